From an optimization exercise on the open Yosys and OpenROAD flow, aimed at a short achievable clock period and few clock cycles per item; shortcuts taken in it are not production practice.
At most, simulation tests tie the RTL to the original design; equivalence was not proved.
Runs are listed by start time; runs that overlapped did not see each other's results, and the first one shown may already differ from the original design.
The series may have gaps, and a smaller design here may also do less where the tests do not look.
No functional check of the RTL was part of runs 2 and 3.
No activity file was given, so power comes from the tool's default toggle rates.

==> design/flow/design.v <==
`timescale 1ns/1ps
package hash_pkg;
  localparam logic [1:0] OP_NOP    = 2'd0;
  localparam logic [1:0] OP_SEARCH = 2'd1;
  localparam logic [1:0] OP_INSERT = 2'd2;
  localparam logic [1:0] OP_DELETE = 2'd3;
  localparam logic [2:0] RES_MISS     = 3'd0;   
  localparam logic [2:0] RES_FOUND    = 3'd1;
  localparam logic [2:0] RES_INSERTED = 3'd2;   
  localparam logic [2:0] RES_UPDATED  = 3'd3;   
  localparam logic [2:0] RES_FULL     = 3'd4;
  localparam logic [2:0] RES_DELETED  = 3'd5;
  localparam int KEY_WIDTH       = 16;
  localparam int VAL_WIDTH       = 16;
  localparam int NUM_SLOTS       = 4;
  localparam int SLOT_WIDTH      = KEY_WIDTH + VAL_WIDTH;   
  localparam int LINE_WIDTH      = NUM_SLOTS * SLOT_WIDTH;   
  localparam int SLOT_SEL_WIDTH  = $clog2(NUM_SLOTS);
  localparam int MAX_INDEX_WIDTH = 8;
  localparam int CTX_INDEX_LSB = 0;
  localparam int CTX_DATA_LSB  = MAX_INDEX_WIDTH;
  localparam int CTX_KEY_LSB   = CTX_DATA_LSB + VAL_WIDTH;
  localparam int CTX_OP_LSB    = CTX_KEY_LSB + KEY_WIDTH;
  localparam int CTX_WIDTH     = CTX_OP_LSB + 2;
  localparam int RESULT_WIDTH = 3 + VAL_WIDTH;
endpackage
`timescale 1ns/1ps
module process_engine #(
  parameter int INDEX_WIDTH  = 4,
  parameter int READ_LATENCY = 2
) (
  input  logic                           clock,
  input  logic                           reset,
  input  logic                           input_valid,
  input  logic [1:0]                     opcode,
  input  logic [hash_pkg::KEY_WIDTH-1:0] key,
  input  logic [hash_pkg::VAL_WIDTH-1:0] wr_data,
  output logic                           stall,
  output logic                           output_valid,
  output logic [hash_pkg::VAL_WIDTH-1:0] val_out,
  output logic [2:0]                     rescode
);
  localparam int NB = 16;                   
  localparam int NS = hash_pkg::NUM_SLOTS;  
  localparam int NE = NB * NS;              
  localparam int KW = hash_pkg::KEY_WIDTH;
  localparam int VW = hash_pkg::VAL_WIDTH;
  logic [NE-1:0]    t_valid;
  logic [NE*KW-1:0] t_key;
  logic [NE*VW-1:0] t_val;
  assign stall = 1'b0;
  logic [3:0]  in_hash;
  assign in_hash = key[3:0] ^ key[7:4] ^ key[11:8] ^ key[15:12];
  logic          a_v;
  logic [1:0]    a_op;
  logic [KW-1:0] a_key;
  logic [VW-1:0] a_data;
  logic [NB-1:0] a_boh;    
  logic          a_kz;     
  always_ff @(posedge clock) begin
    a_v    <= !reset && input_valid && (opcode != hash_pkg::OP_NOP);
    a_op   <= opcode;
    a_key  <= key;
    a_data <= wr_data;
    a_boh  <= NB'(1) << in_hash;
    a_kz   <= (key == '0);
  end
  logic [NE-1:0] a_match;
  logic [NS-1:0] a_hit;     
  logic [NS-1:0] a_free;    
  always_comb begin
    for (int e = 0; e < NE; e++) begin
      a_match[e] = t_valid[e] && (t_key[e*KW +: KW] == a_key);
    end
    for (int s = 0; s < NS; s++) begin
      a_hit[s]  = 1'b0;
      a_free[s] = 1'b1;
      for (int b = 0; b < NB; b++) begin
        a_hit[s]  = a_hit[s] | a_match[b*NS+s];
        a_free[s] = a_free[s] & !(a_boh[b] && t_valid[b*NS+s]);
      end
    end
  end
  logic          b_v;
  logic [1:0]    b_op;
  logic [KW-1:0] b_key;
  logic [VW-1:0] b_data;
  logic [NB-1:0] b_boh;
  logic          b_kz;
  logic [NS-1:0] b_hit;
  logic [NS-1:0] b_free;
  logic          b_sk;     
  logic          b_sb;     
  always_ff @(posedge clock) begin
    b_v    <= !reset && a_v;
    b_op   <= a_op;
    b_key  <= a_key;
    b_data <= a_data;
    b_boh  <= a_boh;
    b_kz   <= a_kz;
    b_hit  <= a_hit;
    b_free <= a_free;
    b_sk   <= b_v && (b_key == a_key);
    b_sb   <= b_v && (b_boh == a_boh);
  end
  logic          c_v;
  logic [2:0]    c_code;
  logic          c_prs;    
  logic [NS-1:0] c_slot;   
  logic [NS-1:0] c_free;   
  logic [NB-1:0] c_boh;
  logic [NS-1:0] c_rd;     
  logic [NS-1:0] hit, free, flo, wr_slot, del_slot, free_after;
  logic          any_hit, any_free, is_s, is_i, is_d, ins_new, upd, del;
  logic [2:0]    code;
  always_comb begin
    hit      = b_sk ? (c_prs ? c_slot : '0) : b_hit;
    free     = b_sb ? c_free : b_free;
    any_hit  = |hit;
    any_free = |free;
    flo[0]   = free[0];
    flo[1]   = free[1] && !free[0];
    flo[2]   = free[2] && !free[1] && !free[0];
    flo[3]   = free[3] && !free[2] && !free[1] && !free[0];
    is_s     = (b_op == hash_pkg::OP_SEARCH);
    is_i     = (b_op == hash_pkg::OP_INSERT);
    is_d     = (b_op == hash_pkg::OP_DELETE);
    upd      = b_v && is_i && any_hit;
    ins_new  = b_v && is_i && !any_hit && any_free && !b_kz;
    del      = b_v && is_d && any_hit;
    wr_slot  = (upd ? hit : '0) | (ins_new ? flo : '0);
    del_slot = del ? hit : '0;
    free_after = (free & ~(ins_new ? flo : '0)) | del_slot;
    if (is_s)      code = any_hit ? hash_pkg::RES_FOUND : hash_pkg::RES_MISS;
    else if (is_i) code = any_hit ? hash_pkg::RES_UPDATED :
                          (any_free ? hash_pkg::RES_INSERTED : hash_pkg::RES_FULL);
    else if (is_d) code = any_hit ? hash_pkg::RES_DELETED : hash_pkg::RES_MISS;
    else           code = hash_pkg::RES_MISS;
  end
  always_ff @(posedge clock) begin
    c_v    <= !reset && b_v;
    c_code <= code;
    c_prs  <= is_s ? any_hit : (is_i ? (any_hit || (any_free && !b_kz)) : 1'b0);
    c_slot <= any_hit ? hit : flo;
    c_free <= free_after;
    c_boh  <= b_boh;
    c_rd   <= is_s ? hit : '0;
  end
  for (genvar e = 0; e < NE; e++) begin : g_entry
    always_ff @(posedge clock) begin
      if (reset) begin
        t_valid[e] <= 1'b0;
      end else if (b_boh[e/NS] && wr_slot[e%NS]) begin
        t_valid[e] <= 1'b1;
      end else if (b_boh[e/NS] && del_slot[e%NS]) begin
        t_valid[e] <= 1'b0;
      end
    end
    always_ff @(posedge clock) begin
      if (b_boh[e/NS] && wr_slot[e%NS]) begin
        t_key[e*KW +: KW] <= b_key;
        t_val[e*VW +: VW] <= b_data;
      end
    end
  end
  logic [VW-1:0] rd_val;
  always_comb begin
    rd_val = '0;
    for (int e = 0; e < NE; e++) begin
      if (c_boh[e/NS] && c_rd[e%NS]) rd_val = rd_val | t_val[e*VW +: VW];
    end
  end
  always_ff @(posedge clock) begin
    output_valid <= !reset && c_v;
    rescode      <= c_code;
    val_out      <= rd_val;
  end
endmodule
==> design/flow/run.sh <==
#!/bin/bash
# synth_recipe.tcl (not shown) runs the flow's synth.tcl, then flattens the netlist and writes it again
# the make line also repeats each setting of config.mk as NAME=value (left out here)
make -C /OpenROAD-flow-scripts/flow DESIGN_CONFIG=/design/flow/config.mk WORK_HOME=/design/flow/orfs CLKGATE_MAP_FILE= SYNTH_SCRIPT=/design/flow/synth_recipe.tcl finish
==> design/flow/config.mk <==
export PLATFORM = sky130hd
export DESIGN_NAME = process_engine
export DESIGN_NICKNAME = process_engine
export VERILOG_FILES = /design/flow/design.v
export SDC_FILE = /design/flow/constraint.sdc
export NUM_CORES = 4
export LEC_CHECK = 0
export CAP_MARGIN = 20
export CORE_MARGIN = 2
export CORE_UTILIZATION = 40
export SLEW_MARGIN = 20
==> design/flow/constraint.sdc <==
create_clock -name core_clock -period 5.0 [get_ports {clock}]
set_input_delay 1.0000 -clock core_clock [delete_from_list [all_inputs] [get_ports {clock}]]
set_output_delay 1.0000 -clock core_clock [all_outputs]
set_load 0.01 [all_outputs]
==> results.toml, run 1 <==
[critical_path]
rr_worst_depth = 8
r2r-start = "c_slot[1]$_DFF_P_"
r2r-end = "t_val[826]$_DFFE_PP_"
endpoint_kind = "flip-flop"
crit_type = "flip-flop to flip-flop"
worst-path-max-fanout = 17
cp.arrival_ns = 4.55
worstPathRequired_ns = 5.58
cp-start-kind = "flip-flop"
ff2ff_setup_slack_ns = 1.02

[logic_synthesis]
synth_fp_nets = 5251
synthTopCellsByArea = "edfxtp_1 (70%), xor2_1 (10%), dfxtp_1 (5.3%)"
syn_inst = 5214
synth.distinct_cells = 45
synth_edf_count = 2048
yosys_warnings = 1
synth_top_area_share = 0.703
ys_ff_latch = 2279
synth_top_flop_cell = "edfxtp_1"
postSynthAreaPerCell_sq_um = 16.8
async_flop_share = 0
synth-seq-area-share = 0.756
yosysTopAreaCell = "edfxtp_1"
synth_area_sq_um = 87500

[sta]
fmax_mhz = 252
worst_pin_slew_ns = 1.34
skew_ns = 0.0579
timing.setup.tns_ns = 0
rsz0062_at_grt = "false"
post-route-min-period_ns = 3.98
slew_violations = 0
finalHoldViolCount = 0
setup_viol = 0
fin_crit_sh = 0.795
relSlewSlack = 0.105

[global_routing]
use_met3 = 0.0756
grt_use_met2 = 0.437
grt_max_degree = 80
antenna_found_initial = 23
met1_usage = 0.385
overflow = 0
grt_busiest_layer = "met2"
grt_pass1_wl_um = 442000
track_usage = 0.292
grt_pass1_vias = 49700

[clocking]
clockBufferDepth = 3
cts_tree = "built"
post_cts_resized = 0
clk_latency_ns = 0.89
cts_root_buf = "clkbuf_16"
clock-sinks = 2279
postCtsHoldBufs = 0
post_cts_buffers = 0
htree_levels = 4
numCtsBuffers = 225
clkTransAtPathRegs_ns = 0.06

[hold_path]
min_from = "c_code[0]$_DFF_P_"
whs_endpoint = "rescode[0]$_DFF_P_"
hold_path_class = "flip-flop to flip-flop"
whs_path_depth = 0

[floorplan]
start_util = 0.403
design.die.area_sq_um = 222000
core_sq_um = 217000
die_height_um = 472
die_x_um = 472
io-pin-count = 58
rows = 171

[power_and_ir_drop]
p_sw_frac = 0.222
comb_power_share = 0.026
intPower_mw = 30.8
peakVddDrop_v = 0.000337
p_seq_frac = 0.540
p_leak_nw = 32.7
total_power_mw = 39.6
p_clk_frac = 0.434
p_switching_mw = 8.78
p_per_area_nw_per_um2 = 394

[routing]
vias = 53400
ant_nets = 0
wire_per_inst_um = 38.9
drc = 0
viasPerCell = 6.26
routed_wl_um = 332000
drt_iter0_markers = 8966
drt_pass1_iterations = 5

[layout]
area_delta_synth_final_pct = 15.0
fin_nets = 5496
drive_gt1_frac = 0.130
stdcell_area_sq_um = 101000
fillerInstances = 18300
final_util = 0.463

[placement]
placed_area_sq_um = 93100
dpl.hpwl_um = 207000
gp_congestion = 1.01
io_buffer_count = 56

[flow_run]
cap_viol_max_count = 0

[status]
status = "complete, no violations"
-- cell type report --
class | instances | area [sq um] | area share
Sequential cell | 2279 | 66300 | 0.659
Multi-Input combinational cell | 2584 | 20100 | 0.200
Clock buffer | 307 | 6230 | 0.0620
Tap cell | 2854 | 3570 | 0.0355
Timing Repair Buffer | 303 | 2880 | 0.0286
Clock inverter | 118 | 1200 | 0.0119
Inverter | 66 | 248 | 0.00246
Antenna cell | 14 | 35.0 | 0.000348
-- kinds of logic (layout without fill, tap and decap cells) --
group | Yosys count | in the layout | synth area share
buffers and inverters | 351 | 794 | 0.0158
AND/OR/NAND/NOR | 811 | 811 | 0.0530
XOR/XNOR | 1072 | 1072 | 0.107
other | 1 | 15 | 0.0000429
flip-flops | 2279 | 2279 | 0.756
multiplexers | 4 | 4 | 0.000472
AO/OA/AOI/OAI | 696 | 696 | 0.0672
-- cells in the mapped netlist (all sizes together), types with 32 or more instances --
master / count
nand4: 140
a2111oi: 64
a22o: 253
inv: 66
edfxtp: 2048
nor2: 96
a22oi: 38
buf: 98
xnor2: 32
nand2: 33
a21oi: 64
xor2: 1040
clkbuf: 187
dfxtp: 231
a221oi: 253
nor4: 218
nor3: 132
and2: 128
-- sequential cells by signal (all words and copies together), names as in the netlist, 4 cells and up --
name,flops
t_val,1024
a_data,16
a_key,16
b_key,16
c_boh,16
b_hit,4
c_slot,4
c_rd,4
b_data,16
c_free,4
b_boh,16
t_valid,64
val_out,16
b_free,4
t_key,1024
a_boh,16
-- stage by stage --
stage                     hold WS [ns]  worst slack (ns)  instances
after detailed placement         0.312              1.16       8085
after global placement           0.309              1.12       8082
after CTS                        0.278              1.12       8510
after global routing             0.293             0.981       8519
final                            0.276              1.02       8525
after floorplan                  0.310              1.82       5214
-- power groups by stage --
| stage | Clock, mW | Combinational (mW) | Sequential, mW |
|---|---|---|---|
| after floorplan | 0 | 0.584 | 21.4 |
| after global placement | 0 | 1.01 | 21.8 |
| after detailed placement | 0 | 1.02 | 21.8 |
| after CTS | 17.2 | 1.02 | 21.4 |
| after global routing | 18.0 | 1.08 | 21.4 |
| final | 17.2 | 1.03 | 21.4 |
-- cells in the final DEF, fill, tap and decap left out, types with 10 or more instances in the layout --
cell type,instances
a2111oi_0,54
a2111oi_2,10
a21oi_1,64
a221oi_1,252
a22o_1,253
a22oi_1,38
and2_1,57
and2_2,66
and3_1,16
buf_12,38
buf_4,206
bufinv_16,18
clkbuf_1,56
clkbuf_16,228
clkbuf_8,23
clkdlybuf4s50_1,55
clkinv_1,36
clkinv_2,38
dfxtp_1,182
dfxtp_4,49
diode_2,14
edfxtp_1,2048
inv_1,66
nand2_1,33
nand3_1,10
nand4_1,140
nor2_1,96
nor3_1,131
nor4_1,215
o21ai_0,10
or4_1,17
xnor2_1,32
xor2_1,1040
-- routing by layer --
| layer | wire length, um | share of wire | vias up |
|---|---|---|---|
| met2 | 145000 | 0.44 | 4061 |
| li1 | - | - | 20800 |
| met5 | 113 | 0.00034 | - |
| met3 | 38500 | 0.12 | 903 |
| met1 | 125000 | 0.38 | 27700 |
| met4 | 23100 | 0.070 | 16 |
-- critical path: stages (launching register included) --
cell and delay [ns]:
dfxtp_1 0.33, or4_1 0.57, nand3_2 0.13, o21ai_4 0.16, o41ai_4 0.40, nor3b_4 1.02, buf_4 0.29, and2_2 0.50
buf_12 0.24
-- worst max path at each step --
| stage | startpoint | end | slack, ns |
|---|---|---|---|
| floorplan | c_slot[1]$_DFF_P_ | t_key[1008]$_DFFE_PP_ | 1.82 |
| global placement | c_slot[1]$_DFF_P_ | t_val[757]$_DFFE_PP_ | 1.12 |
| detailed placement | c_slot[1]$_DFF_P_ | t_val[824]$_DFFE_PP_ | 1.16 |
| CTS | c_slot[1]$_DFF_P_ | t_val[819]$_DFFE_PP_ | 1.12 |
| global route | b_sb$_DFF_P_ | t_val[758]$_DFFE_PP_ | 0.98 |
| finish | c_slot[1]$_DFF_P_ | t_val[826]$_DFFE_PP_ | 1.02 |
Testbench counts, summed over its fixed seeds: cycles 16,032, items 16,000.
==> run 2, diff against run 1 <==
--- a/design/flow/design.v
+++ b/design/flow/design.v
@@ -51,31 +51,37 @@
   assign stall = 1'b0;
-  logic [3:0]  in_hash;
-  assign in_hash = key[3:0] ^ key[7:4] ^ key[11:8] ^ key[15:12];
-  logic          a_v;
-  logic [1:0]    a_op;
-  logic [KW-1:0] a_key;
-  logic [VW-1:0] a_data;
-  logic [NB-1:0] a_boh;    
-  logic          a_kz;     
-  always_ff @(posedge clock) begin
-    a_v    <= !reset && input_valid && (opcode != hash_pkg::OP_NOP);
-    a_op   <= opcode;
-    a_key  <= key;
-    a_data <= wr_data;
-    a_boh  <= NB'(1) << in_hash;
-    a_kz   <= (key == '0);
-  end
-  logic [NE-1:0] a_match;
-  logic [NS-1:0] a_hit;     
-  logic [NS-1:0] a_free;    
+  logic          b_v, c_v, d_v;
+  logic [1:0]    b_op;
+  logic [KW-1:0] b_key, c_key;
+  logic [VW-1:0] b_data, c_data;
+  logic [NB-1:0] b_boh, c_boh;           
+  logic          b_kz;                   
+  logic [NS-1:0] b_hit;                  
+  logic [NS-1:0] b_free;                 
+  logic          b_sk1, b_sb1;           
+  logic          b_sk2, b_sb2;           
+  logic [2:0]    c_code, d_code;
+  logic          c_prs, d_prs;           
+  logic [NS-1:0] c_slot, d_slot;         
+  logic [NS-1:0] c_free, d_free;         
+  logic [NS-1:0] c_wr;                   
+  logic [NS-1:0] c_del;                  
+  logic [NS-1:0] c_rd;                   
+  logic [VW-1:0] d_part [4];             
+  logic [3:0]    in_hash;
+  logic [NB-1:0] in_boh;
+  logic [NE-1:0] in_match;
+  logic [NS-1:0] in_hit;
+  logic [NS-1:0] in_free;
   always_comb begin
+    in_hash = key[3:0] ^ key[7:4] ^ key[11:8] ^ key[15:12];
+    in_boh  = NB'(1) << in_hash;
     for (int e = 0; e < NE; e++) begin
-      a_match[e] = t_valid[e] && (t_key[e*KW +: KW] == a_key);
+      in_match[e] = t_valid[e] && (t_key[e*KW +: KW] == key);
     end
     for (int s = 0; s < NS; s++) begin
-      a_hit[s]  = 1'b0;
-      a_free[s] = 1'b1;
+      in_hit[s]  = 1'b0;
+      in_free[s] = 1'b1;
       for (int b = 0; b < NB; b++) begin
-        a_hit[s]  = a_hit[s] | a_match[b*NS+s];
-        a_free[s] = a_free[s] & !(a_boh[b] && t_valid[b*NS+s]);
+        in_hit[s]  = in_hit[s] | in_match[b*NS+s];
+        in_free[s] = in_free[s] & !(in_boh[b] && t_valid[b*NS+s]);
       end
@@ -83,32 +89,17 @@
   end
-  logic          b_v;
-  logic [1:0]    b_op;
-  logic [KW-1:0] b_key;
-  logic [VW-1:0] b_data;
-  logic [NB-1:0] b_boh;
-  logic          b_kz;
-  logic [NS-1:0] b_hit;
-  logic [NS-1:0] b_free;
-  logic          b_sk;     
-  logic          b_sb;     
   always_ff @(posedge clock) begin
-    b_v    <= !reset && a_v;
-    b_op   <= a_op;
-    b_key  <= a_key;
-    b_data <= a_data;
-    b_boh  <= a_boh;
-    b_kz   <= a_kz;
-    b_hit  <= a_hit;
-    b_free <= a_free;
-    b_sk   <= b_v && (b_key == a_key);
-    b_sb   <= b_v && (b_boh == a_boh);
+    b_v    <= !reset && input_valid && (opcode != hash_pkg::OP_NOP);
+    b_op   <= opcode;
+    b_key  <= key;
+    b_data <= wr_data;
+    b_boh  <= in_boh;
+    b_kz   <= (key == '0);
+    b_hit  <= in_hit;
+    b_free <= in_free;
+    b_sk1  <= b_v && (b_key == key);
+    b_sb1  <= b_v && (b_boh == in_boh);
+    b_sk2  <= c_v && (c_key == key);
+    b_sb2  <= c_v && (c_boh == in_boh);
   end
-  logic          c_v;
-  logic [2:0]    c_code;
-  logic          c_prs;    
-  logic [NS-1:0] c_slot;   
-  logic [NS-1:0] c_free;   
-  logic [NB-1:0] c_boh;
-  logic [NS-1:0] c_rd;     
-  logic [NS-1:0] hit, free, flo, wr_slot, del_slot, free_after;
+  logic [NS-1:0] hit, free, flo, wr_slot, del_slot;
   logic          any_hit, any_free, is_s, is_i, is_d, ins_new, upd, del;
@@ -116,4 +107,8 @@
   always_comb begin
-    hit      = b_sk ? (c_prs ? c_slot : '0) : b_hit;
-    free     = b_sb ? c_free : b_free;
+    if (b_sk1)      hit = c_prs ? c_slot : '0;
+    else if (b_sk2) hit = d_prs ? d_slot : '0;
+    else            hit = b_hit;
+    if (b_sb1)      free = c_free;
+    else if (b_sb2) free = d_free;
+    else            free = b_free;
     any_hit  = |hit;
@@ -132,3 +127,2 @@
     del_slot = del ? hit : '0;
-    free_after = (free & ~(ins_new ? flo : '0)) | del_slot;
     if (is_s)      code = any_hit ? hash_pkg::RES_FOUND : hash_pkg::RES_MISS;
@@ -141,2 +135,5 @@
     c_v    <= !reset && b_v;
+    c_key  <= b_key;
+    c_data <= b_data;
+    c_boh  <= b_boh;
     c_code <= code;
@@ -144,4 +141,5 @@
     c_slot <= any_hit ? hit : flo;
-    c_free <= free_after;
-    c_boh  <= b_boh;
+    c_free <= (free & ~(ins_new ? flo : '0)) | del_slot;
+    c_wr   <= wr_slot;
+    c_del  <= del_slot;
     c_rd   <= is_s ? hit : '0;
@@ -152,5 +150,5 @@
         t_valid[e] <= 1'b0;
-      end else if (b_boh[e/NS] && wr_slot[e%NS]) begin
+      end else if (c_v && c_boh[e/NS] && c_wr[e%NS]) begin
         t_valid[e] <= 1'b1;
-      end else if (b_boh[e/NS] && del_slot[e%NS]) begin
+      end else if (c_v && c_boh[e/NS] && c_del[e%NS]) begin
         t_valid[e] <= 1'b0;
@@ -159,5 +157,5 @@
     always_ff @(posedge clock) begin
-      if (b_boh[e/NS] && wr_slot[e%NS]) begin
-        t_key[e*KW +: KW] <= b_key;
-        t_val[e*VW +: VW] <= b_data;
+      if (c_v && c_boh[e/NS] && c_wr[e%NS]) begin
+        t_key[e*KW +: KW] <= c_key;
+        t_val[e*VW +: VW] <= c_data;
       end
@@ -165,7 +163,9 @@
   end
-  logic [VW-1:0] rd_val;
+  logic [VW-1:0] rd_part [4];
   always_comb begin
-    rd_val = '0;
-    for (int e = 0; e < NE; e++) begin
-      if (c_boh[e/NS] && c_rd[e%NS]) rd_val = rd_val | t_val[e*VW +: VW];
+    for (int g = 0; g < 4; g++) begin
+      rd_part[g] = '0;
+      for (int e = g*NE/4; e < (g+1)*NE/4; e++) begin
+        if (c_boh[e/NS] && c_rd[e%NS]) rd_part[g] = rd_part[g] | t_val[e*VW +: VW];
+      end
     end
@@ -173,5 +173,13 @@
   always_ff @(posedge clock) begin
-    output_valid <= !reset && c_v;
-    rescode      <= c_code;
-    val_out      <= rd_val;
+    d_v    <= !reset && c_v;
+    d_code <= c_code;
+    d_prs  <= c_prs;
+    d_slot <= c_slot;
+    d_free <= c_free;
+    for (int g = 0; g < 4; g++) d_part[g] <= rd_part[g];
+  end
+  always_ff @(posedge clock) begin
+    output_valid <= !reset && d_v;
+    rescode      <= d_code;
+    val_out      <= d_part[0] | d_part[1] | d_part[2] | d_part[3];
   end
--- a/design/flow/config.mk
+++ b/design/flow/config.mk
@@ -7,5 +7,7 @@
 export LEC_CHECK = 0
+export ABC_CLOCK_PERIOD_IN_PS = 2000
 export CAP_MARGIN = 20
 export CORE_MARGIN = 2
-export CORE_UTILIZATION = 40
+export CORE_UTILIZATION = 55
+export SETUP_SLACK_MARGIN = 3.0
 export SLEW_MARGIN = 20
==> results.toml, run 2 <==
[status]
status = "complete, no violations"

[layout]
drive_gt1_frac = 0.212
stdcell_count = 8098
final_common_cell = "edfxtp_1"
most-common-layout-cells = "edfxtp_1 (2,048), xnor2_1 (951), buf_4 (297)"
fin_nets = 5764
area_delta_synth_final_pct = 19.9
stdcell_area_sq_um = 107000
fillerInstances = 11000
top_regs = "t_key x1024, t_val x1024"

[floorplan]
core_sq_um = 161000
rows = 147
die_x_um = 406
start_util = 0.554
io-pin-count = 58
die_height_um = 406
design.die.area_sq_um = 165000

[sta]
worst_slack_ns = 2.62
setup_viol = 0
post-route-min-period_ns = 2.38
worst_pin_slew_ns = 1.07
skew_ns = 0.0455
timing.setup.tns_ns = 0
rsz0062_at_grt = "true"
fmax_mhz = 420
relSlewSlack = 0.289
holdWs_ns = 0.324
finalHoldViolCount = 0
fin_crit_sh = 0.476
slew_violations = 0

[logic_synthesis]
yosys.area_share.simple = 0.0544
synth.distinct_cells = 57
synth_top_area_share = 0.691
synth-seq-area-share = 0.758
synthTopCellsByArea = "edfxtp_1 (69%), xnor2_1 (9.6%), dfxtp_1 (6.7%)"
synth-compound-area-share = 0.0609
syn_inst = 5277
synth_most_common_cell = "edfxtp_1"
synthXorXnorAreaFrac = 0.110
synthAdderAreaFrac = 0
yosys_warnings = 3
synth_mux_area_frac = 0.00115
yosysTopAreaCell = "edfxtp_1"
async_flop_share = 0
synthTopCellsByCount = "edfxtp_1 (2,048), xnor2_1 (974), dfxtp_1 (298)"
synth_fp_nets = 5314
postSynthAreaPerCell_sq_um = 16.9
synth_area_sq_um = 89000
synth_top_flop_cell = "edfxtp_1"
synth_comb_area_leader = "XOR/XNOR gates"
ys_ff_latch = 2346
synth_edf_count = 2048

[hold_path]
whs_endpoint = "c_data[8]$_DFF_P_"
min_from = "b_data[8]$_DFF_P_"
whs_path_depth = 0
hold_path_class = "flip-flop to flip-flop"

[routing]
drt_iter0_markers = 7810
routed_wl_um = 294000
drc = 0
wire_per_inst_um = 36.3
ant_nets = 0
drt_pass1_iterations = 7
viasPerCell = 6.47
vias = 52400

[global_routing]
grt_pass1_vias = 48600
track_usage = 0.351
overflow = 0
use_met3 = 0.0705
grt_max_degree = 70
met1_usage = 0.517
antenna_found_initial = 22
grt_busiest_layer = "met2"
grt_use_met2 = 0.529
grt_pass1_wl_um = 397000

[flow_run]
cap_viol_max_count = 0

[clocking]
postCtsHoldBufs = 0
clkTransAtPathRegs_ns = 0.06
cts_root_buf = "clkbuf_16"
clockBufferDepth = 3
clock-sinks = 2346
numCtsBuffers = 228
clk_latency_ns = 0.90
cts_tree = "built"
htree_levels = 4

[power_and_ir_drop]
p_per_area_nw_per_um2 = 381
p_leak_nw = 34.4
peakVddDrop_v = 0.000385

[critical_path]
cp_slowest_cell = "dfxtp_4"
endpoint_kind = "output pin"
worstPathRequired_ns = 4.00
cp-start-kind = "flip-flop"
rr_worst_depth = 6
critPathTopFamily = "flip-flops"
ff2ff_setup_slack_ns = 2.70
worst-path-max-fanout = 1
cp.arrival_ns = 1.38
path_cells = "buf_6"
critPathMaxStageDelay_ns = 0.38
r2r-start = "c_rd[0]$_SDFF_PN0_"
worst-path-buf-inv = 1
crit_type = "flip-flop to output pin"
r2r-end = "d_part[2][5]$_DFF_P_"

[placement]
dpl.hpwl_um = 150000
placed_area_sq_um = 92600
io_buffer_count = 56
gp_congestion = 0.894
dp.cells = 7330
pre_cts_ws_ns = 1.29
run 2: changes by cell type after synthesis, moves of 72 or more:
cell	previous run	this run
buf_2	46	122
nand4_1	140	280
nor4_1	218	100
nor3_1	132	9
xnor2_1	32	974
xor2_1	1040	111
nand2_1	33	105
run 2: worst reg2reg max path, cell delays in order (launching register included):
cell      delay [ns]
dfxtp_4         0.35
buf_12          0.14
and2_4          0.23
buf_6           0.14
a22o_1          0.18
a221oi_2        0.19
nand4_1         0.65
run 2: what timing repair did:
action	in CTS	in global routing
pin swaps	86	153
endpoints found under the setup margin	2011	1018
setup buffers	177	102
gates resized for setup	542	210
gates cloned	39	9
run 2: kinds of logic after synthesis:
family,after synthesis
buffers and inverters,311
other,1
xor gates and xnor gates,1100
and+or+nand+nor,844
AOI/OAI and AO/OA,665
muxes,10
DFF,2346
run 2: worst max-delay path by stage:
stage / end / slack, ns / from / cells past startpoint
after global routing: val_out[11] / 2.59 / val_out[11]$_DFF_P_ / 1
after CTS: val_out[11] / 2.57 / val_out[11]$_DFF_P_ / 1
after detailed placement: b_hit[2]$_DFF_P_ / 1.29 / key[9] / 9
final: val_out[7] / 2.62 / val_out[7]$_DFF_P_ / 1
after floorplan: b_sb1$_DFF_P_ / 2.25 / key[4] / 9
after global placement: b_hit[2]$_DFF_P_ / 0.61 / key[9] / 8
run 2: stage by stage:
stage          power [mW]  utilization
6_report             40.6        0.665
5_1_grt              41.5        0.665
4_1_cts              40.5        0.651
3_5_place_dp         23.4        0.577
3_3_place_gp         23.4        0.576
2_1_floorplan        22.8            -
run 2: area by class of cell:
cell class | instances | area [sq um] | area share
antenna | 9 | 22.5 | 0.000211
inverter | 3 | 11.3 | 0.000106
tap | 2160 | 2700 | 0.0253
timing repair buffer | 515 | 6240 | 0.0584
multi-input combinational | 2633 | 22700 | 0.212
sequential | 2346 | 67600 | 0.634
clock buffer | 339 | 6500 | 0.0609
clock inverter | 93 | 958 | 0.00898
run 2: layer usage:
metal	wire [um]	part of all wire
met5	67	0.00023
met4	9680	0.033
met3	32200	0.11
met2	133000	0.45
met1	119000	0.40
run 2: power by group:
group / internal [mW] / switching [mW] / total, mW / leakage (nW)
logic: 0.820 / 1.16 / 1.98 / 9.94
registers: 21.3 / 0.243 / 21.6 / 20.9
clock network: 9.59 / 7.52 / 17.1 / 3.63
==> run 3, diff against run 2 <==
--- a/design/flow/config.mk
+++ b/design/flow/config.mk
@@ -10,3 +10,3 @@
 export CORE_MARGIN = 2
-export CORE_UTILIZATION = 55
+export CORE_UTILIZATION = 70
 export SETUP_SLACK_MARGIN = 3.0
==> results.toml, run 3 <==
[status]
status = "complete, no violations"

[layout]
most-common-layout-cells = "edfxtp_1 (2,048), xnor2_1 (971), nand4_1 (280)"
drive_gt1_frac = 0.185
top_regs = "t_key x1024, t_val x1024"
area_delta_synth_final_pct = 16.4
final_common_cell = "edfxtp_1"
fin_nets = 5616
final_util = 0.823
stdcell_area_sq_um = 104000

[logic_synthesis]
yosys_warnings = 3
syn_inst = 5277
synth-seq-area-share = 0.758
synth_fp_nets = 5314
yosysTopAreaCell = "edfxtp_1"
synth_edf_count = 2048
ys_ff_latch = 2346
synth.distinct_cells = 57
postSynthAreaPerCell_sq_um = 16.9
synth_top_flop_cell = "edfxtp_1"
synth_area_sq_um = 89000
synth_top_area_share = 0.691
async_flop_share = 0
synthTopCellsByCount = "edfxtp_1 (2,048), xnor2_1 (974), dfxtp_1 (298)"
synth_most_common_cell = "edfxtp_1"
synthTopCellsByArea = "edfxtp_1 (69%), xnor2_1 (9.6%), dfxtp_1 (6.7%)"

[global_routing]
grt_pass1_wl_um = 378000
grt_max_degree = 65
overflow = 0
antenna_found_initial = 11
grt_pass1_vias = 50400
track_usage = 0.417

[floorplan]
core_sq_um = 126000
io-pin-count = 58
die_height_um = 361
die_x_um = 361
rows = 130
design.die.area_sq_um = 130000
start_util = 0.707

[routing]
drc = 0
ant_nets = 0
routed_wl_um = 274000
wire_per_inst_um = 36.9
drt_iter0_markers = 9228
drt_pass1_iterations = 7
vias = 52900
viasPerCell = 7.12

[sta]
timing.setup.tns_ns = 0
setup_viol = 0
worst_pin_slew_ns = 1.19
rsz0062_at_grt = "true"
skew_ns = 0.0301
relSlewSlack = 0.204
finalHoldViolCount = 0
post-route-min-period_ns = 2.33
worst_slack_ns = 2.67
fin_crit_sh = 0.467
fmax_mhz = 429
slew_violations = 0

[clocking]
clock-sinks = 2346
clk_latency_ns = 0.87
clkTransAtPathRegs_ns = 0.07
cts_tree = "built"
cts_root_buf = "clkbuf_16"
htree_levels = 4
numCtsBuffers = 217
clockBufferDepth = 3

[power_and_ir_drop]
p_sw_frac = 0.217
peakVddDrop_v = 0.000428
comb_power_share = 0.047
p_per_area_nw_per_um2 = 387
p_clk_frac = 0.414
p_switching_mw = 8.70
p_seq_frac = 0.539
p_leak_nw = 33.1
intPower_mw = 31.4

[flow_run]
cap_viol_max_count = 0

[critical_path]
cp-start-kind = "flip-flop"
worst-path-max-fanout = 1
worst-path-buf-inv = 1
crit_type = "flip-flop to output pin"
path_cells = "buf_6"
cp.arrival_ns = 1.33
worstPathRequired_ns = 4.00
critPathMaxStageDelay_ns = 0.37
critPathTopFamily = "flip-flops"
endpoint_kind = "output pin"
cp_slowest_cell = "dfxtp_4"

[placement]
dpl.hpwl_um = 143000
io_buffer_count = 56
gp_congestion = 0.899
pre_cts_ws_ns = 1.07
placed_area_sq_um = 91600

[hold_path]
hold_path_class = "flip-flop to flip-flop"
-- run 3: cell counts after synthesis --
No cell type changed its count.
-- run 3: repair_timing --
item / in CTS / in global routing
resized for setup: 514 / 121
hold buffers: 0 / 0
gates cloned: 22 / 3
pin swaps: 79 / 60
setup buffers: 146 / 57
endpoints found under the setup margin: 2215 / 192
-- run 3: layout make-up --
| type | count | area [sq um] |
|---|---|---|
| flip-flops and latches | 2346 | 67700 |
| multi-input cells | 2622 | 22000 |
| inverters | 3 | 11.3 |
| well taps | 1650 | 2060 |
| diodes | 7 | 17.5 |
| repair buffers | 389 | 4800 |
| clock buffers | 304 | 6050 |
| clock inverters | 106 | 1030 |
| fillers | 6136 | 22300 |
-- run 3: power groups by stage --
stage / Combinational, mW / Sequential, mW / Clock, mW
after floorplan: 0.925 / 21.9 / 0
after global placement: 1.32 / 22.0 / 0
after detailed placement: 1.33 / 22.0 / 0
after CTS: 1.74 / 21.6 / 16.5
after global routing: 1.92 / 21.6 / 17.2
final: 1.87 / 21.6 / 16.6
-- run 3: per-stage QoR --
stage                     total power [mW]  std cells  hold WS, ns
after CTS                             39.8       7360        0.327
after detailed placement              23.3       6782        0.313
after floorplan                       22.8       5277        0.310
after global routing                  40.8       7421        0.331
after global placement                23.3       6781        0.310
final                                 40.1       7427        0.325
-- run 3: cells by family (layout without fill, tap and decap cells) --
family / count (synthesis) / count (layout) / share of synthesized area
DFF: 2346 / 2346 / 0.758
and+or+nand+nor: 844 / 846 / 0.0544
AOI/OAI and AO/OA: 665 / 665 / 0.0609
other: 1 / 8 / 0.0000421
xor gates and xnor gates: 1100 / 1100 / 0.110
muxes: 10 / 10 / 0.00115
buffers and inverters: 311 / 802 / 0.0152
-- run 3: path summary, 6_finish.rpt --
check	startpoint	endpoint	slack, ns	depth (start not counted)
setup / recovery	val_out[4]$_DFF_P_	val_out[4]	2.67	1
hold / removal	b_data[10]$_DFF_P_	c_data[10]$_DFF_P_	0.33	0
setup reg to reg	c_rd[3]$_SDFF_PN0_	d_part[1][5]$_DFF_P_	2.74	4
hold reg to reg	b_data[10]$_DFF_P_	c_data[10]$_DFF_P_	0.33	0
-- run 3: per-layer routing --
layer	GRT usage	wire length (um)	vias to the layer above
met1	0.591	98200	26600
met2	0.619	123000	4470
li1	-	-	21000
met5	0	23	-
met4	0.184	13300	4
met3	0.112	38900	775
==> run 4, diff against run 3 <==
--- a/design/flow/design.v
+++ b/design/flow/design.v
@@ -47,2 +47,3 @@
   localparam int VW = hash_pkg::VAL_WIDTH;
+  localparam int NP = 8;                    
   logic [NE-1:0]    t_valid;
@@ -68,3 +69,3 @@
   logic [NS-1:0] c_rd;                   
-  logic [VW-1:0] d_part [4];             
+  logic [VW-1:0] d_part [NP];            
   logic [3:0]    in_hash;
@@ -163,7 +164,7 @@
   end
-  logic [VW-1:0] rd_part [4];
+  logic [VW-1:0] rd_part [NP];
   always_comb begin
-    for (int g = 0; g < 4; g++) begin
+    for (int g = 0; g < NP; g++) begin
       rd_part[g] = '0;
-      for (int e = g*NE/4; e < (g+1)*NE/4; e++) begin
+      for (int e = g*NE/NP; e < (g+1)*NE/NP; e++) begin
         if (c_boh[e/NS] && c_rd[e%NS]) rd_part[g] = rd_part[g] | t_val[e*VW +: VW];
@@ -178,3 +179,3 @@
     d_free <= c_free;
-    for (int g = 0; g < 4; g++) d_part[g] <= rd_part[g];
+    for (int g = 0; g < NP; g++) d_part[g] <= rd_part[g];
   end
@@ -183,3 +184,4 @@
     rescode      <= d_code;
-    val_out      <= d_part[0] | d_part[1] | d_part[2] | d_part[3];
+    val_out      <= d_part[0] | d_part[1] | d_part[2] | d_part[3] |
+                    d_part[4] | d_part[5] | d_part[6] | d_part[7];
   end
--- a/design/flow/config.mk
+++ b/design/flow/config.mk
@@ -10,3 +10,3 @@
 export CORE_MARGIN = 2
-export CORE_UTILIZATION = 70
+export CORE_UTILIZATION = 55
 export SETUP_SLACK_MARGIN = 3.0
==> results.toml, run 4 <==
[status]
status = "complete, no violations"

[critical_path]
rr_worst_depth = 1
critPathTopFamily = "flip-flops"
worst-path-max-fanout = 1
critPathMaxStageDelay_ns = 0.39
path_cells = "buf_6"
ff2ff_setup_slack_ns = 2.86
cp-start-kind = "flip-flop"
worst-path-buf-inv = 1
endpoint_kind = "output pin"
worstPathRequired_ns = 4.00
crit_type = "flip-flop to output pin"
cp_num_cells = 1
cp_slowest_cell = "dfxtp_4"
cp.arrival_ns = 1.38

[sta]
rsz0062_at_grt = "true"
relSlewSlack = 0.169
slew_violations = 0
timing.setup.tns_ns = 0
finalHoldViolCount = 0
setup_viol = 0
worst_pin_slew_ns = 1.23
fmax_mhz = 419
post-route-min-period_ns = 2.38
fin_crit_sh = 0.477
skew_ns = 0.0280

[clocking]
cts_tree = "built"
clkTransAtPathRegs_ns = 0.06
postCtsHoldBufs = 0
htree_levels = 4
cts_root_buf = "clkbuf_16"
clockBufferDepth = 3
numCtsBuffers = 233
clock-sinks = 2410
clk_latency_ns = 0.88

[floorplan]
io-pin-count = 58
design.die.area_sq_um = 167000
die_height_um = 409
start_util = 0.554
core_sq_um = 163000
rows = 148
die_x_um = 409

[routing]
vias = 51500
drt_iter0_markers = 7382
drt_pass1_iterations = 6
ant_nets = 0
wire_per_inst_um = 34.8
viasPerCell = 6.37
routed_wl_um = 281000
drc = 0

[logic_synthesis]
synth_top_flop_cell = "edfxtp_1"
yosysTopAreaCell = "edfxtp_1"
synth.distinct_cells = 50
synth_fp_nets = 5459
synth_top_area_share = 0.683
synthTopCellsByCount = "edfxtp_1 (2,048), xnor2_1 (960), a22oi_1 (530)"
async_flop_share = 0
synth_area_sq_um = 90000
synth-seq-area-share = 0.764
synthTopCellsByArea = "edfxtp_1 (68%), xnor2_1 (9.3%), dfxtp_1 (8.1%)"
yosys_warnings = 3
ys_ff_latch = 2410
synth_edf_count = 2048
syn_inst = 5422
synth_most_common_cell = "edfxtp_1"
postSynthAreaPerCell_sq_um = 16.6

[placement]
placed_area_sq_um = 93400
dpl.hpwl_um = 146000
gp_congestion = 0.886
io_buffer_count = 56

[layout]
seqCellArea_sq_um = 68900
stdcell_area_sq_um = 105000
final_common_cell = "edfxtp_1"
drive_gt1_frac = 0.176
multi_input_area_sq_um = 22000
fin_nets = 5733
area_delta_synth_final_pct = 17.2
most-common-layout-cells = "edfxtp_1 (2,048), xnor2_1 (949), a22oi_1 (530)"
fillerInstances = 11500
top_regs = "t_key x1024, t_val x1024, d_part x128"

[global_routing]
track_usage = 0.331
grt_pass1_vias = 48500
grt_pass1_wl_um = 386000
grt_max_degree = 65
overflow = 0
antenna_found_initial = 11

[hold_path]
whs_path_depth = 0
hold_path_class = "flip-flop to flip-flop"

[flow_run]
cap_viol_max_count = 0

[power_and_ir_drop]
p_leak_nw = 33.2
p_per_area_nw_per_um2 = 394
peakVddDrop_v = 0.000393
==> run 4: logic make-up after synthesis <==
logic type | Yosys count | share of synthesized area
AO/OA/AOI/OAI | 662 | 0.0531
XOR/XNOR | 1099 | 0.108
buffers and inverters | 313 | 0.0151
flip-flops | 2410 | 0.764
multiplexers | 10 | 0.00117
other | 1 | 0.0000417
AND/OR/NAND/NOR | 927 | 0.0588
==> run 4: metrics by stage <==
| step | cells | util | hold slack (ns) | total power [mW] | setup slack, ns |
|---|---|---|---|---|---|
| 3_3_place_gp | 7449 | 0.574 | 0.310 | 23.9 | 1.26 |
| 2_1_floorplan | 5422 | - | 0.310 | 23.3 | 2.24 |
| 5_1_grt | 8080 | 0.649 | 0.321 | 42.6 | 2.60 |
| 6_report | 8086 | 0.649 | 0.320 | 41.6 | 2.62 |
| 3_5_place_dp | 7451 | 0.574 | 0.312 | 23.9 | 1.28 |
| 4_1_cts | 8037 | 0.643 | 0.326 | 41.6 | 2.57 |
==> run 4: power by group <==
group / internal [mW] / leakage, nW / switching, mW
logic: 0.744 / 8.05 / 1.15
registers: 21.8 / 21.4 / 0.198
clock network: 10.1 / 3.81 / 7.63
total: 32.6 / 33.2 / 8.97
==> run 4: layer usage <==
metal,track usage,part of all wire,vias to the layer above
met5,0,0.000025,-
met3,0.0566,0.095,460
met4,0.0961,0.034,2
li1,-,-,21400
met2,0.518,0.47,3000
met1,0.482,0.40,26600
==> run 4: worst paths after layout <==
check | startpoint | endpoint
worst max-delay path | output_valid$_DFF_P_ | output_valid
worst min-delay path | b_data[14]$_DFF_P_ | c_data[14]$_DFF_P_
worst max register to register | c_wr[0]$_DFF_P_ | t_val[259]$_DFFE_PP_
worst min register to register | b_data[14]$_DFF_P_ | c_data[14]$_DFF_P_
==> run 4: repair_timing <==
action | 4_1_cts | 5_1_grt
setup buffers | 102 | 31
endpoints found under the setup margin | 2184 | 714
pin swaps | 58 | 63
gates resized for setup | 418 | 128
cloned | 40 | 12
endpoints found under the hold margin | 0 | 0
==> run 4: cell type report <==
class / count / area share
clock buffer: 315 / 0.0614
inverter: 3 / 0.000107
antenna: 6 / 0.000142
tap: 2175 / 0.0258
sequential: 2410 / 0.653
multi-input combinational: 2729 / 0.209
timing repair buffer: 319 / 0.0389
clock inverter: 129 / 0.0118
Testbench counts for the RTL of run 4, summed over its fixed seeds: cycles 16,032, items 16,000.
==> run 5, diff against run 4 <==
--- a/design/flow/design.v
+++ b/design/flow/design.v
@@ -70,19 +70,29 @@
   logic [VW-1:0] d_part [NP];            
-  logic [3:0]    in_hash;
-  logic [NB-1:0] in_boh;
-  logic [NE-1:0] in_match;
-  logic [NS-1:0] in_hit;
-  logic [NS-1:0] in_free;
+  logic          a_v;
+  logic [1:0]    a_op;
+  logic [KW-1:0] a_key;
+  logic [VW-1:0] a_data;
+  logic [NB-1:0] a_boh;
+  logic          a_kz;
+  always_ff @(posedge clock) begin
+    a_v    <= !reset && input_valid && (opcode != hash_pkg::OP_NOP);
+    a_op   <= opcode;
+    a_key  <= key;
+    a_data <= wr_data;
+    a_boh  <= NB'(1) << (key[3:0] ^ key[7:4] ^ key[11:8] ^ key[15:12]);
+    a_kz   <= (key == '0);
+  end
+  logic [NE-1:0] a_match;
+  logic [NS-1:0] a_hit;
+  logic [NS-1:0] a_free;
   always_comb begin
-    in_hash = key[3:0] ^ key[7:4] ^ key[11:8] ^ key[15:12];
-    in_boh  = NB'(1) << in_hash;
     for (int e = 0; e < NE; e++) begin
-      in_match[e] = t_valid[e] && (t_key[e*KW +: KW] == key);
+      a_match[e] = t_valid[e] && (t_key[e*KW +: KW] == a_key);
     end
     for (int s = 0; s < NS; s++) begin
-      in_hit[s]  = 1'b0;
-      in_free[s] = 1'b1;
+      a_hit[s]  = 1'b0;
+      a_free[s] = 1'b1;
       for (int b = 0; b < NB; b++) begin
-        in_hit[s]  = in_hit[s] | in_match[b*NS+s];
-        in_free[s] = in_free[s] & !(in_boh[b] && t_valid[b*NS+s]);
+        a_hit[s]  = a_hit[s] | a_match[b*NS+s];
+        a_free[s] = a_free[s] & !(a_boh[b] && t_valid[b*NS+s]);
       end
@@ -91,14 +101,14 @@
   always_ff @(posedge clock) begin
-    b_v    <= !reset && input_valid && (opcode != hash_pkg::OP_NOP);
-    b_op   <= opcode;
-    b_key  <= key;
-    b_data <= wr_data;
-    b_boh  <= in_boh;
-    b_kz   <= (key == '0);
-    b_hit  <= in_hit;
-    b_free <= in_free;
-    b_sk1  <= b_v && (b_key == key);
-    b_sb1  <= b_v && (b_boh == in_boh);
-    b_sk2  <= c_v && (c_key == key);
-    b_sb2  <= c_v && (c_boh == in_boh);
+    b_v    <= !reset && a_v;
+    b_op   <= a_op;
+    b_key  <= a_key;
+    b_data <= a_data;
+    b_boh  <= a_boh;
+    b_kz   <= a_kz;
+    b_hit  <= a_hit;
+    b_free <= a_free;
+    b_sk1  <= b_v && (b_key == a_key);
+    b_sb1  <= b_v && (b_boh == a_boh);
+    b_sk2  <= c_v && (c_key == a_key);
+    b_sb2  <= c_v && (c_boh == a_boh);
   end
--- a/design/flow/config.mk
+++ b/design/flow/config.mk
@@ -11,2 +11,4 @@
 export CORE_UTILIZATION = 55
+export CTS_CLUSTER_DIAMETER = 100
+export CTS_CLUSTER_SIZE = 20
 export SETUP_SLACK_MARGIN = 3.0
==> results.toml, run 5 <==
[global_routing]
track_usage = 0.322
antenna_found_initial = 15
grt_max_degree = 70
overflow = 0
grt_pass1_wl_um = 379000
grt_pass1_vias = 47200

[power_and_ir_drop]
p_leak_nw = 32.1
p_per_area_nw_per_um2 = 354
peakVddDrop_v = 0.000340

[logic_synthesis]
synth_top_flop_cell = "edfxtp_1"
syn_inst = 5500
synth_mux_area_frac = 0.000440
synth_most_common_cell = "edfxtp_1"
synthTopCellsByCount = "edfxtp_1 (2,048), xnor2_1 (824), a22oi_1 (530)"
synth_edf_count = 2048
synthAdderAreaFrac = 0
synthTopCellsByArea = "edfxtp_1 (68%), dfxtp_1 (9.1%), xnor2_1 (7.9%)"
synthXorXnorAreaFrac = 0.106
synth-compound-area-share = 0.0510
async_flop_share = 0
ys_ff_latch = 2462
synth.distinct_cells = 36
synth_comb_area_leader = "XOR/XNOR gates"
postSynthAreaPerCell_sq_um = 16.6
yosys_warnings = 3
yosysTopAreaCell = "edfxtp_1"
synth_top_area_share = 0.675
synth_area_sq_um = 91100
synth_fp_nets = 5537
synth-seq-area-share = 0.766
yosys.area_share.simple = 0.0591

[routing]
drc = 0
vias = 51300
wire_per_inst_um = 35.5
viasPerCell = 6.41
drt_pass1_iterations = 6
ant_nets = 0
drt_iter0_markers = 7971
routed_wl_um = 284000

[sta]
setup_viol = 0
post-route-min-period_ns = 2.35
worst_pin_slew_ns = 1.09
worst_slack_ns = 2.65
rsz0062_at_grt = "true"
finalHoldViolCount = 0
fmax_mhz = 426
slew_violations = 0
fin_crit_sh = 0.470
relSlewSlack = 0.269
skew_ns = 0.0230
timing.setup.tns_ns = 0

[layout]
top_regs = "t_key x1024, t_val x1024, d_part x128"
area_delta_synth_final_pct = 12.6
drive_gt1_frac = 0.139
fin_nets = 5743
most-common-layout-cells = "edfxtp_1 (2,048), xnor2_1 (821), a22oi_1 (530)"
final_common_cell = "edfxtp_1"
stdcell_area_sq_um = 103000

[critical_path]
crit_path_frequent_cell = "nand4_1"
critPathMaxStageDelay_ns = 0.63
endpoint_kind = "flip-flop"
crit_type = "flip-flop to flip-flop"
worst-path-max-fanout = 7
cp.arrival_ns = 2.99
critPathTopFamily = "simple AND/OR/NAND/NOR gates"
worst-path-buf-inv = 3
cp-start-kind = "flip-flop"
worstPathRequired_ns = 5.65
cp_slowest_cell = "nor4_2"
path_cells = "buf_12 -> buf_16 -> buf_4 -> xnor2_1 -> nand4_1 -> nor4_4 -> nor4_2 -> nand4_1"

[placement]
placed_area_sq_um = 94000
io_buffer_count = 56
pre_cts_ws_ns = 1.62
gp_congestion = 0.872
dpl.hpwl_um = 150000

[clocking]
clock-sinks = 2462
cts_tree = "built"
clk_latency_ns = 0.81
clkTransAtPathRegs_ns = 0.09
clockBufferDepth = 3
htree_levels = 4
numCtsBuffers = 141
postCtsHoldBufs = 0
cts_root_buf = "clkbuf_16"

[flow_run]
cap_viol_max_count = 0

[floorplan]
io-pin-count = 58
die_height_um = 411
start_util = 0.553
rows = 149
design.die.area_sq_um = 169000
die_x_um = 411
core_sq_um = 165000

[hold_path]
hold_path_class = "flip-flop to flip-flop"

[status]
status = "complete, no violations"
-- run 5: cells by family (layout without fill, tap and decap cells) --
family | Yosys count | count (layout)
flops | 2462 | 2462
xor+xnor | 1104 | 1104
compound gates | 638 | 638
simple gates | 966 | 995
other cells | 1 | 5
buf+inv | 325 | 608
mux | 4 | 4
-- run 5: cell type report --
cell class	instances	area, sq um
Sequential cell	2462	70000
Multi-Input combinational cell	2742	21400
Clock inverter	12	191
Timing Repair Buffer	359	4260
Fill cell	11900	62100
Tap cell	2189	2740
Antenna cell	4	10.0
Clock buffer	237	3950
-- run 5: path summary, 6_finish.rpt --
kind | start | end | slack, ns | cells past startpoint
setup / recovery | a_key[6]$_DFF_P_ | b_hit[1]$_DFF_P_ | 2.65 | 8
hold / removal | b_data[3]$_DFF_P_ | c_data[3]$_DFF_P_ | 0.32 | 0
setup reg to reg | a_key[6]$_DFF_P_ | b_hit[1]$_DFF_P_ | 2.65 | 8
hold reg to reg | b_data[3]$_DFF_P_ | c_data[3]$_DFF_P_ | 0.32 | 0
-- run 5: power breakdown --
| group | total, mW | internal [mW] | switching (mW) |
|---|---|---|---|
| sequential | 22.5 | 22.2 | 0.240 |
| clock | 12.2 | 5.49 | 6.66 |
| combinational | 1.69 | 0.624 | 1.06 |
| total | 36.3 | 28.4 | 7.97 |
-- run 5: layer usage --
metal | routed length (um) | vias to the layer above | global-route usage | share of wire
met1 | 116000 | 26700 | 0.485 | 0.41
li1 | - | 21300 | - | -
met2 | 129000 | 2909 | 0.489 | 0.45
met3 | 29000 | 419 | 0.0558 | 0.10
met5 | 20 | - | 0 | 0.000070
met4 | 9750 | 4 | 0.0870 | 0.034
-- run 5: per-stage QoR --
step,hold slack [ns],power [mW],cells,util
global placement,0.310,24.2,7521,0.571
floorplan,0.310,23.6,5500,-
CTS,0.326,36.3,7910,0.614
detailed placement,0.312,24.2,7521,0.571
global route,0.328,37.1,8001,0.623
finish,0.320,36.3,8005,0.623
-- run 5: what timing repair did --
| action | CTS | global route |
|---|---|---|
| endpoints found under the setup margin | 2237 | 1965 |
| setup buffers | 127 | 60 |
| gates cloned | 13 | 31 |
| gates resized for setup | 344 | 132 |
| pin swaps | 46 | 58 |
Testbench counts for the RTL of run 5, summed over its fixed seeds: cycles 16,040, items 16,000.
==> run 6, diff against run 5 <==
--- a/design/flow/design.v
+++ b/design/flow/design.v
@@ -52,16 +52,18 @@
   assign stall = 1'b0;
-  logic          b_v, c_v, d_v;
-  logic [1:0]    b_op;
-  logic [KW-1:0] b_key, c_key;
-  logic [VW-1:0] b_data, c_data;
-  logic [NB-1:0] b_boh, c_boh;           
-  logic          b_kz;                   
+  logic          a_v, h_v, b_v, c_v, d_v;
+  logic [1:0]    a_op, h_op, b_op;
+  logic [KW-1:0] a_key, h_key, b_key, c_key, d_key;
+  logic [VW-1:0] a_data, h_data, b_data, c_data;
+  logic [NB-1:0] a_boh, h_boh, b_boh, c_boh, d_boh;   
+  logic          a_kz, h_kz, b_kz;                    
+  logic [NE-1:0] h_match;                
+  logic [NS-1:0] h_free, b_free;         
   logic [NS-1:0] b_hit;                  
-  logic [NS-1:0] b_free;                 
   logic          b_sk1, b_sb1;           
   logic          b_sk2, b_sb2;           
+  logic          b_sk3, b_sb3;           
   logic [2:0]    c_code, d_code;
-  logic          c_prs, d_prs;           
-  logic [NS-1:0] c_slot, d_slot;         
-  logic [NS-1:0] c_free, d_free;         
+  logic          c_prs, d_prs, e_prs;    
+  logic [NS-1:0] c_slot, d_slot, e_slot;   
+  logic [NS-1:0] c_free, d_free, e_free;   
   logic [NS-1:0] c_wr;                   
@@ -70,8 +72,2 @@
   logic [VW-1:0] d_part [NP];            
-  logic          a_v;
-  logic [1:0]    a_op;
-  logic [KW-1:0] a_key;
-  logic [VW-1:0] a_data;
-  logic [NB-1:0] a_boh;
-  logic          a_kz;
   always_ff @(posedge clock) begin
@@ -85,3 +81,2 @@
   logic [NE-1:0] a_match;
-  logic [NS-1:0] a_hit;
   logic [NS-1:0] a_free;
@@ -92,6 +87,4 @@
     for (int s = 0; s < NS; s++) begin
-      a_hit[s]  = 1'b0;
       a_free[s] = 1'b1;
       for (int b = 0; b < NB; b++) begin
-        a_hit[s]  = a_hit[s] | a_match[b*NS+s];
         a_free[s] = a_free[s] & !(a_boh[b] && t_valid[b*NS+s]);
@@ -101,14 +94,35 @@
   always_ff @(posedge clock) begin
-    b_v    <= !reset && a_v;
-    b_op   <= a_op;
-    b_key  <= a_key;
-    b_data <= a_data;
-    b_boh  <= a_boh;
-    b_kz   <= a_kz;
-    b_hit  <= a_hit;
-    b_free <= a_free;
-    b_sk1  <= b_v && (b_key == a_key);
-    b_sb1  <= b_v && (b_boh == a_boh);
-    b_sk2  <= c_v && (c_key == a_key);
-    b_sb2  <= c_v && (c_boh == a_boh);
+    h_v     <= !reset && a_v;
+    h_op    <= a_op;
+    h_key   <= a_key;
+    h_data  <= a_data;
+    h_boh   <= a_boh;
+    h_kz    <= a_kz;
+    h_match <= a_match;
+    h_free  <= a_free;
+  end
+  logic [NS-1:0] h_hit;
+  always_comb begin
+    for (int s = 0; s < NS; s++) begin
+      h_hit[s] = 1'b0;
+      for (int b = 0; b < NB; b++) begin
+        h_hit[s] = h_hit[s] | h_match[b*NS+s];
+      end
+    end
+  end
+  always_ff @(posedge clock) begin
+    b_v    <= !reset && h_v;
+    b_op   <= h_op;
+    b_key  <= h_key;
+    b_data <= h_data;
+    b_boh  <= h_boh;
+    b_kz   <= h_kz;
+    b_hit  <= h_hit;
+    b_free <= h_free;
+    b_sk1  <= b_v && (b_key == h_key);
+    b_sb1  <= b_v && (b_boh == h_boh);
+    b_sk2  <= c_v && (c_key == h_key);
+    b_sb2  <= c_v && (c_boh == h_boh);
+    b_sk3  <= d_v && (d_key == h_key);
+    b_sb3  <= d_v && (d_boh == h_boh);
   end
@@ -120,2 +134,3 @@
     else if (b_sk2) hit = d_prs ? d_slot : '0;
+    else if (b_sk3) hit = e_prs ? e_slot : '0;
     else            hit = b_hit;
@@ -123,2 +138,3 @@
     else if (b_sb2) free = d_free;
+    else if (b_sb3) free = e_free;
     else            free = b_free;
@@ -185,2 +201,4 @@
     d_v    <= !reset && c_v;
+    d_key  <= c_key;
+    d_boh  <= c_boh;
     d_code <= c_code;
@@ -196,2 +214,5 @@
                     d_part[4] | d_part[5] | d_part[6] | d_part[7];
+    e_prs        <= d_prs;
+    e_slot       <= d_slot;
+    e_free       <= d_free;
   end
==> results.toml, run 6 <==
[layout]
final_util = 0.606
final_common_cell = "edfxtp_1"
fillerInstances = 12700
drive_gt1_frac = 0.0993
area_delta_synth_final_pct = 9.93
most-common-layout-cells = "edfxtp_1 (2,048), xnor2_1 (847), a22oi_1 (534)"
fin_nets = 5836
top_regs = "t_key x1024, t_val x1024, d_part x128"

[critical_path]
path_cells = "buf_6"
worstPathRequired_ns = 4.00
critPathMaxStageDelay_ns = 0.33
cp.arrival_ns = 1.26
worst-path-max-fanout = 1
crit_start = "val_out[5]$_DFF_P_"
endpoint_kind = "output pin"
cp_slowest_cell = "dfxtp_2"
cp-start-kind = "flip-flop"
worst-path-buf-inv = 1
r2r-start = "c_v$_DFF_P_"
critPathTopFamily = "flip-flops"
crit_type = "flip-flop to output pin"

[logic_synthesis]
synth_edf_count = 2048
synth.distinct_cells = 45
syn_inst = 5699
synth_area_sq_um = 94400
yosys_warnings = 3
synthTopCellsByArea = "edfxtp_1 (65%), dfxtp_1 (12%), xnor2_1 (7.9%)"
synth_top_area_share = 0.651
synth-seq-area-share = 0.774
async_flop_share = 0
synth_top_flop_cell = "edfxtp_1"
synth_most_common_cell = "edfxtp_1"
postSynthAreaPerCell_sq_um = 16.6
synthTopCellsByCount = "edfxtp_1 (2,048), xnor2_1 (848), dfxtp_1 (577)"
synth_fp_nets = 5736
yosysTopAreaCell = "edfxtp_1"
ys_ff_latch = 2625

[clocking]
clockBufferDepth = 3
numCtsBuffers = 149
clkTransAtPathRegs_ns = 0.08
htree_levels = 4
cts_tree = "built"
clock-sinks = 2625
cts_root_buf = "clkbuf_16"
postCtsHoldBufs = 0
clk_latency_ns = 0.83

[sta]
rsz0062_at_grt = "true"
finalHoldViolCount = 0
skew_ns = 0.0310
post-route-min-period_ns = 2.26
setup_viol = 0
fin_crit_sh = 0.452
fmax_mhz = 443
slew_violations = 0
relSlewSlack = 0.170
worst_pin_slew_ns = 1.24
timing.setup.tns_ns = 0

[routing]
drt_pass1_iterations = 5
wire_per_inst_um = 34.5
drt_iter0_markers = 6336
routed_wl_um = 282000
ant_nets = 0
viasPerCell = 6.27
drc = 0
vias = 51200

[power_and_ir_drop]
total_power_mw = 38.2
peakVddDrop_v = 0.000414
p_leak_nw = 32.1
p_per_area_nw_per_um2 = 368

[hold_path]
min_from = "b_data[15]$_DFF_P_"
hold_path_class = "flip-flop to flip-flop"

[floorplan]
core_sq_um = 171000
die_x_um = 418
die_height_um = 418
io-pin-count = 58
design.die.area_sq_um = 175000
start_util = 0.552
rows = 152

[global_routing]
grt_pass1_vias = 48700
antenna_found_initial = 6
track_usage = 0.313
grt_pass1_wl_um = 380000
overflow = 0
grt_max_degree = 65

[status]
status = "complete, no violations"

[placement]
io_buffer_count = 56
gp_congestion = 0.860
dpl.hpwl_um = 154000

[flow_run]
cap_viol_max_count = 0
-- run 6: cell count changes after synthesis, sizes merged, moves of 5 or more --
cell / change
nand3: +10
xnor2: +24
nand4: +7
buf: -29
and3: -5
dfxtp: +163
xor2: +8
inv: +5
a21oi: +10
o21ai: +7
-- run 6: layout make-up --
cell class / instances / area (sq um) / area share
well taps: 2233 / 2790 / 0.0269
repair buffers: 226 / 2440 / 0.0235
flip-flops and latches: 2625 / 73200 / 0.705
diodes: 4 / 10.0 / 0.0000964
clock inverters: 10 / 136 / 0.00131
clock buffers: 265 / 4270 / 0.0411
inverters: 5 / 18.8 / 0.000181
multi-input cells: 2792 / 20900 / 0.201
-- run 6: report_power, final --
part | leakage (nW) | internal (mW) | total, mW | switching [mW]
clock network | 2.09 | 5.87 | 12.8 | 6.96
logic | 6.89 | 0.526 | 1.51 | 0.987
registers | 23.1 | 23.6 | 23.9 | 0.327
-- run 6: worst paths after layout --
kind	to	slack [ns]	depth (start not counted)
worst max register to register	t_val[790]$_DFFE_PP_	2.84	2
worst min-delay path	c_data[15]$_DFF_P_	0.32	0
worst min register to register	c_data[15]$_DFF_P_	0.32	0
worst max-delay path	val_out[5]	2.74	1
-- run 6: cell families after synthesis --
group | count (synthesis) | synth area share
other | 1 | 0.0000397
xor gates and xnor gates | 1136 | 0.105
and+or+nand+nor | 985 | 0.0584
DFF | 2625 | 0.774
buffers and inverters | 299 | 0.0127
AOI/OAI and AO/OA | 647 | 0.0492
muxes | 6 | 0.000663
-- run 6: per-layer routing --
metal	vias to the layer above	GRT usage	share of wire	wire length, um
met2	2337	0.521	0.49	137000
met4	2	0.124	0.045	12800
met1	26700	0.422	0.39	110000
li1	21700	-	-	-
met3	452	0.0392	0.077	21700
met5	-	0	0.000046	13
-- run 6: repair_timing --
action                                   CTS  global route
pin swaps                                  8            19
gates cloned                               0            19
resized for setup                        229            72
endpoints found under the setup margin  2339          1015
setup buffers                             76            10
endpoints found under the hold margin      0             0
-- run 6: through the flow --
stage	hold slack (ns)	instance area, sq um	instances	setup slack (ns)
final	0.317	104000	8160	2.74
after global routing	0.323	104000	8156	2.69
after CTS	0.319	103000	8127	2.66
after detailed placement	0.312	97500	7776	2.31
after global placement	0.310	97500	7776	2.23
after floorplan	0.310	94500	5699	3.01
Testbench counts for the RTL of run 6, summed over its fixed seeds: cycles 16,048, items 16,000.
==> run 7, diff against run 6 <==
--- a/design/flow/config.mk
+++ b/design/flow/config.mk
@@ -10,5 +10,5 @@
 export CORE_MARGIN = 2
-export CORE_UTILIZATION = 55
-export CTS_CLUSTER_DIAMETER = 100
-export CTS_CLUSTER_SIZE = 20
+export CORE_UTILIZATION = 70
+export CTS_CLUSTER_DIAMETER = 80
+export CTS_CLUSTER_SIZE = 25
 export SETUP_SLACK_MARGIN = 3.0
==> results.toml, run 7 <==
[clocking]
htree_levels = 3
numCtsBuffers = 117
clockBufferDepth = 3
clk_latency_ns = 0.83
postCtsHoldBufs = 0
cts_root_buf = "clkbuf_16"
clkTransAtPathRegs_ns = 0.10
clock-sinks = 2625
cts_tree = "built"

[floorplan]
design.die.area_sq_um = 138000
io-pin-count = 58
die_x_um = 371
start_util = 0.707
rows = 134
core_sq_um = 134000
die_height_um = 371

[global_routing]
grt_max_degree = 65
track_usage = 0.385
grt_pass1_vias = 48900
grt_pass1_wl_um = 368000
antenna_found_initial = 12
overflow = 0

[sta]
skew_ns = 0.0462
worst_pin_slew_ns = 1.28
holdWs_ns = 0.321
setup_viol = 0
post-route-min-period_ns = 2.29
finalHoldViolCount = 0
timing.setup.tns_ns = 0
fmax_mhz = 436
fin_crit_sh = 0.459
relSlewSlack = 0.136
slew_violations = 0
worst_slack_ns = 2.71
rsz0062_at_grt = "true"

[placement]
gp_congestion = 0.968
dpl.hpwl_um = 144000
pre_cts_ws_ns = 2.31
dp.cells = 7305
io_buffer_count = 56

[critical_path]
cp-start-kind = "flip-flop"
endpoint_kind = "output pin"
cp_slowest_cell = "dfxtp_4"
worstPathRequired_ns = 4.00
worst-path-buf-inv = 1
path_cells = "buf_6"
critPathTopFamily = "flip-flops"
worst-path-max-fanout = 1
cp.arrival_ns = 1.29
critPathMaxStageDelay_ns = 0.38
crit_type = "flip-flop to output pin"

[logic_synthesis]
synth_fp_nets = 5736
synth_top_flop_cell = "edfxtp_1"
synth_mux_area_frac = 0.000663
synthXorXnorAreaFrac = 0.105
postSynthAreaPerCell_sq_um = 16.6
synth_most_common_cell = "edfxtp_1"
ys_ff_latch = 2625
synthAdderAreaFrac = 0
yosys.area_share.simple = 0.0584
async_flop_share = 0
synthTopCellsByArea = "edfxtp_1 (65%), dfxtp_1 (12%), xnor2_1 (7.9%)"
synth.distinct_cells = 45
synth-compound-area-share = 0.0492
synth-seq-area-share = 0.774
yosysTopAreaCell = "edfxtp_1"
synthTopCellsByCount = "edfxtp_1 (2,048), xnor2_1 (848), dfxtp_1 (577)"
synth_comb_area_leader = "XOR/XNOR gates"
synth_area_sq_um = 94400
synth_top_area_share = 0.651
yosys_warnings = 3
synth_edf_count = 2048
syn_inst = 5699

[flow_run]
cap_viol_max_count = 0

[power_and_ir_drop]
p_per_area_nw_per_um2 = 358
peakVddDrop_v = 0.000417
p_leak_nw = 31.7

[routing]
drt_pass1_iterations = 6
wire_per_inst_um = 35.4
drt_iter0_markers = 8551
vias = 53200
drc = 0
ant_nets = 0
routed_wl_um = 271000
viasPerCell = 6.96

[layout]
area_delta_synth_final_pct = 8.62
final_util = 0.768
fin_nets = 5803
final_common_cell = "edfxtp_1"
fillerInstances = 7653
most-common-layout-cells = "edfxtp_1 (2,048), xnor2_1 (848), a22oi_1 (534)"
top_regs = "t_key x1024, t_val x1024, d_part x128"
stdcell_count = 7640
drive_gt1_frac = 0.0947

[hold_path]
hold_path_class = "flip-flop to flip-flop"

[status]
status = "complete, no violations"
run 7: cell counts after synthesis:
Identical to the previous run, type by type.
run 7: final timing paths:
kind | start | end | slack [ns] | cells after the start
max | output_valid$_DFF_P_ | output_valid | 2.71 | 1
min | b_data[2]$_DFF_P_ | c_data[2]$_DFF_P_ | 0.32 | 0
max reg2reg | c_wr[2]$_DFF_P_ | t_val[802]$_DFFE_PP_ | 2.86 | 1
min reg2reg | b_data[2]$_DFF_P_ | c_data[2]$_DFF_P_ | 0.32 | 0
run 7: cell families after synthesis:
kind of cell    after synthesis
compound gates              647
buf+inv                     299
mux                           6
other cells                   1
xor+xnor                   1136
flops                      2625
simple gates                985
run 7: layer usage:
layer | vias to the layer above | part of all wire | global-route usage
met4 | 8 | 0.039 | 0.121
met1 | 27100 | 0.37 | 0.573
met2 | 3900 | 0.45 | 0.580
li1 | 21700 | - | -
met5 | - | 0.00022 | 0
met3 | 516 | 0.14 | 0.0820
run 7: final cells by class:
cell class              instances  area, sq um  share of cell area
flip-flops and latches       2625        73200               0.714
multi-input cells            2807        21100               0.206
clock buffers                 207         3330              0.0325
repair buffers                210         2440              0.0238
well taps                    1768         2210              0.0216
clock inverters                17          234             0.00228
inverters                       5         18.8            0.000183
diodes                          1         2.50           0.0000244
run 7: repair_timing:
item / CTS / global route
pin swaps: 15 / 11
setup endpoints to repair: 2220 / 1472
resized for setup: 251 / 81
cloned: 21 / 17
setup buffers: 62 / 9
run 7: report_power, final:
part	internal, mW	total [mW]	switching (mW)
combinational	0.515	1.51	0.996
sequential	23.6	23.9	0.345
clock	4.63	11.3	6.64
run 7: through the flow:
stage | cell area [sq um] | total power, mW
floorplan | 94500 | 25.0
global placement | 97000 | 25.7
detailed placement | 97000 | 25.7
CTS | 102000 | 36.6
global route | 103000 | 37.5
finish | 103000 | 36.7
==> run 8, diff against run 7 <==
--- a/design/flow/design.v
+++ b/design/flow/design.v
@@ -52,8 +52,8 @@
   assign stall = 1'b0;
-  logic          a_v, h_v, b_v, c_v, d_v;
-  logic [1:0]    a_op, h_op, b_op;
-  logic [KW-1:0] a_key, h_key, b_key, c_key, d_key;
-  logic [VW-1:0] a_data, h_data, b_data, c_data;
-  logic [NB-1:0] a_boh, h_boh, b_boh, c_boh, d_boh;   
-  logic          a_kz, h_kz, b_kz;                    
+  logic          h_v, b_v, c_v, d_v;
+  logic [1:0]    h_op, b_op;
+  logic [KW-1:0] h_key, b_key, c_key, d_key;
+  logic [VW-1:0] h_data, b_data, c_data;
+  logic [NB-1:0] h_boh, b_boh, c_boh, d_boh;   
+  logic          h_kz, b_kz;                    
   logic [NE-1:0] h_match;                
@@ -72,32 +72,26 @@
   logic [VW-1:0] d_part [NP];            
-  always_ff @(posedge clock) begin
-    a_v    <= !reset && input_valid && (opcode != hash_pkg::OP_NOP);
-    a_op   <= opcode;
-    a_key  <= key;
-    a_data <= wr_data;
-    a_boh  <= NB'(1) << (key[3:0] ^ key[7:4] ^ key[11:8] ^ key[15:12]);
-    a_kz   <= (key == '0);
-  end
-  logic [NE-1:0] a_match;
-  logic [NS-1:0] a_free;
-  always_comb begin
+  logic [NE-1:0] in_match;
+  logic [NB-1:0] in_boh;
+  logic [NS-1:0] in_free;
+  always_comb begin
+    in_boh = NB'(1) << (key[3:0] ^ key[7:4] ^ key[11:8] ^ key[15:12]);
     for (int e = 0; e < NE; e++) begin
-      a_match[e] = t_valid[e] && (t_key[e*KW +: KW] == a_key);
+      in_match[e] = t_valid[e] && (t_key[e*KW +: KW] == key);
     end
     for (int s = 0; s < NS; s++) begin
-      a_free[s] = 1'b1;
+      in_free[s] = 1'b1;
       for (int b = 0; b < NB; b++) begin
-        a_free[s] = a_free[s] & !(a_boh[b] && t_valid[b*NS+s]);
-      end
-    end
-  end
-  always_ff @(posedge clock) begin
-    h_v     <= !reset && a_v;
-    h_op    <= a_op;
-    h_key   <= a_key;
-    h_data  <= a_data;
-    h_boh   <= a_boh;
-    h_kz    <= a_kz;
-    h_match <= a_match;
-    h_free  <= a_free;
+        in_free[s] = in_free[s] & !(in_boh[b] && t_valid[b*NS+s]);
+      end
+    end
+  end
+  always_ff @(posedge clock) begin
+    h_v     <= !reset && input_valid && (opcode != hash_pkg::OP_NOP);
+    h_op    <= opcode;
+    h_key   <= key;
+    h_data  <= wr_data;
+    h_boh   <= in_boh;
+    h_kz    <= (key == '0);
+    h_match <= in_match;
+    h_free  <= in_free;
   end
--- a/design/flow/config.mk
+++ b/design/flow/config.mk
@@ -10,5 +10,5 @@
 export CORE_MARGIN = 2
-export CORE_UTILIZATION = 70
-export CTS_CLUSTER_DIAMETER = 80
-export CTS_CLUSTER_SIZE = 25
+export CORE_UTILIZATION = 55
+export CTS_CLUSTER_DIAMETER = 100
+export CTS_CLUSTER_SIZE = 20
 export SETUP_SLACK_MARGIN = 3.0
==> results.toml, run 8 <==
[logic_synthesis]
ys_ff_latch = 2573
synth_fp_nets = 5738
synth_top_flop_cell = "edfxtp_1"
synth_top_area_share = 0.656
synth_edf_count = 2048
postSynthAreaPerCell_sq_um = 16.4
yosysTopAreaCell = "edfxtp_1"
synth.distinct_cells = 54
synthTopCellsByArea = "edfxtp_1 (66%), dfxtp_1 (11%), xnor2_1 (7.8%)"
synth-seq-area-share = 0.768
synthTopCellsByCount = "edfxtp_1 (2,048), xnor2_1 (833), dfxtp_1 (525)"
synth_area_sq_um = 93700
yosys_warnings = 3
syn_inst = 5701
synth_most_common_cell = "edfxtp_1"
async_flop_share = 0

[hold_path]
min_from = "b_data[6]$_DFF_P_"
whs_path_depth = 0
hold_path_class = "flip-flop to flip-flop"
whs_endpoint = "c_data[6]$_DFF_P_"

[placement]
placed_area_sq_um = 96900
dp.cells = 7728
io_buffer_count = 56
dpl.hpwl_um = 142000
gp_congestion = 0.842

[critical_path]
endpoint_kind = "output pin"
ff2ff_setup_slack_ns = 3.01
r2r-start = "c_boh[0]$_DFF_P_"
worstPathRequired_ns = 4.00
worst-path-buf-inv = 1
critPathTopFamily = "flip-flops"
path_cells = "buf_6"
crit_type = "flip-flop to output pin"
worst-path-max-fanout = 1
cp_slowest_cell = "dfxtp_4"
cp-start-kind = "flip-flop"
rr_worst_depth = 1
cp.arrival_ns = 1.30
critPathMaxStageDelay_ns = 0.36
r2r-end = "t_key[40]$_DFFE_PP_"

[routing]
drc = 0
drt_pass1_iterations = 6
viasPerCell = 6.27
wire_per_inst_um = 33.3
drt_iter0_markers = 6461
ant_nets = 0
routed_wl_um = 268000
vias = 50600

[clocking]
clock-sinks = 2573
clk_latency_ns = 0.83
htree_levels = 4
postCtsHoldBufs = 0
cts_tree = "built"
numCtsBuffers = 146
clockBufferDepth = 3
cts_root_buf = "clkbuf_16"
clkTransAtPathRegs_ns = 0.09

[sta]
timing.setup.tns_ns = 0
relSlewSlack = 0.159
post-route-min-period_ns = 2.30
rsz0062_at_grt = "true"
fin_crit_sh = 0.461
fmax_mhz = 434
skew_ns = 0.0306
setup_viol = 0
slew_violations = 0
worst_pin_slew_ns = 1.25
finalHoldViolCount = 0

[layout]
final_common_cell = "edfxtp_1"
top_regs = "t_key x1024, t_val x1024, d_part x128"
stdcell_count = 8072
drive_gt1_frac = 0.101
stdcell_area_sq_um = 103000
fin_nets = 5766
area_delta_synth_final_pct = 9.75
most-common-layout-cells = "edfxtp_1 (2,048), xnor2_1 (812), a22oi_1 (516)"
fillerInstances = 12500
final_util = 0.608

[flow_run]
cap_viol_max_count = 0

[floorplan]
die_x_um = 417
die_height_um = 417
core_sq_um = 169000
rows = 151
start_util = 0.554
design.die.area_sq_um = 174000
io-pin-count = 58

[power_and_ir_drop]
p_per_area_nw_per_um2 = 367
peakVddDrop_v = 0.000393
p_leak_nw = 31.7
total_power_mw = 37.7

[global_routing]
grt_pass1_vias = 47700
antenna_found_initial = 8
overflow = 0
track_usage = 0.299
grt_max_degree = 67
grt_pass1_wl_um = 366000

[status]
status = "complete, no violations"
==> run 8: how the worst max path moves through the flow <==
stage	to	slack [ns]	from	depth (start not counted)
finish	val_out[7]	2.70	val_out[7]$_DFF_P_	1
global route	val_out[7]	2.66	val_out[7]$_DFF_P_	1
CTS	val_out[7]	2.64	val_out[7]$_DFF_P_	1
detailed placement	h_free[3]$_DFF_P_	1.51	key[1]	7
global placement	h_free[3]$_DFF_P_	1.51	key[1]	7
floorplan	h_free[3]$_DFF_P_	2.43	key[6]	7
==> run 8: where the power goes <==
group	internal [mW]	total (mW)	leakage, nW	switching, mW
clock	5.67	12.5	2.03	6.87
sequential	23.2	23.4	22.7	0.249
combinational	0.627	1.77	6.96	1.14
==> run 8: repair_timing <==
action,in CTS,in global routing
setup buffers,29,32
gates resized for setup,249,92
pin swaps,15,22
cloned,1,9
endpoints found under the setup margin,2319,2141
==> run 8: final cells by class <==
class                      instances  area [sq um]  share of cell area
multi-input combinational       2812         21400               0.208
clock inverter                    12           154             0.00150
timing repair buffer             194          2240              0.0217
antenna                            3          7.51           0.0000730
clock buffer                     258          4120              0.0400
tap                             2218          2780              0.0270
inverter                           2          7.51           0.0000730
sequential                      2573         72100               0.701
==> run 8: per-layer routing <==
| layer | part of all wire | vias up | global-route usage |
|---|---|---|---|
| met5 | 0.000048 | - | 0 |
| met2 | 0.47 | 2212 | 0.467 |
| li1 | - | 21600 | - |
| met4 | 0.024 | 2 | 0.0752 |
| met1 | 0.43 | 26600 | 0.448 |
| met3 | 0.077 | 305 | 0.0391 |
==> run 8: kinds of logic after synthesis <==
kind of cell	Yosys count	synth area share
AO/OA/AOI/OAI	645	0.0496
XOR/XNOR	1136	0.107
buffers and inverters	320	0.0133
flip-flops	2573	0.768
multiplexers	17	0.00190
other	1	0.0000400
AND/OR/NAND/NOR	1009	0.0597
==> run 8: metrics by stage <==
stage	hold slack (ns)	worst slack (ns)
after floorplan	0.310	2.43
after global placement	0.310	1.51
after detailed placement	0.312	1.51
after CTS	0.327	2.64
after global routing	0.330	2.66
final	0.318	2.70
Testbench counts for the RTL of run 8, summed over its fixed seeds: cycles 16,040, items 16,000.
==> run 9, diff against run 8 <==
--- a/design/flow/design.v
+++ b/design/flow/design.v
@@ -52,8 +52,8 @@
   assign stall = 1'b0;
-  logic          h_v, b_v, c_v, d_v;
-  logic [1:0]    h_op, b_op;
-  logic [KW-1:0] h_key, b_key, c_key, d_key;
-  logic [VW-1:0] h_data, b_data, c_data;
-  logic [NB-1:0] h_boh, b_boh, c_boh, d_boh;   
-  logic          h_kz, b_kz;                    
+  logic          a_v, h_v, b_v, c_v, d_v;
+  logic [1:0]    a_op, h_op, b_op;
+  logic [KW-1:0] a_key, h_key, b_key, c_key, d_key;
+  logic [VW-1:0] a_data, h_data, b_data, c_data;
+  logic [NB-1:0] a_boh, h_boh, b_boh, c_boh, d_boh;   
+  logic          a_kz, h_kz, b_kz;                    
   logic [NE-1:0] h_match;                
@@ -72,26 +72,32 @@
   logic [VW-1:0] d_part [NP];            
-  logic [NE-1:0] in_match;
-  logic [NB-1:0] in_boh;
-  logic [NS-1:0] in_free;
-  always_comb begin
-    in_boh = NB'(1) << (key[3:0] ^ key[7:4] ^ key[11:8] ^ key[15:12]);
+  always_ff @(posedge clock) begin
+    a_v    <= !reset && input_valid && (opcode != hash_pkg::OP_NOP);
+    a_op   <= opcode;
+    a_key  <= key;
+    a_data <= wr_data;
+    a_boh  <= NB'(1) << (key[3:0] ^ key[7:4] ^ key[11:8] ^ key[15:12]);
+    a_kz   <= (key == '0);
+  end
+  logic [NE-1:0] a_match;
+  logic [NS-1:0] a_free;
+  always_comb begin
     for (int e = 0; e < NE; e++) begin
-      in_match[e] = t_valid[e] && (t_key[e*KW +: KW] == key);
+      a_match[e] = t_valid[e] && (t_key[e*KW +: KW] == a_key);
     end
     for (int s = 0; s < NS; s++) begin
-      in_free[s] = 1'b1;
+      a_free[s] = 1'b1;
       for (int b = 0; b < NB; b++) begin
-        in_free[s] = in_free[s] & !(in_boh[b] && t_valid[b*NS+s]);
-      end
-    end
-  end
-  always_ff @(posedge clock) begin
-    h_v     <= !reset && input_valid && (opcode != hash_pkg::OP_NOP);
-    h_op    <= opcode;
-    h_key   <= key;
-    h_data  <= wr_data;
-    h_boh   <= in_boh;
-    h_kz    <= (key == '0);
-    h_match <= in_match;
-    h_free  <= in_free;
+        a_free[s] = a_free[s] & !(a_boh[b] && t_valid[b*NS+s]);
+      end
+    end
+  end
+  always_ff @(posedge clock) begin
+    h_v     <= !reset && a_v;
+    h_op    <= a_op;
+    h_key   <= a_key;
+    h_data  <= a_data;
+    h_boh   <= a_boh;
+    h_kz    <= a_kz;
+    h_match <= a_match;
+    h_free  <= a_free;
   end
--- a/design/flow/config.mk
+++ b/design/flow/config.mk
@@ -10,3 +10,3 @@
 export CORE_MARGIN = 2
-export CORE_UTILIZATION = 55
+export CORE_UTILIZATION = 62
 export CTS_CLUSTER_DIAMETER = 100
==> results.toml, run 9 <==
[routing]
wire_per_inst_um = 34.9
drc = 0
drt_pass1_iterations = 6
routed_wl_um = 279000
drt_iter0_markers = 7694
vias = 52400
viasPerCell = 6.57
ant_nets = 0

[sta]
skew_ns = 0.0236
setup_viol = 0
rsz0062_at_grt = "true"
holdWs_ns = 0.324
slew_violations = 0
fmax_mhz = 439
finalHoldViolCount = 0
relSlewSlack = 0.194
post-route-min-period_ns = 2.28
worst_pin_slew_ns = 1.21
worst_slack_ns = 2.72
timing.setup.tns_ns = 0
fin_crit_sh = 0.455

[logic_synthesis]
ys_ff_latch = 2625
synth-seq-area-share = 0.774
synth.distinct_cells = 45
synthTopCellsByCount = "edfxtp_1 (2,048), xnor2_1 (848), dfxtp_1 (577)"
synth_fp_nets = 5736
yosys_warnings = 3
synth_most_common_cell = "edfxtp_1"
postSynthAreaPerCell_sq_um = 16.6
synthTopCellsByArea = "edfxtp_1 (65%), dfxtp_1 (12%), xnor2_1 (7.9%)"
syn_inst = 5699
synth_top_flop_cell = "edfxtp_1"
synth_area_sq_um = 94400
async_flop_share = 0
synth_top_area_share = 0.651
yosysTopAreaCell = "edfxtp_1"
synth_edf_count = 2048

[global_routing]
grt_pass1_vias = 49300
antenna_found_initial = 12
overflow = 0
grt_pass1_wl_um = 375000
grt_max_degree = 65
track_usage = 0.344

[layout]
drive_gt1_frac = 0.101
stdcell_area_sq_um = 104000
fin_nets = 5846
final_common_cell = "edfxtp_1"
most-common-layout-cells = "edfxtp_1 (2,048), xnor2_1 (847), a22oi_1 (534)"
area_delta_synth_final_pct = 9.75
top_regs = "t_key x1024, t_val x1024, d_part x128"
stdcell_count = 7972
fillerInstances = 10200
final_util = 0.684

[floorplan]
io-pin-count = 58
die_height_um = 394
die_x_um = 394
core_sq_um = 152000
design.die.area_sq_um = 155000
rows = 143
start_util = 0.623

[placement]
pre_cts_ws_ns = 2.48
gp_congestion = 0.880
dpl.hpwl_um = 146000
io_buffer_count = 56
placed_area_sq_um = 97300
dp.cells = 7573

[power_and_ir_drop]
total_power_mw = 38.2
peakVddDrop_v = 0.000377
p_per_area_nw_per_um2 = 369
p_leak_nw = 32.1

[clocking]
clockBufferDepth = 3
clk_latency_ns = 0.83
htree_levels = 4
postCtsHoldBufs = 0
cts_root_buf = "clkbuf_16"
clkTransAtPathRegs_ns = 0.08
numCtsBuffers = 149
cts_tree = "built"
clock-sinks = 2625

[flow_run]
cap_viol_max_count = 0

[critical_path]
cp_slowest_cell = "dfxtp_2"
worst-path-buf-inv = 1
critPathTopFamily = "flip-flops"
worst-path-max-fanout = 1
cp.arrival_ns = 1.28
critPathMaxStageDelay_ns = 0.34
crit_type = "flip-flop to output pin"
cp-start-kind = "flip-flop"
path_cells = "buf_6"
endpoint_kind = "output pin"
worstPathRequired_ns = 4.00

[status]
status = "complete, no violations"

[hold_path]
hold_path_class = "flip-flop to flip-flop"
[run 9: changes by cell type after synthesis, sizes merged, moves of 7 or more]
cell and delta:
dfxtp +52, a22oi +18, xnor2 +12, nand2 -24, xor2 -12, clkbuf -35, mux2i -7, buf +11
[run 9: logic make-up (layout without fill, tap and decap cells)]
family	Yosys count	count (layout)	share of synthesized area
simple gates	985	1018	0.0584
other cells	1	8	0.0000397
compound gates	647	647	0.0492
mux	6	6	0.000663
buf+inv	299	502	0.0127
flops	2625	2625	0.774
xor+xnor	1136	1136	0.105
[run 9: final timing paths]
check,cells after the start,slack (ns),endpoint,from
worst max-delay path,1,2.72,val_out[11],val_out[11]$_DFF_P_
worst min-delay path,0,0.32,c_data[14]$_DFF_P_,b_data[14]$_DFF_P_
worst max register to register,2,2.92,b_hit[0]$_DFF_P_,h_match[4]$_DFF_P_
worst min register to register,0,0.32,c_data[14]$_DFF_P_,b_data[14]$_DFF_P_
[run 9: timing repair]
| item | 4_1_cts | 5_1_grt |
|---|---|---|
| setup buffers | 74 | 8 |
| gates cloned | 7 | 26 |
| endpoints found under the setup margin | 2335 | 2008 |
| gates resized for setup | 209 | 98 |
| pin swaps | 2 | 23 |
[run 9: metal layers]
metal  wire (um)  GRT usage  share of wire
met2      128000      0.535           0.46
met1      110000      0.499           0.39
met4       10700      0.122          0.038
met3       29900     0.0558           0.11
met5          13          0       0.000047
[run 9: layout make-up]
type / instances / area, sq um / area share
Antenna cell: 7 / 17.5 / 0.000169
Multi-Input combinational cell: 2808 / 21100 / 0.203
Tap cell: 2030 / 2540 / 0.0245
Timing Repair Buffer: 220 / 2310 / 0.0223
Inverter: 5 / 18.8 / 0.000181
Clock buffer: 264 / 4220 / 0.0408
Sequential cell: 2625 / 73200 / 0.707
Clock inverter: 13 / 235 / 0.00227
[run 9: power by group]
part	switching (mW)	total [mW]	internal, mW
logic	0.942	1.45	0.509
clock network	6.96	12.8	5.84
registers	0.379	24.0	23.6
Testbench counts for the RTL of run 9, summed over its fixed seeds: cycles 16,048, items 16,000.
==> run 10, diff against run 9 <==
==> design/flow/config.mk (replaced) <==
export PLATFORM = sky130hd
export DESIGN_NAME = process_engine
export DESIGN_NICKNAME = process_engine
export VERILOG_FILES = /design/flow/design.v
export SDC_FILE = /design/flow/constraint.sdc
export NUM_CORES = 4
export LEC_CHECK = 0
export ABC_CLOCK_PERIOD_IN_PS = 1700
export CAP_MARGIN = 20
export CORE_MARGIN = 2
export CORE_UTILIZATION = 55
export CTS_CLUSTER_DIAMETER = 90
export CTS_CLUSTER_SIZE = 22
export SETUP_SLACK_MARGIN = 3.3
export SLEW_MARGIN = 20
==> results.toml, run 10 <==
[clocking]
cts_root_buf = "clkbuf_16"
cts_tree = "built"
postCtsHoldBufs = 0
numCtsBuffers = 137
clkTransAtPathRegs_ns = 0.09
clock-sinks = 2625
clockBufferDepth = 3
clk_latency_ns = 0.82
htree_levels = 4

[critical_path]
cp-start-kind = "flip-flop"
cp.arrival_ns = 1.26
r2r-start = "b_hit[1]$_DFF_P_"
crit_start = "output_valid$_DFF_P_"
worstPathRequired_ns = 4.00
path_cells = "buf_6"
worst-path-max-fanout = 1
cp_num_cells = 1
worst-path-buf-inv = 1
rr_worst_depth = 6
cp_slowest_cell = "dfxtp_2"
endpoint_kind = "output pin"
crit_end = "output_valid"
r2r-end = "c_wr[3]$_DFF_P_"
critPathTopFamily = "flip-flops"
critPathMaxStageDelay_ns = 0.34
crit_type = "flip-flop to output pin"
ff2ff_setup_slack_ns = 2.85

[logic_synthesis]
synthAdderAreaFrac = 0
yosysTopAreaCell = "edfxtp_1"
synth-seq-area-share = 0.774
synth_fp_nets = 5736
yosys_warnings = 3
yosys.area_share.simple = 0.0584
synth_area_sq_um = 94400
synth-compound-area-share = 0.0492
async_flop_share = 0
synth_mux_area_frac = 0.000663
synthTopCellsByCount = "edfxtp_1 (2,048), xnor2_1 (848), dfxtp_1 (577)"
synth.distinct_cells = 45
synth_top_flop_cell = "edfxtp_1"
ys_ff_latch = 2625
synth_comb_area_leader = "XOR/XNOR gates"
synth_top_area_share = 0.651
synthTopCellsByArea = "edfxtp_1 (65%), dfxtp_1 (12%), xnor2_1 (7.9%)"
synth_most_common_cell = "edfxtp_1"
synth_edf_count = 2048
syn_inst = 5699
synthXorXnorAreaFrac = 0.105
postSynthAreaPerCell_sq_um = 16.6

[global_routing]
grt_pass1_wl_um = 422000
grt_max_degree = 71
antenna_found_initial = 18
grt_pass1_vias = 51000
track_usage = 0.354
overflow = 0

[sta]
fmax_mhz = 442
worst_pin_slew_ns = 1.17
setup_viol = 0
relSlewSlack = 0.221
rsz0062_at_grt = "true"
finalHoldViolCount = 0
post-route-min-period_ns = 2.26
fin_crit_sh = 0.452
skew_ns = 0.0271
timing.setup.tns_ns = 0
slew_violations = 0

[placement]
io_buffer_count = 56
dp.cells = 7780
placed_area_sq_um = 97700
dpl.hpwl_um = 149000
gp_congestion = 0.849

[power_and_ir_drop]
p_leak_nw = 35.1
p_per_area_nw_per_um2 = 346
peakVddDrop_v = 0.000374

[layout]
final_common_cell = "edfxtp_1"
fillerInstances = 11900
top_regs = "t_key x1024, t_val x1024, d_part x128"
stdcell_count = 8545
most-common-layout-cells = "edfxtp_1 (2,048), xnor2_1 (833), a22oi_1 (534)"
seqCellArea_sq_um = 73300
multi_input_area_sq_um = 22300
drive_gt1_frac = 0.182
fin_nets = 6239
stdcell_area_sq_um = 111000
area_delta_synth_final_pct = 17.1

[floorplan]
design.die.area_sq_um = 175000
io-pin-count = 58
start_util = 0.552
rows = 152
die_height_um = 418
core_sq_um = 171000
die_x_um = 418

[routing]
wire_per_inst_um = 37.3
vias = 55600
drt_pass1_iterations = 7
routed_wl_um = 319000
drc = 0
drt_iter0_markers = 9211
ant_nets = 0
viasPerCell = 6.51

[flow_run]
cap_viol_max_count = 0

[hold_path]
hold_path_class = "flip-flop to flip-flop"
whs_path_depth = 0

[status]
status = "complete, no violations"
==> run 10: cell counts after synthesis <==
No cell type changed its count.
==> run 10: routing by layer <==
metal,vias to the layer above,track usage,wire length (um)
li1,22600,-,-
met1,28900,0.508,124000
met2,3570,0.549,145000
met3,571,0.0601,35900
met4,6,0.125,14100
met5,-,0,34
==> run 10: worst min path at each step <==
stage,end,slack [ns],from
3_5_place_dp,b_data[8]$_DFF_P_,0.31,h_data[8]$_DFF_P_
4_1_cts,c_data[8]$_DFF_P_,0.33,b_data[8]$_DFF_P_
2_1_floorplan,b_data[0]$_DFF_P_,0.31,h_data[0]$_DFF_P_
6_report,c_data[4]$_DFF_P_,0.32,b_data[4]$_DFF_P_
5_1_grt,b_data[15]$_DFF_P_,0.33,h_data[15]$_DFF_P_
3_3_place_gp,h_op[1]$_DFF_P_,0.31,a_op[1]$_DFF_P_
==> run 10: kinds of logic (layout without fill, tap and decap cells) <==
logic type	after synthesis	count (layout)
DFF	2625	2625
xor gates and xnor gates	1136	1136
and+or+nand+nor	985	1048
AOI/OAI and AO/OA	647	647
buffers and inverters	299	844
muxes	6	6
other	1	6
==> run 10: stage by stage <==
stage          hold slack [ns]  power [mW]   util  worst slack [ns]
2_1_floorplan            0.310        25.0      -              3.18
3_3_place_gp             0.310        25.7  0.571              2.34
3_5_place_dp             0.312        25.7  0.571              2.38
4_1_cts                  0.329        38.0  0.629              2.70
5_1_grt                  0.327        39.1  0.646              2.69
6_report                 0.323        38.3  0.646              2.74
==> run 10: what timing repair did <==
| action | 4_1_cts | 5_1_grt |
|---|---|---|
| setup buffers | 256 | 168 |
| pin swaps | 104 | 149 |
| resized for setup | 479 | 193 |
| endpoints found under the setup margin | 2956 | 1101 |
| gates cloned | 78 | 14 |
==> run 10: final cells by class <==
cell class	instances	share of cell area
diodes	5	0.000113
clock buffers	233	0.0355
multi-input cells	2838	0.202
flip-flops and latches	2625	0.663
clock inverters	11	0.00115
well taps	2233	0.0253
repair buffers	595	0.0734
inverters	5	0.000170
==> run 10: where the power goes <==
group	total [mW]	internal [mW]	switching [mW]	leakage (nW)
sequential	23.9	23.6	0.353	23.1
clock	12.4	5.48	6.87	1.93
combinational	2.00	0.785	1.21	10.0
==> run 11, diff against run 10 <==
==> design/flow/config.mk (replaced) <==
export PLATFORM = sky130hd
export DESIGN_NAME = process_engine
export DESIGN_NICKNAME = process_engine
export VERILOG_FILES = /design/flow/design.v
export SDC_FILE = /design/flow/constraint.sdc
export NUM_CORES = 4
export LEC_CHECK = 0
export ABC_CLOCK_PERIOD_IN_PS = 2000
export CAP_MARGIN = 20
export CORE_MARGIN = 2
export CORE_UTILIZATION = 50
export CTS_CLUSTER_DIAMETER = 100
export CTS_CLUSTER_SIZE = 20
export SETUP_SLACK_MARGIN = 3.0
export SLEW_MARGIN = 20
==> results.toml, run 11 <==
[critical_path]
cp.arrival_ns = 1.33
endpoint_kind = "output pin"
critPathMaxStageDelay_ns = 0.37
critPathTopFamily = "flip-flops"
worstPathRequired_ns = 4.00
crit_type = "flip-flop to output pin"
cp-start-kind = "flip-flop"
path_cells = "buf_6"
worst-path-buf-inv = 1
cp_slowest_cell = "dfxtp_4"
worst-path-max-fanout = 1

[global_routing]
grt_max_degree = 69
antenna_found_initial = 12
grt_pass1_vias = 49500
track_usage = 0.291
overflow = 0
grt_pass1_wl_um = 390000

[clocking]
clock-sinks = 2625
postCtsHoldBufs = 0
htree_levels = 4
cts_root_buf = "clkbuf_16"
numCtsBuffers = 149
clk_latency_ns = 0.85
clockBufferDepth = 3
clkTransAtPathRegs_ns = 0.08
cts_tree = "built"

[hold_path]
hold_path_class = "flip-flop to flip-flop"

[logic_synthesis]
synth_most_common_cell = "edfxtp_1"
synth-seq-area-share = 0.774
synth_top_area_share = 0.651
async_flop_share = 0
yosys_warnings = 3
synthTopCellsByArea = "edfxtp_1 (65%), dfxtp_1 (12%), xnor2_1 (7.9%)"
yosysTopAreaCell = "edfxtp_1"
synth_edf_count = 2048
synth_area_sq_um = 94400
synth.distinct_cells = 45
syn_inst = 5699
ys_ff_latch = 2625
synth_top_flop_cell = "edfxtp_1"
synth_fp_nets = 5736
synthTopCellsByCount = "edfxtp_1 (2,048), xnor2_1 (848), dfxtp_1 (577)"
postSynthAreaPerCell_sq_um = 16.6

[sta]
slew_violations = 0
post-route-min-period_ns = 2.33
fmax_mhz = 429
timing.setup.tns_ns = 0
worst_pin_slew_ns = 1.29
finalHoldViolCount = 0
rsz0062_at_grt = "true"
relSlewSlack = 0.139
setup_viol = 0
fin_crit_sh = 0.466
skew_ns = 0.0416

[routing]
drt_pass1_iterations = 5
drc = 0
wire_per_inst_um = 34.4
drt_iter0_markers = 7184
ant_nets = 0
routed_wl_um = 290000
viasPerCell = 6.18
vias = 52200

[floorplan]
die_height_um = 439
design.die.area_sq_um = 192000
start_util = 0.503
core_sq_um = 188000
rows = 159
die_x_um = 439
io-pin-count = 58

[layout]
top_regs = "t_key x1024, t_val x1024, d_part x128"
fin_nets = 5852
drive_gt1_frac = 0.105
final_common_cell = "edfxtp_1"
most-common-layout-cells = "edfxtp_1 (2,048), xnor2_1 (848), a22oi_1 (534)"
final_util = 0.556
area_delta_synth_final_pct = 10.7

[placement]
gp_congestion = 0.908
io_buffer_count = 56
dpl.hpwl_um = 152000

[power_and_ir_drop]
p_leak_nw = 32.2
peakVddDrop_v = 0.000329
p_per_area_nw_per_um2 = 367

[status]
status = "complete, no violations"

[flow_run]
cap_viol_max_count = 0
-- run 11: cell counts after synthesis --
No cell type changed its count.
-- run 11: worst paths after layout --
path	from	endpoint	slack [ns]	depth (start not counted)
max	val_out[10]$_DFF_P_	val_out[10]	2.67	1
min	b_data[4]$_DFF_P_	c_data[4]$_DFF_P_	0.33	0
max reg2reg	c_boh[3]$_DFF_P_	t_val[236]$_DFFE_PP_	2.86	1
min reg2reg	b_data[4]$_DFF_P_	c_data[4]$_DFF_P_	0.33	0
-- run 11: routing by layer --
metal  GRT usage  vias to the layer above  share of wire
met5           0                        -        0.00011
met4       0.106                        4          0.041
met3      0.0375                      487          0.080
met2       0.485                     2641           0.48
met1       0.394                    27200           0.40
li1            -                    21800              -
-- run 11: final cells by class --
| cell class | instances | area, sq um |
|---|---|---|
| Antenna cell | 5 | 12.5 |
| Clock buffer | 262 | 4200 |
| Clock inverter | 15 | 248 |
| Fill cell | 14800 | 83300 |
| Inverter | 5 | 18.8 |
| Multi-Input combinational cell | 2820 | 21300 |
| Sequential cell | 2625 | 73200 |
| Tap cell | 2495 | 3120 |
| Timing Repair Buffer | 214 | 2390 |
-- run 11: report_power, final --
part	internal, mW	switching [mW]	leakage (nW)
Combinational	0.520	0.991	6.96
Clock	5.81	7.06	2.10
Sequential	23.6	0.342	23.1
Total	29.9	8.40	32.2
-- run 11: kinds of logic (layout without fill, tap and decap cells) --
logic type / after synthesis / after routing / synth area share
buffers and inverters: 299 / 496 / 0.0127
multiplexers: 6 / 6 / 0.000663
AND/OR/NAND/NOR: 985 / 1030 / 0.0584
XOR/XNOR: 1136 / 1136 / 0.105
other: 1 / 6 / 0.0000397
flip-flops: 2625 / 2625 / 0.774
AO/OA/AOI/OAI: 647 / 647 / 0.0492
-- run 11: metrics by stage --
step | total power [mW] | worst slack (ns) | cells | hold slack, ns | instance area [sq um]
after floorplan | 25.0 | 3.01 | 5699 | 0.310 | 94500
after global placement | 25.7 | 2.30 | 8045 | 0.310 | 97900
after detailed placement | 25.7 | 2.33 | 8045 | 0.312 | 97900
after CTS | 38.4 | 2.63 | 8411 | 0.329 | 104000
after global routing | 39.2 | 2.63 | 8436 | 0.332 | 104000
final | 38.3 | 2.67 | 8441 | 0.327 | 104000
-- run 11: repair_timing --
action / CTS / global route
endpoints found under the hold margin: 0 / 0
endpoints found under the setup margin: 2332 / 1587
gates resized for setup: 257 / 89
gates cloned: 29 / 21
setup buffers: 60 / 4
pin swaps: 9 / 11

[afterwards: timing with drivers on the ports]
How much do the figures lean on ideal ports? The routed layouts below were timed once more, with nothing changed but the port constraints. Step 1 sets driving cells, clkbuf_16 on the clock port and buf_2 on the other inputs (assumed; they add their load-dependent delay and slew). Step 2 adds t to the input delays and takes it off the output delays; t is the mean of the earliest and latest rising clock arrival at the registers after step 1. Input paths then give back, and output paths get back, about the clock's delay inside the block. Three values: ideal ports, drivers, drivers and shift; two values: the first two.
| run | shift t [ns] | setup WS [ns] | hold WS [ns] | worst setup path after step 2 | worst register clock-pin slew, ns |
|---|---|---|---|---|---|
| run 1 | 0.972 | 1.025 / 1.025 / 1.025 | 0.276 / 0.276 / 0.276 | register to register | 0.07 / 0.07 |
| run 2 | 0.959 | 2.621 / 2.536 / 1.789 | 0.324 / 0.324 / 0.324 | input to register | 0.07 / 0.07 |
| run 3 | 0.932 | 2.667 / 2.582 / 1.655 | 0.325 / 0.325 / 0.325 | input to register | 0.07 / 0.07 |
| run 4 | 0.950 | 2.616 / 2.534 / 1.825 | 0.320 / 0.320 / 0.320 | input to register | 0.07 / 0.07 |
| run 5 | 0.881 | 2.651 / 2.651 / 2.095 | 0.320 / 0.320 / 0.320 | input to register | 0.09 / 0.09 |
| run 6 | 0.903 | 2.741 / 2.649 / 2.397 | 0.317 / 0.317 / 0.317 | input to register | 0.09 / 0.09 |
| run 7 | 0.882 | 2.707 / 2.627 / 2.516 | 0.321 / 0.321 / 0.321 | input to register | 0.11 / 0.11 |
| run 8 | 0.913 | 2.696 / 2.605 / 1.942 | 0.318 / 0.318 / 0.318 | input to register | 0.09 / 0.09 |
| run 9 | 0.908 | 2.723 / 2.633 / 2.451 | 0.324 / 0.324 / 0.324 | input to register | 0.09 / 0.09 |
| run 10 | 0.897 | 2.738 / 2.644 / 2.484 | 0.323 / 0.323 / 0.323 | input to register | 0.10 / 0.10 |
| run 11 | 0.921 | 2.671 / 2.579 / 2.493 | 0.327 / 0.327 / 0.327 | input to register | 0.09 / 0.09 |
After both steps every run listed still meets setup and hold. For run 3, which loses most, drivers alone change the setup slack by -0.085 ns; drivers and shift together by -1.012 ns.
